From an optimization exercise on the open Yosys and OpenROAD flow, aimed at small area, a short achievable clock period and few clock cycles per item; shortcuts taken in it are not production practice. At most, simulation tests tie the RTL to the original design; equivalence was not proved. The runs stand in the order in which they began. Some may have run side by side, so a run need not build on the results above it, and the first need not be the original design. The series may have gaps, and a smaller design here may also do less where the tests do not look. The RTL of run 2 was laid out without a check of its function.

### flow/design.v
package deq_pkg;
  localparam int unsigned DEPTH  = 32;
  localparam int unsigned AW     = $clog2(DEPTH);
  localparam int unsigned CW     = $clog2(DEPTH + 1);
  localparam int unsigned CMD_W  = 3;
  localparam int unsigned DATA_W = 32;
  localparam int unsigned ST_W   = 2;
  typedef enum logic [CMD_W-1:0] {
    CMD_PUSH_FRONT = 3'd0,
    CMD_PUSH_REAR  = 3'd1,
    CMD_POP_FRONT  = 3'd2,
    CMD_POP_REAR   = 3'd3,
    CMD_QUERY      = 3'd4,
    CMD_DUMP       = 3'd5
  } cmd_t;
  typedef enum logic [ST_W-1:0] {
    ST_OK    = 2'd0,
    ST_UNDER = 2'd1,
    ST_OVER  = 2'd2
  } status_t;
  function automatic logic [AW-1:0] ring_pos(input logic [AW-1:0] base,
                                             input logic [CW-1:0] off);
    logic [CW:0] sum;
    logic [CW:0] lim;
    lim = DEPTH;
    sum = {{(CW+1-AW){1'b0}}, base} + {1'b0, off};
    if (sum >= lim) begin
      sum = sum - lim;
    end
    ring_pos = sum[AW-1:0];
  endfunction
endpackage
module deq_ram #(
  parameter int unsigned WIDTH = 32,
  parameter int unsigned DEPTH = 32
) (
  input  logic                     clk,
  input  logic                     we,
  input  logic [$clog2(DEPTH)-1:0] waddr,
  input  logic [WIDTH-1:0]         wdata,
  input  logic                     re,
  input  logic [$clog2(DEPTH)-1:0] raddr,
  output logic [WIDTH-1:0]         rdata
);
  logic [WIDTH-1:0] mem [DEPTH];
  always_ff @(posedge clk) begin
    if (we) begin
      mem[waddr] <= wdata;
    end
    if (re) begin
      rdata <= mem[raddr];
    end
  end
endmodule
module double_ended_queue_top (
  input  logic                              clk,
  input  logic                              rst_n,
  input  logic                              in_valid,
  output logic                              in_ready,
  input  logic [deq_pkg::CMD_W-1:0]         in_command,
  input  logic signed [deq_pkg::DATA_W-1:0] in_value,
  output logic                              out_valid,
  input  logic                              out_ready,
  output logic signed [deq_pkg::DATA_W-1:0] out_data,
  output logic [deq_pkg::ST_W-1:0]          out_status,
  output logic                              out_empty_res,
  output logic                              out_last
);
  typedef enum logic [1:0] {
    S_IDLE,
    S_POP,
    S_DUMP
  } state_t;
  state_t                          state_r,      state_nxt;
  logic [deq_pkg::AW-1:0]          head_r,       head_nxt;
  logic [deq_pkg::CW-1:0]          count_r,      count_nxt;
  logic [deq_pkg::CW-1:0]          idx_r,        idx_nxt;
  logic                            out_valid_r,  out_valid_nxt;
  logic [deq_pkg::DATA_W-1:0]      out_data_r,   out_data_nxt;
  deq_pkg::status_t                out_status_r, out_status_nxt;
  logic                            out_empty_r,  out_empty_nxt;
  logic                            out_last_r,   out_last_nxt;
  logic                            we;
  logic                            re;
  logic [deq_pkg::AW-1:0]          waddr;
  logic [deq_pkg::AW-1:0]          raddr;
  logic [deq_pkg::DATA_W-1:0]      rdata;
  logic                            out_free;
  logic                            in_rdy;
  logic                            full;
  logic                            empty;
  logic                            dump_last;
  logic [deq_pkg::AW-1:0]          head_dec;
  logic [deq_pkg::CW-1:0]          idx_inc;
  deq_ram #(
    .WIDTH (deq_pkg::DATA_W),
    .DEPTH (deq_pkg::DEPTH)
  ) u_ram (
    .clk   (clk),
    .we    (we),
    .waddr (waddr),
    .wdata (in_value),
    .re    (re),
    .raddr (raddr),
    .rdata (rdata)
  );
  assign out_free  = !out_valid_r || out_ready;
  assign in_rdy    = (state_r == S_IDLE) && out_free;
  assign full      = (count_r == deq_pkg::CW'(deq_pkg::DEPTH));
  assign empty     = (count_r == '0);
  assign head_dec  = (head_r == '0) ? deq_pkg::AW'(deq_pkg::DEPTH - 1) : head_r - 1'b1;
  assign idx_inc   = idx_r + 1'b1;
  assign dump_last = (idx_inc == count_r);
  assign in_ready      = in_rdy;
  assign out_valid     = out_valid_r;
  assign out_data      = out_data_r;
  assign out_status    = out_status_r;
  assign out_empty_res = out_empty_r;
  assign out_last      = out_last_r;
  always_comb begin
    state_nxt      = state_r;
    head_nxt       = head_r;
    count_nxt      = count_r;
    idx_nxt        = idx_r;
    out_valid_nxt  = out_valid_r;
    out_data_nxt   = out_data_r;
    out_status_nxt = out_status_r;
    out_empty_nxt  = out_empty_r;
    out_last_nxt   = out_last_r;
    we             = 1'b0;
    re             = 1'b0;
    waddr          = head_r;
    raddr          = head_r;
    if (out_valid_r && out_ready) begin
      out_valid_nxt = 1'b0;
    end
    unique case (state_r)
      S_IDLE: begin
        if (in_valid && in_rdy) begin
          out_valid_nxt  = 1'b1;
          out_data_nxt   = '0;
          out_status_nxt = deq_pkg::ST_OK;
          out_empty_nxt  = empty;
          out_last_nxt   = 1'b1;
          case (in_command)
            deq_pkg::CMD_PUSH_FRONT: begin
              if (full) begin
                out_status_nxt = deq_pkg::ST_OVER;
              end else begin
                we            = 1'b1;
                waddr         = head_dec;
                head_nxt      = head_dec;
                count_nxt     = count_r + 1'b1;
                out_empty_nxt = 1'b0;
              end
            end
            deq_pkg::CMD_PUSH_REAR: begin
              if (full) begin
                out_status_nxt = deq_pkg::ST_OVER;
              end else begin
                we            = 1'b1;
                waddr         = deq_pkg::ring_pos(head_r, count_r);
                count_nxt     = count_r + 1'b1;
                out_empty_nxt = 1'b0;
              end
            end
            deq_pkg::CMD_POP_FRONT, deq_pkg::CMD_POP_REAR: begin
              if (empty) begin
                out_status_nxt = deq_pkg::ST_UNDER;
              end else begin
                re            = 1'b1;
                count_nxt     = count_r - 1'b1;
                out_valid_nxt = 1'b0;
                state_nxt     = S_POP;
                if (in_command == deq_pkg::CMD_POP_FRONT) begin
                  raddr    = head_r;
                  head_nxt = deq_pkg::ring_pos(head_r, deq_pkg::CW'(1));
                end else begin
                  raddr = deq_pkg::ring_pos(head_r, count_r - 1'b1);
                end
              end
            end
            deq_pkg::CMD_DUMP: begin
              if (!empty) begin
                re            = 1'b1;
                raddr         = head_r;
                idx_nxt       = '0;
                out_valid_nxt = 1'b0;
                state_nxt     = S_DUMP;
              end
            end
            default: begin
            end
          endcase
        end
      end
      S_POP: begin
        if (out_free) begin
          out_valid_nxt  = 1'b1;
          out_data_nxt   = rdata;
          out_status_nxt = deq_pkg::ST_OK;
          out_empty_nxt  = empty;
          out_last_nxt   = 1'b1;
          state_nxt      = S_IDLE;
        end
      end
      S_DUMP: begin
        if (out_free) begin
          out_valid_nxt  = 1'b1;
          out_data_nxt   = rdata;
          out_status_nxt = deq_pkg::ST_OK;
          out_empty_nxt  = 1'b0;
          out_last_nxt   = dump_last;
          if (dump_last) begin
            state_nxt = S_IDLE;
          end else begin
            idx_nxt = idx_inc;
            re      = 1'b1;
            raddr   = deq_pkg::ring_pos(head_r, idx_inc);
          end
        end
      end
      default: begin
        state_nxt = S_IDLE;
      end
    endcase
  end
  always_ff @(posedge clk) begin
    if (!rst_n) begin
      state_r     <= S_IDLE;
      head_r      <= '0;
      count_r     <= '0;
      idx_r       <= '0;
      out_valid_r <= 1'b0;
    end else begin
      state_r     <= state_nxt;
      head_r      <= head_nxt;
      count_r     <= count_nxt;
      idx_r       <= idx_nxt;
      out_valid_r <= out_valid_nxt;
    end
    out_data_r   <= out_data_nxt;
    out_status_r <= out_status_nxt;
    out_empty_r  <= out_empty_nxt;
    out_last_r   <= out_last_nxt;
  end
endmodule
### flow/run.sh
#!/bin/bash
# synth_recipe.tcl (not shown) runs the flow's synth.tcl, then flattens the netlist and writes it again
# the make line also repeats each setting of config.mk as NAME=value (left out here)
make -C /OpenROAD-flow-scripts/flow DESIGN_CONFIG=/design/flow/config.mk WORK_HOME=/design/flow/orfs CLKGATE_MAP_FILE= SYNTH_SCRIPT=/design/flow/synth_recipe.tcl finish
### flow/config.mk
export PLATFORM = sky130hd
export DESIGN_NAME = double_ended_queue_top
export DESIGN_NICKNAME = double_ended_queue_top
export VERILOG_FILES = /design/flow/design.v
export SDC_FILE = /design/flow/constraint.sdc
export NUM_CORES = 4
export LEC_CHECK = 0
export CAP_MARGIN = 20
export CORE_MARGIN = 2
export CORE_UTILIZATION = 40
export SLEW_MARGIN = 20
### flow/constraint.sdc
create_clock -name core_clock -period 5.0 [get_ports {clk}]
set_input_delay 1.0000 -clock core_clock [delete_from_list [all_inputs] [get_ports {clk}]]
set_output_delay 1.0000 -clock core_clock [all_outputs]
set_load 0.01 [all_outputs]
==> key figures, run 1 <==
STA
  – Final Setup Violations: 0
  – Final Max Tran Viols: 0
  – Worst-Margin Slew: roughly 1.1 ns
  – Period minus WS final: around 4.6 ns
  – Final period util: between 90 and 100%
  – Skew final: 0.0241 ns
  – Slew headroom: between 20% and 30%
  – Final TNS setup: 0 ns
  – Final hold viol count: 0
  – FMAX: roughly 220 MHz
  – RSZ-0062 raised after global routing: no

Critical path
  – Worst endpoint required time: 5.43 ns
  – Critical Path End Type: register
  – Worst setup SP type: register
  – WP data arrival: 4.98 ns
  – Crit path kind: register to register
  – CP max FO: 10

Final layout
  – Commonest non-fill, non-tap cells in the layout: edfxtp_1, mux2i_1, nand2_1
  – Commonest non-fill, non-tap cell in the layout: edfxtp_1
  – Nets: around 3200
  – Diode count: 0
  – Layout cell share with drive strength beyond 1: 12.5%
  – Layout area overhead: 16.2%

Clock tree
  – Clock transition at path regs: approximately 0.06 ns
  – Num CTS Buffers: 110
  – Clock latency on the worst-skew pair: ~0.70 ns
  – H-tree levels: 3
  – Clk sinks: between 1000 and 1500
  – Clock Tree Root: clkbuf_16
  – # hold bufs at CTS: 0
  – Longest Clk Path Bufs: 3
  – Cts repair resizes: 0
  – Post-CTS Setup Inserts: 0
  – CTS tree: built

Yosys
  – Syn Area/Cell: 15.3 um2
  – Post-Syn Area: roughly 45000 um2
  – Top_reg_cell synth: edfxtp_1
  – Post-synthesis sequential area ratio: 73.0%
  – Post-synth EDFFs: approximately 1100
  – Post-synthesis mux area share: 9.38%
  – Simple-Gate Fraction of Synth Area: 6.78%
  – Adder-Cell Fraction of Synth Area: 0.737%
  – Syn_nets: between 3000 and 4000
  – Post-synthesis compound-gate area fraction: under 10%
  – Syn. warnings: 2
  – Syn Inst Count: roughly 3000
  – Post-synthesis xor/xnor area fraction: less than 1%
  – Largest family of logic cells by synthesized area: multiplexers
  – Netlist cell types: 66
  – Async S/R FF share, synth: 0%
  – Yosys reg bits: between 1000 and 1500

Run status
  – Outcome: timing/DRC/antenna clean

Floorplan
  – I/O pins: 77
  – Initial Utilization: approximately two fifths
  – Die Wd: about 340 um
  – Die height: around 340 um
  – Rows: 123
  – Core box area: between 100000 and 150000 um2
  – Die area: around 120000 um2

Placement
  – Port Buf Inserts: 76
  – Hpwl dp: just under 70000 um
  – GPL Wtd Cong: about 0.8

Routing
  – Via Count: ~27000
  – Vias/cell: approximately 5.6
  – Drt pass-1 iters: 5
  – WL per Instance: 25.1 um
  – Initial drt markers: between 2000 and 3000
  – Routed WL: between 100000 and 150000 um
  – Remaining routing DRC violations: 0
  – Antenna Nets Post-Route: 0

Global route
  – Initial antenna violation count: 10
  – Total GRT Usage: between 20% and 30%
  – Global-route wire length before repair: 173000 um
  – Vias in the first global route: ~25000
  – Largest net degree at the start of global routing: 87
  – Global route total overflow: 0

Min path
  – Worst min path class: register to register

Job
  – Max-cap violations: 0
stage by stage:
stage | hold WS [ns] | area, um2 | worst slack [ns] | std cells | utilization (%)
floorplan | 0.481 | 45500 | 0.535 | 2973 | -
global placement | 0.507 | 49400 | 0.0351 | 4529 | 43.9
detailed placement | 0.519 | 49400 | 0.0426 | 4529 | 43.8
CTS | 0.530 | 52900 | 0.452 | 4731 | 47.0
global route | 0.569 | 52800 | 0.154 | 4731 | 46.9
finish | 0.524 | 52800 | 0.448 | 4731 | 46.9
kinds of logic after synthesis:
| group | count (synthesis) |
|---|---|
| multiplexers | 425 |
| AO/OA/AOI/OAI | 419 |
| XOR/XNOR | 30 |
| AND/OR/NAND/NOR | 691 |
| adder cells (fa/ha/maj) | 25 |
| flip-flops | 1112 |
| buffers and inverters | 271 |
sequential cells by signal, summed over array words and instances (netlist names):
register and flops:
head_r 5, count_r 6, u_ram.mem 1024, out_data_r 32
out_last_r 1, state_r 2, out_empty_r 1, idx_r 6
out_status_r 2, u_ram.rdata 32, out_valid_r 1
metal layers:
layer  wire, um  track usage (%)
met5          0                0
met4       2240             4.58
met3       7960             3.29
met2      55700             32.1
met1      53000             29.0
synth_stat cells, types with 7 or more instances:
cell type / instances / area share [%]
edfxtp_1: 1092 / 72
mux2i_1: 423 / 9.3
nand2_1: 360 / 3.0
nand3_1: 173 / 1.9
clkbuf_1: 117 / 0.97
a211oi_1: 102 / 1.7
a2111oi_0: 93 / 1.8
inv_1: 77 / 0.64
o22ai_1: 65 / 0.89
a311oi_1: 63 / 1.2
nor2_1: 56 / 0.46
and2_1: 41 / 0.56
a21oi_1: 37 / 0.41
buf_2: 37 / 0.41
buf_4: 29 / 0.48
ha_1: 22 / 0.61
xnor2_1: 22 / 0.42
dfxtp_1: 20 / 0.88
nor3_1: 18 / 0.20
o21ai_0: 17 / 0.19
buf_1: 9 / 0.074
nor2b_1: 8 / 0.11
xor2_1: 8 / 0.15
a21o_1: 7 / 0.12
nand2b_1: 7 / 0.096
layout make-up:
class                   instances  area (um2)
fillers                      9706       59800
flip-flops and latches       1112       33200
multi-input cells            1590       11500
clock buffers                 138        2900
repair buffers                249        2470
well taps                    1500        1880
clock inverters                64         637
inverters                      78         293
path summary, 6_finish.rpt:
check | from | to | slack, ns | cells past startpoint
worst min register to register | idx_r[1] | idx_r[1] | 0.52 | 2
worst min-delay path | idx_r[1] | idx_r[1] | 0.52 | 2
worst max-delay path | idx_r[0] | u_ram.rdata[16] | 0.45 | 14
worst max register to register | idx_r[0] | u_ram.rdata[16] | 0.45 | 14
worst max-delay path, cell delays in order, from the launching register on:
cell and delay, ns:
dfxtp_1 0.41, ha_1 0.26, xor2_1 0.26, ha_1 0.32, a21o_1 0.19, a21oi_1 0.17, xnor2_1 0.11, a211oi_1 0.31
a211oi_1 0.18, o211ai_1 0.83, buf_4 0.38, a311oi_1 0.09, a311oi_1 0.48, buf_4 0.22, a211oi_1 0.07
Testbench counts, summed over its fixed seeds: cycles 7,969, items 4,800.
Power of run 1 is not shown: the default activity estimate is doubtful for this run.
==> run 2: changes to the inputs <==
==> flow/design.v (replaced) <==
package deq_pkg;
  localparam int unsigned DEPTH  = 32;
  localparam int unsigned AW     = $clog2(DEPTH);
  localparam int unsigned CW     = $clog2(DEPTH + 1);
  localparam int unsigned CMD_W  = 3;
  localparam int unsigned DATA_W = 32;
  localparam int unsigned ST_W   = 2;
  typedef enum logic [CMD_W-1:0] {
    CMD_PUSH_FRONT = 3'd0,
    CMD_PUSH_REAR  = 3'd1,
    CMD_POP_FRONT  = 3'd2,
    CMD_POP_REAR   = 3'd3,
    CMD_QUERY      = 3'd4,
    CMD_DUMP       = 3'd5
  } cmd_t;
  typedef enum logic [ST_W-1:0] {
    ST_OK    = 2'd0,
    ST_UNDER = 2'd1,
    ST_OVER  = 2'd2
  } status_t;
  function automatic logic [AW-1:0] ring_pos(input logic [AW-1:0] base,
                                             input logic [CW-1:0] off);
    logic [CW:0] sum;
    logic [CW:0] lim;
    lim = DEPTH;
    sum = {{(CW+1-AW){1'b0}}, base} + {1'b0, off};
    if (sum >= lim) begin
      sum = sum - lim;
    end
    ring_pos = sum[AW-1:0];
  endfunction
endpackage
module deq_ram #(
  parameter int unsigned WIDTH = 32,
  parameter int unsigned DEPTH = 32
) (
  input  logic                     clk,
  input  logic                     we,
  input  logic [$clog2(DEPTH)-1:0] waddr,
  input  logic [WIDTH-1:0]         wdata,
  input  logic                     re,
  input  logic [$clog2(DEPTH)-1:0] raddr,
  output logic [WIDTH-1:0]         rdata
);
  logic [WIDTH-1:0] mem [DEPTH];
  always_ff @(posedge clk) begin
    if (we) begin
      mem[waddr] <= wdata;
    end
    if (re) begin
      rdata <= mem[raddr];
    end
  end
endmodule
module double_ended_queue_top (
  input  logic                              clk,
  input  logic                              rst_n,
  input  logic                              in_valid,
  output logic                              in_ready,
  input  logic [deq_pkg::CMD_W-1:0]         in_command,
  input  logic signed [deq_pkg::DATA_W-1:0] in_value,
  output logic                              out_valid,
  input  logic                              out_ready,
  output logic signed [deq_pkg::DATA_W-1:0] out_data,
  output logic [deq_pkg::ST_W-1:0]          out_status,
  output logic                              out_empty_res,
  output logic                              out_last
);
  localparam int unsigned DEPTH = deq_pkg::DEPTH;
  localparam int unsigned AW    = deq_pkg::AW;
  localparam int unsigned CW    = deq_pkg::CW;
  localparam int unsigned DW    = deq_pkg::DATA_W;
  logic [DW-1:0] mem [DEPTH];
  logic [AW-1:0] front;        
  logic [AW-1:0] rear;         
  logic [CW-1:0] cnt;
  logic [AW-1:0] front_m1;     
  logic [AW-1:0] rear_p1;      
  logic          rdy;
  logic          y_v;
  logic [AW-1:0] rp;
  logic [DEPTH-1:0] rsel;      
  logic [1:0]    y_s;
  logic          y_e;
  logic          y_l;
  logic          dnl;          
  logic          out_v;
  logic [DW-1:0] out_d;
  logic [1:0]    out_s;
  logic          out_e;
  logic          out_l;
  logic          sk_v;
  logic [DW-1:0] sk_d;
  logic [1:0]    sk_s;
  logic          sk_e;
  logic          sk_l;
  logic          x;
  logic          full;
  logic          empty;
  logic          cnt_one;
  logic          cnt_ge2;
  logic          c_pushf, c_pushr, c_popf, c_popr, c_dump, c_push, c_pop;
  logic          we;
  logic [AW-1:0] wa;
  logic          out_free;
  logic          y_mv;
  logic [AW-1:0] rp_inc;
  logic          nxt_last;
  logic [DW-1:0] res_d;
  logic          sk_v_n;
  logic          dnl_n;
  logic [1:0]    x_s;
  logic [DEPTH-1:0] front_oh;
  logic [DEPTH-1:0] rear_oh;
  logic          x_e;
  assign full    = cnt[CW-1];
  assign empty   = (cnt == '0);
  assign cnt_one = (cnt == CW'(1));
  assign cnt_ge2 = |cnt[CW-1:1];
  assign c_pushf = (in_command == 3'd0);
  assign c_pushr = (in_command == 3'd1);
  assign c_popf  = (in_command == 3'd2);
  assign c_popr  = (in_command == 3'd3);
  assign c_dump  = (in_command == 3'd5);
  assign c_push  = c_pushf || c_pushr;
  assign c_pop   = c_popf || c_popr;
  assign x  = in_valid && rdy;
  assign we = x && c_push && !full;
  assign wa = c_pushf ? front_m1 : rear_p1;
  assign out_free = !out_v || out_ready;
  assign y_mv     = !sk_v;
  assign rp_inc   = rp + 1'b1;
  assign nxt_last = (rp_inc == rear);
  assign in_ready = rdy;
  always_comb begin
    x_s = deq_pkg::ST_OK;
    x_e = empty;
    if (c_push) begin
      x_e = 1'b0;
      if (full) x_s = deq_pkg::ST_OVER;
    end
    if (c_pop) begin
      if (empty) x_s = deq_pkg::ST_UNDER;
      else       x_e = cnt_one;
    end
    if (c_dump && !empty) x_e = 1'b0;
  end
  always_comb begin
    res_d = sk_d & {DW{sk_v}};
    for (int i = 0; i < DEPTH; i++) begin
      res_d = res_d | (mem[i] & {DW{rsel[i] && !sk_v}});
    end
  end
  always_comb begin
    for (int i = 0; i < DEPTH; i++) begin
      front_oh[i] = (front == AW'(i));
      rear_oh[i]  = (rear == AW'(i));
    end
  end
  always_ff @(posedge clk) begin
    if (we) mem[wa] <= in_value;
  end
  always_comb begin
    sk_v_n = !out_free && (sk_v || y_v);
    dnl_n = dnl;
    if (y_mv) begin
      if (dnl)    dnl_n = !nxt_last;
      else if (x) dnl_n = c_dump && cnt_ge2;
      else        dnl_n = 1'b0;
    end
  end
  always_ff @(posedge clk) begin
    if (!rst_n) begin
      front    <= '0;
      rear     <= '1;
      front_m1 <= '1;
      rear_p1  <= '0;
      cnt   <= '0;
      rdy   <= 1'b1;
      y_v   <= 1'b0;
      dnl   <= 1'b0;
      out_v <= 1'b0;
      sk_v  <= 1'b0;
    end else begin
      if (x) begin
        if (c_pushf && !full) begin
          front    <= front_m1;
          front_m1 <= front_m1 - 1'b1;
        end
        if (c_popf && !empty) begin
          front    <= front + 1'b1;
          front_m1 <= front;
        end
        if (c_pushr && !full) begin
          rear    <= rear_p1;
          rear_p1 <= rear_p1 + 1'b1;
        end
        if (c_popr && !empty) begin
          rear    <= rear - 1'b1;
          rear_p1 <= rear;
        end
        if (c_push && !full)   cnt   <= cnt + 1'b1;
        if (c_pop && !empty)   cnt   <= cnt - 1'b1;
      end
      rdy  <= !sk_v_n && !dnl_n;
      dnl  <= dnl_n;
      sk_v <= sk_v_n;
      if (y_mv) y_v <= dnl || x;
      if (out_free) out_v <= sk_v || y_v;
    end
  end
  always_ff @(posedge clk) begin
    if (y_mv) begin
      if (dnl) begin
        rp   <= rp_inc;
        rsel <= {rsel[DEPTH-2:0], rsel[DEPTH-1]};
        y_s  <= deq_pkg::ST_OK;
        y_e  <= 1'b0;
        y_l  <= nxt_last;
      end else begin
        rp   <= c_popr ? rear : front;
        rsel <= (x && (c_pop || c_dump) && !empty) ? (c_popr ? rear_oh : front_oh) : '0;
        y_s  <= x_s;
        y_e  <= x_e;
        y_l  <= !(c_dump && cnt_ge2);
      end
    end
    if (out_free) begin
      out_d <= res_d;
      out_s <= sk_v ? sk_s : y_s;
      out_e <= sk_v ? sk_e : y_e;
      out_l <= sk_v ? sk_l : y_l;
    end
    if (!sk_v) begin
      sk_d <= res_d;
      sk_s <= y_s;
      sk_e <= y_e;
      sk_l <= y_l;
    end
  end
  assign out_valid     = out_v;
  assign out_data      = out_d;
  assign out_status    = out_s;
  assign out_empty_res = out_e;
  assign out_last      = out_l;
endmodule
--- a/flow/config.mk
+++ b/flow/config.mk
@@ -9,3 +9,4 @@
 export CORE_MARGIN = 2
-export CORE_UTILIZATION = 40
+export CORE_UTILIZATION = 65
+export SETUP_SLACK_MARGIN = 2.8
 export SLEW_MARGIN = 20
==> run 2 against run 1 <==
Setup slack better by 2.0 ns. Via count up 14%. Non-clock buffer count up 213. Die area down 42%. Flip-flop and latch count up 56. Register-to-register slack better by 2.0 ns. Fmax up 80%.
==> key figures, run 2 <==
Critical path
  – Worst Path Buf+Inv: 9 (+7)
  – Crit path kind: input port to register
  – CP most frequent cell: buf_6
  – CP max FO: 6 (-4)
  – Crit path cell chain: buf_6 -> buf_8 -> buf_12 -> buf_6 -> buf_6 -> buf_6 -> nand3b_1 -> buf_6 -> buf_12 -> mux2i_4 -> buf_4 -> nand2_4 -> nor2_1 -> a22o_1
  – Critical path's largest stage delay: 0.33 ns (-0.50 ns)
  – Worst endpoint required time: 5.53 ns (+0.10 ns)
  – WP data arrival: 3.06 ns (-1.92 ns)
  – Critical Path End Type: register
  – CP delay by family, top: buffers and inverters
  – Slowest cell on the critical path: mux2i_4
  – Worst setup SP type: input port

Yosys
  – Yosys reg bits: 1168 (+5.0%)
  – Synth area leader: edfxtp_1
  – Post-synth EDFFs: 1133 (+3.8%)
  – Syn. warnings: 1 (-1)
  – Post-synth top cells: edfxtp_1, a22oi_1, clkbuf_1, nand4_1, a22o_1
  – Syn Area/Cell: 17.7 um2 (+16%)
  – Netlist cell types: 68 (+3.0%)
  – Post-Syn Area: 42900 um2 (-5.7%)
  – Syn_nets: 2474 (-19%)
  – Syn Inst Count: 2423 (-18%)
  – Top_reg_cell synth: edfxtp_1
  – Async S/R FF share, synth: 0% (unchanged)
  – Top-count cell post-synth: edfxtp_1
  – Post-synthesis sequential area ratio: 80.9% (+8.0 points)
  – Synth area leaders: edfxtp_1, a22oi_1, a22o_1, a221oi_1, dfxtp_1
  – Yosys top cell area share: 79.3% (+7.2 points)

Final layout
  – Commonest non-fill, non-tap cells in the layout: edfxtp_1, a22oi_1, clkbuf_16
  – Layout area overhead: 28.8%
  – Most flops, register: mem
  – Nets: 2893 (-9.7%)
  – Layout cell share with drive strength beyond 1: 26.2% (+14 points)
  – Commonest non-fill, non-tap cell in the layout: edfxtp_1
  – Number of flip-flops in the largest register: 1024 (unchanged)

STA
  – Slew headroom: 22.9% (-4.8 points)
  – Skew final: 0.0482 ns (+0.0241 ns)
  – Final Setup Violations: 0 (unchanged)
  – FMAX: 395 MHz (+80%)
  – Final hold viol count: 0 (unchanged)
  – Final TNS setup: 0 ns (unchanged)
  – Final Max Tran Viols: 0 (unchanged)
  – Period minus WS final: 2.53 ns (-2.02 ns)
  – RSZ-0062 raised after global routing: yes
  – Worst-Margin Slew: 1.15 ns (+0.0689 ns)
  – Final period util: 50.7% (-40 points)

Global route
  – Total GRT Usage: 43.5% (+23 points)
  – Global-route wire length before repair: 201000 um (+16%)
  – Initial antenna violation count: 4 (-6)
  – Vias in the first global route: 26800 (+5.6%)
  – Largest net degree at the start of global routing: 49 (-44%)
  – Global route total overflow: 0 (unchanged)

Placement
  – Port Buf Inserts: 76 (unchanged)
  – GPL Wtd Cong: 0.855 (+5.8%)
  – Hpwl dp: 68100 um (-2.2%)

Clock tree
  – Clk sinks: 1168 (+5.0%)
  – Clock Tree Root: clkbuf_16
  – Num CTS Buffers: 110 (unchanged)
  – H-tree levels: 3 (unchanged)
  – Clock transition at path regs: 0.07 ns (about the same)
  – # hold bufs at CTS: 0 (unchanged)
  – Clock latency on the worst-skew pair: 0.72 ns (+0.02 ns)
  – CTS tree: built
  – Longest Clk Path Bufs: 3 (unchanged)

Routing
  – M1 wire length: 50700 um (-4.4%)
  – Highest metal layer with signal wires: met5
  – Remaining routing DRC violations: 0 (unchanged)
  – Drt pass-1 iters: 10 (+5)
  – WL per Instance: 45.3 um (+80%)
  – Initial drt markers: 6133 (+140%)
  – Routed WL: 172000 um (+45%)
  – Met3 routed WL: 32900 um (+310%)
  – Antenna Nets Post-Route: 0 (unchanged)
  – DR WL met2: 72000 um (+29%)
  – Via Count: 30200 (+14%)
  – Vias/cell: 7.95 (+42%)

Run status
  – Outcome: timing/DRC/antenna clean

Floorplan
  – I/O pins: 77 (unchanged)
  – Die Wd: 261 um (-24%)
  – Die height: 261 um (-24%)
  – Core box area: 65500 um2 (-42%)
  – Die area: 68100 um2 (-42%)
  – Initial Utilization: 65.5% (+25 points)
  – Rows: 94 (-24%)

Min path
  – Worst min path class: register to register

Job
  – Max-cap violations: 0 (unchanged)
==> run 2: layout make-up <==
| type | instances | area [um2] |
|---|---|---|
| well taps | 864 | 1080 |
| repair buffers | 462 | 6990 |
| multi-input cells | 1088 | 8610 |
| inverters | 12 | 47.5 |
| flip-flops and latches | 1168 | 34700 |
| clock inverters | 71 | 868 |
| clock buffers | 133 | 2920 |
| fillers | 2735 | 10300 |
| diodes | 1 | 2.50 |
==> run 2: worst paths after layout <==
| kind | startpoint | end | slack [ns] | cells after the start |
|---|---|---|---|---|
| max | in_command[1] | rsel[2] | 2.47 | 14 |
| min | sk_s[0] | sk_s[0] | 0.50 | 1 |
| max reg2reg | rsel[12] | sk_d[1] | 2.47 | 5 |
| min reg2reg | sk_s[0] | sk_s[0] | 0.50 | 1 |
==> run 2: timing repair <==
action | in CTS | in global routing
setup buffers | 123 | 72
pin swaps | 38 | 47
setup endpoints to repair | 1202 | 1122
gates cloned | 46 | 58
gates resized for setup | 357 | 185
==> run 2: kinds of logic after synthesis <==
| group | synth area share, % |
|---|---|
| XOR/XNOR | 0.286 |
| adder cells (fa/ha/maj) | 0.350 |
| multiplexers | 0.344 |
| buffers and inverters | 1.60 |
| AO/OA/AOI/OAI | 11.9 |
| flip-flops | 80.9 |
| AND/OR/NAND/NOR | 4.58 |
==> run 2: through the flow <==
| stage | cell area (um2) | util [%] | setup WS, ns | std cells | hold slack [ns] |
|---|---|---|---|---|---|
| 2_1_floorplan | 43400 | - | 2.05 | 2423 | 0.446 |
| 3_3_place_gp | 45500 | 69.5 | 0.862 | 3295 | 0.453 |
| 3_5_place_dp | 45500 | 69.4 | 0.791 | 3295 | 0.463 |
| 4_1_cts | 52400 | 80.0 | 2.62 | 3668 | 0.477 |
| 5_1_grt | 55300 | 84.3 | 2.48 | 3798 | 0.507 |
| 6_report | 55300 | 84.3 | 2.47 | 3799 | 0.497 |
==> run 2: per-layer routing <==
layer,vias to the layer above,GRT usage [%]
met2,3625,64.8
met1,14600,58.0
li1,11000,-
met5,-,0
met4,11,25.2
met3,1000,12.8
Power of run 2 is not shown: the default activity estimate is doubtful for this run.
==> run 3: changes to the inputs <==
--- a/flow/design.v
+++ b/flow/design.v
@@ -102,4 +102,5 @@
   logic          c_pushf, c_pushr, c_popf, c_popr, c_dump, c_push, c_pop;
-  logic          we;
-  logic [AW-1:0] wa;
+  logic [DEPTH-1:0] wf_ok;
+  logic [DEPTH-1:0] wr_ok;
+  logic [DEPTH-1:0] we_w;
   logic          out_free;
@@ -127,4 +128,2 @@
   assign x  = in_valid && rdy;
-  assign we = x && c_push && !full;
-  assign wa = c_pushf ? front_m1 : rear_p1;
   assign out_free = !out_v || out_ready;
@@ -159,4 +158,13 @@
   end
-  always_ff @(posedge clk) begin
-    if (we) mem[wa] <= in_value;
+  always_comb begin
+    for (int i = 0; i < DEPTH; i++) begin
+      wf_ok[i] = rdy && !full && (front_m1 == AW'(i));
+      wr_ok[i] = rdy && !full && (rear_p1 == AW'(i));
+      we_w[i]  = in_command[0] ? wr_ok[i] : wf_ok[i];
+    end
+  end
+  always_ff @(posedge clk) begin
+    for (int i = 0; i < DEPTH; i++) begin
+      if (we_w[i]) mem[i] <= in_value;
+    end
   end
--- a/flow/config.mk
+++ b/flow/config.mk
@@ -9,4 +9,6 @@
 export CORE_MARGIN = 2
-export CORE_UTILIZATION = 65
-export SETUP_SLACK_MARGIN = 2.8
+export CORE_UTILIZATION = 70
+export CTS_CLUSTER_DIAMETER = 80
+export CTS_CLUSTER_SIZE = 25
+export SETUP_SLACK_MARGIN = 2.75
 export SLEW_MARGIN = 20
==> run 3 against run 2 <==
Highest routed layer is now met4. Critical path depth fell by 8. Critical path type is now register to register. Non-clock buffer count fell by 229. First-iteration DRC count fell by 23%. Cell area fell by 13%. Critical endpoint is now out_d[19].
==> key figures, run 3 <==
Global route
  – GR Util met1: 56.7% (-1.3 points)
  – Global-route wire length before repair: 181000 um (-10%)
  – GRT met3 Usage: 9.76% (-3.0 points)
  – Vias in the first global route: 25100 (-6.6%)
  – GRT busiest layer: met2
  – Initial antenna violation count: 0 (-4)
  – GR Layer Usage met2: 64.5% (-0.30 points)
  – Total GRT Usage: 41.3% (-2.2 points)
  – Global route total overflow: 0 (unchanged)
  – Largest net degree at the start of global routing: 51 (+4.1%)

Clock tree
  – Clock latency on the worst-skew pair: 0.67 ns (-0.05 ns)
  – Clk sinks: 1168 (unchanged)
  – H-tree levels: 2 (-1)
  – Num CTS Buffers: 53 (-52%)
  – Clock transition at path regs: 0.10 ns (+0.03 ns)
  – Longest Clk Path Bufs: 3 (unchanged)
  – # hold bufs at CTS: 0 (unchanged)
  – Clock Tree Root: clkbuf_16
  – CTS tree: built

STA
  – RSZ-0062 raised after global routing: yes
  – FMAX: 424 MHz (+7.5%)
  – Period minus WS final: 2.36 ns (-0.176 ns)
  – Final TNS setup: 0 ns (unchanged)
  – Worst-Margin Slew: 1.20 ns (+0.0523 ns)
  – Skew final: 0.0218 ns (-0.0264 ns)
  – Final Max Tran Viols: 0 (unchanged)
  – Final hold viol count: 0 (unchanged)
  – Final hold slack: 0.481 ns (-0.0158 ns)
  – Final period util: 47.2% (-3.5 points)
  – Final Setup Violations: 0 (unchanged)
  – Slew headroom: 19.4% (-3.5 points)

Yosys
  – Syn_nets: 2498 (+0.97%)
  – Post-synth EDFFs: 1133 (unchanged)
  – Netlist cell types: 64 (-5.9%)
  – Top-count cell post-synth: edfxtp_1
  – Yosys reg bits: 1168 (unchanged)
  – Synth area leader: edfxtp_1
  – Syn Area/Cell: 17.6 um2 (-0.71%)
  – Async S/R FF share, synth: 0% (unchanged)
  – Post-Syn Area: 43000 um2 (+0.15%)
  – Post-synth top cells: edfxtp_1, a22oi_1, clkbuf_1, nand4_1, nor2_1
  – Syn Inst Count: 2444 (+0.87%)
  – Syn. warnings: 2 (+1)
  – Yosys top cell area share: 79.2% (-0.12 points)
  – Post-synthesis sequential area ratio: 80.8% (-0.12 points)
  – Synth area leaders: edfxtp_1, a22oi_1, dfxtp_1, a22o_1, nand4_1
  – Top_reg_cell synth: edfxtp_1

Min path
  – Worst min path class: register to register

Critical path
  – WP data arrival: 2.72 ns (-0.34 ns)
  – Crit path kind: register to register
  – Critical Path End Type: register
  – CP max FO: 32 (+26)
  – Worst endpoint required time: 5.37 ns (-0.16 ns)
  – Worst setup SP type: register

Final layout
  – FILL cells: 3179 (+16%)
  – Layout area overhead: 11.2%
  – Number of flip-flops in the largest register: 1024 (unchanged)
  – Commonest non-fill, non-tap cells in the layout: edfxtp_1, a22oi_1, nand4_1
  – Nets: 2626 (-9.2%)
  – Most flops, register: mem
  – Commonest non-fill, non-tap cell in the layout: edfxtp_1
  – Layout cell share with drive strength beyond 1: 15.4% (-11 points)
  – Diode count: 0 (-1)

Floorplan
  – Rows: 90 (-4.3%)
  – Die area: 63400 um2 (-6.9%)
  – I/O pins: 77 (unchanged)
  – Initial Utilization: 71.1% (+5.6 points)
  – Die Wd: 252 um (-3.5%)
  – Die height: 252 um (-3.5%)
  – Core box area: 60500 um2 (-7.7%)

Routing
  – Initial drt markers: 4740 (-23%)
  – Vias/cell: 7.84 (-1.4%)
  – Antenna Nets Post-Route: 0 (unchanged)
  – Drt pass-1 iters: 6 (-4)
  – Via Count: 26400 (-13%)
  – WL per Instance: 38.6 um (-15%)
  – Routed WL: 130000 um (-25%)
  – Remaining routing DRC violations: 0 (unchanged)

Job
  – Max-cap violations: 0 (unchanged)

Run status
  – Outcome: timing/DRC/antenna clean

Placement
  – GPL Wtd Cong: 0.872 (+2.0%)
  – Hpwl dp: 68700 um (+0.94%)
  – Port Buf Inserts: 76 (unchanged)
## run 3: changes by cell type after synthesis, moves of 7 or more
cell,change
a221oi_1,-20
a22o_1,-10
a22oi_1,+39
clkbuf_1,+8
nand2_1,-17
nand4_1,+8
nor2b_1,-7
nor3_1,+7
o21ai_0,+17
o21ai_1,-15
o31ai_1,-7
## run 3: what timing repair did
item | CTS | global route
pin swaps | 26 | 16
setup buffers | 50 | 18
setup endpoints to repair | 1205 | 824
gates cloned | 4 | 3
resized for setup | 234 | 65
## run 3: critical path, cell delays in order (launching register included)
cell	delay, ns
edfxtp_1	0.44
buf_8	0.21
a22o_1	0.28
a221oi_1	0.24
nand4_1	0.39
o22ai_2	0.23
o21ai_0	0.19
## run 3: area by class of cell
class                   count  area (um2)  area share (%)
flip-flops and latches   1168       34700            72.7
clock buffers              64        1420            2.97
clock inverters             4        45.0          0.0942
well taps                 782         978            2.05
multi-input cells        1098        8260            17.3
inverters                  18        72.6           0.152
repair buffers            233        2280            4.78
## run 3: logic make-up (layout without fill, tap and decap cells)
group	after synthesis	count (layout)	share of synthesized area, %
AO/OA/AOI/OAI	694	694	12.0
XOR/XNOR	12	12	0.309
adder cells (fa/ha/maj)	15	15	0.437
buffers and inverters	180	319	1.62
flip-flops	1168	1168	80.8
multiplexers	8	8	0.198
AND/OR/NAND/NOR	367	369	4.59
## run 3: worst paths after layout
path	from	endpoint	slack (ns)	depth (start not counted)
setup / recovery	rsel[19]	out_d[19]	2.64	6
hold / removal	sk_s[1]	sk_s[1]	0.48	1
setup reg to reg	rsel[19]	out_d[19]	2.64	6
hold reg to reg	sk_s[1]	sk_s[1]	0.48	1
## run 3: through the flow
stage / util (%) / setup slack [ns] / cells / cell area, um2
after global placement: 74.9 / 0.828 / 3223 / 45300
after CTS: 78.3 / 2.75 / 3345 / 47400
after global routing: 79.1 / 2.67 / 3367 / 47800
after floorplan: - / 1.87 / 2444 / 43300
final: 79.1 / 2.64 / 3367 / 47800
after detailed placement: 74.9 / 0.726 / 3223 / 45300
## run 3: routing by layer
layer	routed length, um	part of all wire [%]
met1	42700	33
met2	60400	46
met3	19900	15
met4	6990	5.4
met5	0	0
Testbench counts for the RTL of run 3, summed over its fixed seeds: cycles 5,691, items 4,800.
Power of run 3 is not shown: the default activity estimate is doubtful for this run.
==> run 4: changes to the inputs <==
--- a/flow/config.mk
+++ b/flow/config.mk
@@ -10,5 +10,5 @@
 export CORE_UTILIZATION = 70
-export CTS_CLUSTER_DIAMETER = 80
-export CTS_CLUSTER_SIZE = 25
-export SETUP_SLACK_MARGIN = 2.75
+export CTS_CLUSTER_DIAMETER = 100
+export CTS_CLUSTER_SIZE = 30
+export SETUP_SLACK_MARGIN = 2.7
 export SLEW_MARGIN = 20
==> run 4 against run 3 <==
Still clean on timing, DRC and antenna. Setup slack gained 0.036 ns. Critical path depth decreased by 1. Register-to-register slack better by 0.04 ns. Sequential share of layout area increased by 0.66 points. Clock skew increased by 0.0056 ns. Die area is the same.
==> key figures, run 4 <==
Run status
  – Outcome: timing/DRC/antenna clean

Yosys
  – Synth area leaders: edfxtp_1, a22oi_1, dfxtp_1, a22o_1, nand4_1
  – Post-synth top cells: edfxtp_1, a22oi_1, clkbuf_1, nand4_1, nor2_1
  – Netlist cell types: 64 (unchanged)
  – Syn Area/Cell: 17.6 um2 (unchanged)
  – Top-count cell post-synth: edfxtp_1
  – Syn_nets: 2498 (unchanged)
  – Post-synth EDFFs: 1133 (unchanged)
  – Post-Syn Area: 43000 um2 (unchanged)
  – Syn Inst Count: 2444 (unchanged)
  – Yosys reg bits: 1168 (unchanged)
  – Yosys top cell area share: 79.2% (unchanged)
  – Top_reg_cell synth: edfxtp_1
  – Synth area leader: edfxtp_1
  – Async S/R FF share, synth: 0% (unchanged)
  – Post-synthesis sequential area ratio: 80.8% (unchanged)
  – Syn. warnings: 2 (unchanged)

Critical path
  – FF-to-FF Start: cnt[5]
  – Worst endpoint required time: 5.31 ns (-0.06 ns)
  – WP data arrival: 2.64 ns (-0.08 ns)
  – Worst setup SP type: register
  – Critical path's largest stage delay: 0.43 ns (about the same)
  – Reg2reg path depth: 5 (-1)
  – Crit path kind: register to register
  – Slowest cell on the critical path: dfxtp_1
  – CP max FO: 32 (unchanged)
  – Critical Path End Type: register
  – R2R Path End: mem[17][17]
  – Worst reg2reg setup slack: 2.68 ns (+0.04 ns)
  – Crit path cell chain: nand2b_1 -> nor2_4 -> nand2b_1 -> nor2_4 -> buf_12

Routing
  – Routed WL: 129000 um (-0.78%)
  – Remaining routing DRC violations: 0 (unchanged)
  – WL per Instance: 38.6 um (about the same)
  – Vias/cell: 7.82 (-0.17%)
  – Via Count: 26100 (-0.94%)
  – Initial drt markers: 4480 (-5.5%)
  – Antenna Nets Post-Route: 0 (unchanged)
  – Drt pass-1 iters: 6 (unchanged)

STA
  – Final TNS setup: 0 ns (unchanged)
  – Final Max Tran Viols: 0 (unchanged)
  – Final hold viol count: 0 (unchanged)
  – Final Setup Violations: 0 (unchanged)
  – FMAX: 431 MHz (+1.5%)
  – Worst-Margin Slew: 1.18 ns (-0.0229 ns)
  – Slew headroom: 21.0% (+1.5 points)
  – Skew final: 0.0274 ns (+0.00563 ns)
  – RSZ-0062 raised after global routing: yes
  – Final period util: 46.4% (-0.72 points)
  – Period minus WS final: 2.32 ns (-0.0358 ns)

Floorplan
  – Core box area: 60500 um2 (unchanged)
  – I/O pins: 77 (unchanged)
  – Die height: 252 um (unchanged)
  – Initial Utilization: 71.1% (unchanged)
  – Die area: 63400 um2 (unchanged)
  – Die Wd: 252 um (unchanged)
  – Rows: 90 (unchanged)

Final layout
  – Number of flip-flops in the largest register: 1024 (unchanged)
  – FILL cells: 3230 (+1.6%)
  – Layout cell share with drive strength beyond 1: 13.1% (-2.3 points)
  – Commonest non-fill, non-tap cells in the layout: edfxtp_1, a22oi_1, nand4_1
  – Nets: 2605 (-0.80%)
  – Commonest non-fill, non-tap cell in the layout: edfxtp_1
  – Most flops, register: mem
  – Utilization after layout: 78.3% (-0.72 points)
  – Layout area overhead: 10.2%

Min path
  – Worst min path class: register to register
  – Hold Path Stages: 1 (unchanged)
  – Worst Min Path Start: sk_s[0]
  – Hold Path Sink: sk_s[0]

Clock tree
  – H-tree levels: 2 (unchanged)
  – Num CTS Buffers: 45 (-15%)
  – Clock latency on the worst-skew pair: 0.65 ns (-0.02 ns)
  – Clock transition at path regs: 0.11 ns (about the same)
  – # hold bufs at CTS: 0 (unchanged)
  – Clk sinks: 1168 (unchanged)
  – CTS tree: built
  – Longest Clk Path Bufs: 3 (unchanged)
  – Clock Tree Root: clkbuf_16

Placement
  – Hpwl dp: 69600 um (+1.3%)
  – Port Buf Inserts: 76 (unchanged)
  – GPL Wtd Cong: 0.896 (+2.8%)

Global route
  – Global route total overflow: 0 (unchanged)
  – Vias in the first global route: 25400 (+1.5%)
  – Largest net degree at the start of global routing: 75 (+47%)
  – Initial antenna violation count: 1 (+1)
  – Total GRT Usage: 41.1% (-0.22 points)
  – Global-route wire length before repair: 181000 um (+0.23%)

Job
  – Max-cap violations: 0 (unchanged)
-- run 4: cell counts after synthesis --
Identical to the previous run, type by type.
-- run 4: per-stage QoR --
| stage | hold slack [ns] | cell area, um2 | cells | setup WS (ns) |
|---|---|---|---|---|
| finish | 0.485 | 47400 | 3341 | 2.68 |
| global route | 0.516 | 47400 | 3340 | 2.66 |
| CTS | 0.487 | 47300 | 3336 | 2.70 |
| detailed placement | 0.456 | 45300 | 3230 | 0.911 |
| global placement | 0.455 | 45300 | 3229 | 0.949 |
| floorplan | 0.446 | 43300 | 2444 | 1.87 |
-- run 4: worst max-delay path by stage --
stage                  startpoint            end  cells after the start
global route               cnt[5]    mem[19][14]                      5
CTS                      out_s[0]  out_status[0]                      1
global placement    in_command[0]    mem[14][11]                      7
finish                     cnt[5]    mem[17][17]                      5
floorplan           in_command[0]      mem[8][0]                      6
detailed placement  in_command[0]     mem[14][0]                      7
-- run 4: final cells by class --
| class | instances | area [um2] | area share, % |
|---|---|---|---|
| inverter | 18 | 70.1 | 0.148 |
| clock buffer | 51 | 1190 | 2.51 |
| clock inverter | 3 | 50.0 | 0.106 |
| sequential | 1168 | 34700 | 73.3 |
| tap | 782 | 978 | 2.07 |
| antenna | 1 | 2.50 | 0.00528 |
| timing repair buffer | 222 | 2190 | 4.63 |
| multi-input combinational | 1096 | 8150 | 17.2 |
-- run 4: per-layer routing --
metal  global-route usage [%]  wire length (um)
met5                        0                10
met4                     16.5              6020
met3                     8.86             19100
met2                     63.4             59400
met1                     58.5             44400
-- run 4: worst max-delay path, delay by kind of cell (launching register included) --
kind          cells  cell delay, ns
simple gates      4            1.21
flops             1            0.43
buf+inv           1            0.33
-- run 4: repair_timing --
| item | 4_1_cts | 5_1_grt |
|---|---|---|
| pin swaps | 15 | 5 |
| gates cloned | 1 | 1 |
| resized for setup | 163 | 56 |
| setup endpoints to repair | 1186 | 637 |
| setup buffers | 51 | 3 |
-- run 4: kinds of logic (layout without fill, tap and decap cells) --
logic type / count (synthesis) / after routing / share of synthesized area [%]
AOI/OAI and AO/OA: 694 / 694 / 12.0
xor gates and xnor gates: 12 / 12 / 0.309
adders and majority gates: 15 / 15 / 0.437
buffers and inverters: 180 / 294 / 1.62
DFF: 1168 / 1168 / 80.8
muxes: 8 / 8 / 0.198
other: 0 / 1 / 0
and+or+nand+nor: 367 / 367 / 4.59
Power of run 4 is not shown: the default activity estimate is doubtful for this run.
==> run 5: changes to the inputs <==
--- a/flow/design.v
+++ b/flow/design.v
@@ -79,2 +79,3 @@
   logic          rdy;
+  logic          wok;          
   logic          y_v;
@@ -111,2 +112,3 @@
   logic          sk_v_n;
+  logic [CW-1:0] cnt_n;
   logic          dnl_n;
@@ -160,4 +162,4 @@
     for (int i = 0; i < DEPTH; i++) begin
-      wf_ok[i] = rdy && !full && (front_m1 == AW'(i));
-      wr_ok[i] = rdy && !full && (rear_p1 == AW'(i));
+      wf_ok[i] = wok && (front_m1 == AW'(i));
+      wr_ok[i] = wok && (rear_p1 == AW'(i));
       we_w[i]  = in_command[0] ? wr_ok[i] : wf_ok[i];
@@ -171,2 +173,5 @@
   always_comb begin
+    cnt_n = cnt;
+    if (x && c_push && !full) cnt_n = cnt + 1'b1;
+    if (x && c_pop && !empty) cnt_n = cnt - 1'b1;
     sk_v_n = !out_free && (sk_v || y_v);
@@ -187,2 +192,3 @@
       rdy   <= 1'b1;
+      wok   <= 1'b1;
       y_v   <= 1'b0;
@@ -209,6 +215,6 @@
         end
-        if (c_push && !full)   cnt   <= cnt + 1'b1;
-        if (c_pop && !empty)   cnt   <= cnt - 1'b1;
       end
+      cnt  <= cnt_n;
       rdy  <= !sk_v_n && !dnl_n;
+      wok  <= !sk_v_n && !dnl_n && !cnt_n[CW-1];
       dnl  <= dnl_n;
==> run 5 against run 4 <==
First-iteration DRC count fell by 1.3%. Critical path depth rose by 2. Sequential share of layout area fell by 1.3 points.
==> key figures, run 5 <==
Run status
  – Outcome: timing/DRC/antenna clean

Routing
  – Vias/cell: 7.89 (+0.79%)
  – Via Count: 26300 (+0.46%)
  – Routed WL: 130000 um (+0.86%)
  – Antenna Nets Post-Route: 0 (unchanged)
  – Remaining routing DRC violations: 0 (unchanged)
  – Drt pass-1 iters: 6 (unchanged)
  – Initial drt markers: 4421 (-1.3%)
  – WL per Instance: 39.1 um (+1.2%)

Floorplan
  – Rows: 90 (unchanged)
  – Die height: 252 um (+0.16%)
  – I/O pins: 77 (unchanged)
  – Core box area: 60600 um2 (+0.19%)
  – Die area: 63600 um2 (+0.33%)
  – Initial Utilization: 71.2% (+0.10 points)
  – Die Wd: 252 um (+0.16%)

Critical path
  – Worst Path Buf+Inv: 2 (+1)
  – Crit path cell chain: buf_4 -> buf_4 -> a22o_1 -> a221oi_2 -> and3_1 -> nand4_1 -> a22o_1
  – Critical path's largest stage delay: 0.50 ns (+0.07 ns)
  – Reg2reg path depth: 7 (+2)
  – Worst setup SP type: register
  – Worst endpoint required time: 5.38 ns (+0.07 ns)
  – Worst reg2reg setup slack: 2.63 ns (-0.05 ns)
  – CP delay by family, top: compound AO/OA/AOI/OAI gates
  – FF-to-FF Start: rsel[31]
  – Slowest cell on the critical path: edfxtp_1
  – Crit path kind: register to register
  – WP data arrival: 2.75 ns (+0.11 ns)
  – Critical Path End Type: register
  – CP max FO: 10 (-69%)
  – R2R Path End: out_d[4]

Clock tree
  – Clock transition at path regs: 0.11 ns (about the same)
  – Clock Tree Root: clkbuf_16
  – Num CTS Buffers: 45 (unchanged)
  – Clk sinks: 1169 (+0.086%)
  – H-tree levels: 2 (unchanged)
  – CTS tree: built
  – Longest Clk Path Bufs: 3 (unchanged)
  – # hold bufs at CTS: 0 (unchanged)
  – Clock latency on the worst-skew pair: 0.66 ns (about the same)

Global route
  – Initial antenna violation count: 1 (unchanged)
  – Global-route wire length before repair: 181000 um (-0.48%)
  – Total GRT Usage: 41.1% (about the same)
  – Global route total overflow: 0 (unchanged)
  – Vias in the first global route: 25100 (-1.5%)
  – Largest net degree at the start of global routing: 75 (unchanged)

Job
  – Max-cap violations: 0 (unchanged)

Final layout
  – Multi-input logic area: 8600 um2 (+5.5%)
  – Most flops, register: mem
  – Non-filler cells in the finished layout: 3330 (-0.33%)
  – Layout cell share with drive strength beyond 1: 15.9% (+2.8 points)
  – FF+latch area: 34800 um2 (about the same)
  – Commonest non-fill, non-tap cell in the layout: edfxtp_1
  – Layout area overhead: 11.9%
  – Utilization after layout: 79.6% (+1.3 points)
  – Diode count: 0 (-1)
  – Number of flip-flops in the largest register: 1024 (unchanged)
  – Commonest non-fill, non-tap cells in the layout: edfxtp_1, a22o_1, a221oi_1
  – FILL cells: 3148 (-2.5%)
  – Nets: 2592 (-0.50%)

Placement
  – Dpl cells: 3194 (-1.1%)
  – GPL Wtd Cong: 0.886 (-1.2%)
  – Hpwl dp: 67700 um (-2.7%)
  – Port Buf Inserts: 76 (unchanged)

Yosys
  – Yosys top cell area share: 78.9% (-0.26 points)
  – Post-synth EDFFs: 1133 (unchanged)
  – Syn. warnings: 2 (unchanged)
  – Post-synth top cells: edfxtp_1, a22o_1, a221oi_1, clkbuf_1, nand2_1
  – Post-Syn Area: 43100 um2 (+0.33%)
  – Yosys reg bits: 1169 (+0.086%)
  – Synth area leaders: edfxtp_1, a22o_1, a221oi_1, dfxtp_1, clkbuf_1
  – Netlist cell types: 67 (+4.7%)
  – Syn_nets: 2436 (-2.5%)
  – Async S/R FF share, synth: 0% (unchanged)
  – Syn Inst Count: 2383 (-2.5%)
  – Synth area leader: edfxtp_1
  – Post-synthesis sequential area ratio: 80.6% (-0.22 points)
  – Top_reg_cell synth: edfxtp_1
  – Syn Area/Cell: 18.1 um2 (+2.9%)
  – Top-count cell post-synth: edfxtp_1

STA
  – Skew final: 0.0345 ns (+0.00704 ns)
  – Period minus WS final: 2.37 ns (+0.0486 ns)
  – RSZ-0062 raised after global routing: yes
  – FMAX: 422 MHz (-2.1%)
  – Final TNS setup: 0 ns (unchanged)
  – Final period util: 47.4% (+0.97 points)
  – Slew headroom: 21.9% (+0.90 points)
  – Final Setup Violations: 0 (unchanged)
  – Final hold viol count: 0 (unchanged)
  – Final hold slack: 0.495 ns (+0.00980 ns)
  – Worst-Margin Slew: 1.17 ns (-0.0135 ns)
  – Final Max Tran Viols: 0 (unchanged)

Min path
  – Worst Min Path Start: sk_s[1]
  – Hold Path Stages: 1 (unchanged)
  – Worst min path class: register to register
  – Hold Path Sink: sk_s[1]
run 5: changes by cell type after synthesis, moves of 25 or more:
cell | before | now
a221oi_1 | 62 | 207
a22o_1 | 74 | 235
a22oi_1 | 356 | 47
and3_1 | 3 | 28
and4_1 | 1 | 31
clkbuf_1 | 140 | 112
nand2_1 | 52 | 78
nand4_1 | 100 | 44
run 5: layer usage:
layer / global-route usage (%) / vias to the layer above / wire length, um
li1: - / 10300 / -
met2: 63.3 / 2491 / 59100
met5: 0 / - / 13
met4: 19.1 / 2 / 7550
met3: 9.61 / 429 / 19800
met1: 56.9 / 13000 / 43600
run 5: repair_timing:
item / 4_1_cts / 5_1_grt
pin swaps: 14 / 18
gates resized for setup: 212 / 66
setup buffers: 59 / 11
hold endpoints to repair: 0 / 0
gates cloned: 6 / 3
setup endpoints to repair: 1186 / 582
run 5: layout make-up:
class	count	share of cell area [%]
well taps	782	2.03
clock inverters	5	0.163
clock buffers	51	2.38
repair buffers	246	5.37
flip-flops and latches	1169	72.0
inverters	25	0.215
multi-input cells	1052	17.8
run 5: metrics by stage:
stage / area [um2] / setup WS, ns
2_1_floorplan: 43700 / 2.24
3_3_place_gp: 45600 / 1.15
3_5_place_dp: 45600 / 1.09
4_1_cts: 48000 / 2.70
5_1_grt: 48300 / 2.63
6_report: 48300 / 2.63
run 5: logic make-up (layout without fill, tap and decap cells):
group | Yosys count | in the layout | synth area share, %
flip-flops | 1169 | 1169 | 80.6
AO/OA/AOI/OAI | 685 | 685 | 12.8
AND/OR/NAND/NOR | 332 | 332 | 4.18
buffers and inverters | 162 | 327 | 1.46
adder cells (fa/ha/maj) | 14 | 14 | 0.406
multiplexers | 11 | 11 | 0.267
XOR/XNOR | 10 | 10 | 0.305
run 5: worst max-delay path by stage:
stage,startpoint,to,cells past startpoint
after floorplan,in_command[0],mem[10][0],6
after global placement,in_command[0],rear[4],7
after detailed placement,in_command[0],rear_p1[2],7
after CTS,out_d[24],out_data[24],1
after global routing,rsel[31],sk_d[2],7
final,rsel[31],out_d[4],7
Testbench counts for the RTL of run 5, summed over its fixed seeds: cycles 5,691, items 4,800.
Power of run 5 is not shown: the default activity estimate is doubtful for this run.
==> run 6: changes to the inputs <==
--- a/flow/config.mk
+++ b/flow/config.mk
@@ -12,3 +12,3 @@
 export CTS_CLUSTER_SIZE = 30
-export SETUP_SLACK_MARGIN = 2.7
+export SETUP_SLACK_MARGIN = 2.8
 export SLEW_MARGIN = 20
==> run 6 against run 5 <==
Area after synthesis stayed put. Register-to-register slack hardly changed. Still clean on timing, DRC and antenna. Critical path type unchanged. Sequential share of layout area is 2.1 points lower. Critical endpoint is now out_d[11]. Flip-flop and latch count stayed put. Count of clock-buffer cells in the layout is 2 higher. Setup slack worse by 0.0021 ns.
==> key figures, run 6 <==
Final layout
  – Most flops, register: mem
  – Commonest non-fill, non-tap cell in the layout: edfxtp_1
  – FILL cells: 2883 (-8.4%)
  – Nets: 2646 (+2.1%)
  – Utilization after layout: 82.0% (+2.4 points)
  – Layout cell share with drive strength beyond 1: 20.5% (+4.7 points)
  – Layout area overhead: 15.3%
  – Number of flip-flops in the largest register: 1024 (unchanged)
  – Commonest non-fill, non-tap cells in the layout: edfxtp_1, a22o_1, a221oi_1
  – Design area: 49700 um2 (+3.0%)

Yosys
  – Post-synth EDFFs: 1133 (unchanged)
  – Synth area leaders: edfxtp_1, a22o_1, a221oi_1, dfxtp_1, clkbuf_1
  – Yosys top cell area share: 78.9% (unchanged)
  – Yosys reg bits: 1169 (unchanged)
  – Netlist cell types: 67 (unchanged)
  – Async S/R FF share, synth: 0% (unchanged)
  – Post-synth top cells: edfxtp_1, a22o_1, a221oi_1, clkbuf_1, nand2_1
  – Syn Area/Cell: 18.1 um2 (unchanged)
  – Post-Syn Area: 43100 um2 (unchanged)
  – Synth area leader: edfxtp_1
  – Syn_nets: 2436 (unchanged)
  – Top_reg_cell synth: edfxtp_1
  – Post-synthesis sequential area ratio: 80.6% (unchanged)
  – Syn. warnings: 2 (unchanged)
  – Top-count cell post-synth: edfxtp_1
  – Syn Inst Count: 2383 (unchanged)

Placement
  – Port Buf Inserts: 76 (unchanged)
  – GPL Wtd Cong: 0.913 (+3.0%)
  – Placed inst area: 45700 um2 (+0.17%)
  – Hpwl dp: 67600 um (-0.21%)

Critical path
  – CP max FO: 9 (-1)
  – Critical path's largest stage delay: 0.48 ns (-0.02 ns)
  – CP Launch Point: rsel[10]
  – Crit path cell chain: buf_12 -> buf_8 -> a22o_1 -> a221oi_2 -> and3_4 -> nand4_1 -> a22o_1
  – Slowest cell on the critical path: edfxtp_1
  – Worst setup SP type: register
  – CP most frequent cell: a22o_1
  – Critical Path End Type: register
  – Crit path kind: register to register
  – Worst endpoint required time: 5.38 ns (about the same)
  – FF-to-FF Start: rsel[10]
  – CP delay by family, top: compound AO/OA/AOI/OAI gates
  – Worst reg2reg setup slack: 2.63 ns (about the same)
  – WP data arrival: 2.76 ns (about the same)
  – Worst Path Buf+Inv: 2 (unchanged)

Routing
  – WL per Instance: 41.9 um (+7.3%)
  – Via Count: 27400 (+4.4%)
  – Initial drt markers: 5273 (+19%)
  – Remaining routing DRC violations: 0 (unchanged)
  – Drt pass-1 iters: 6 (unchanged)
  – Vias/cell: 8.09 (+2.6%)
  – Antenna Nets Post-Route: 0 (unchanged)
  – Routed WL: 142000 um (+9.2%)

STA
  – Final hold slack: 0.485 ns (-0.00983 ns)
  – Final hold viol count: 0 (unchanged)
  – Slew headroom: 23.5% (+1.7 points)
  – Skew final: 0.0300 ns (-0.00450 ns)
  – Final Setup Violations: 0 (unchanged)
  – Final Max Tran Viols: 0 (unchanged)
  – Period minus WS final: 2.37 ns (+0.00211 ns)
  – Final period util: 47.5% (about the same)
  – Worst-Margin Slew: 1.14 ns (-0.0249 ns)
  – FMAX: 421 MHz (about the same)
  – RSZ-0062 raised after global routing: yes
  – Final TNS setup: 0 ns (unchanged)

Global route
  – Largest net degree at the start of global routing: 68 (-9.3%)
  – Global route total overflow: 0 (unchanged)
  – Total GRT Usage: 42.0% (+0.97 points)
  – Global-route wire length before repair: 185000 um (+2.5%)
  – Vias in the first global route: 25600 (+2.2%)
  – Initial antenna violation count: 2 (+1)

Clock tree
  – Clock transition at path regs: 0.11 ns (about the same)
  – Num CTS Buffers: 45 (unchanged)
  – CTS tree: built
  – Clock latency on the worst-skew pair: 0.65 ns (about the same)
  – Longest Clk Path Bufs: 3 (unchanged)
  – Clk sinks: 1169 (unchanged)
  – H-tree levels: 2 (unchanged)
  – Clock Tree Root: clkbuf_16

Floorplan
  – Initial Utilization: 71.2% (unchanged)
  – Rows: 90 (unchanged)
  – Die Wd: 252 um (unchanged)
  – Die area: 63600 um2 (unchanged)
  – Die height: 252 um (unchanged)
  – I/O pins: 77 (unchanged)
  – Core box area: 60600 um2 (unchanged)

Min path
  – Worst Min Path Start: sk_s[0]
  – Worst min path class: register to register

Run status
  – Outcome: timing/DRC/antenna clean

Job
  – Max-cap violations: 0 (unchanged)
==> run 6: cell counts after synthesis <==
No cell type changed its count.
==> run 6: logic make-up after synthesis <==
group                      after synthesis  share of synthesized area [%]
AOI/OAI and AO/OA                      685                           12.8
DFF                                   1169                           80.6
and+or+nand+nor                        332                           4.18
adders and majority gates               14                          0.406
muxes                                   11                          0.267
xor gates and xnor gates                10                          0.305
buffers and inverters                  162                           1.46
==> run 6: stage by stage <==
step                instances  worst slack (ns)
floorplan                2383              2.24
global placement         3192              1.06
detailed placement       3192              1.06
CTS                      3329              2.70
global route             3385              2.66
finish                   3388              2.63
==> run 6: repair_timing <==
item	in CTS	in global routing
setup buffers	65	40
pin swaps	33	42
hold buffers	0	0
cloned	15	16
resized for setup	343	135
setup endpoints to repair	1215	520
==> run 6: metal layers <==
metal | part of all wire [%] | up-vias | global-route usage, %
met2 | 45 | 2935 | 64.5
met1 | 31 | 13500 | 58.1
met3 | 17 | 577 | 10.5
met4 | 6.8 | 2 | 19.5
li1 | - | 10400 | -
met5 | 0.011 | - | 0
==> run 6: cell type report <==
class                           instances  area, um2  area share [%]
Sequential cell                      1169      34800            69.9
Multi-Input combinational cell       1052       8960            18.0
Timing Repair Buffer                  300       3640            7.33
Clock buffer                           53       1200            2.41
Tap cell                              782        978            1.97
Inverter                               25        110           0.222
Clock inverter                          4       48.8          0.0982
Antenna cell                            3       7.51          0.0151
==> run 6: path summary, 6_finish.rpt <==
check / end / depth (start not counted)
max: out_d[11] / 7
min: sk_s[0] / 1
max reg2reg: out_d[11] / 7
min reg2reg: sk_s[0] / 1
Power of run 6 is not shown: the default activity estimate is doubtful for this run.
==> run 7: changes to the inputs <==
--- a/flow/design.v
+++ b/flow/design.v
@@ -79,3 +79,2 @@
   logic          rdy;
-  logic          wok;          
   logic          y_v;
@@ -112,3 +111,2 @@
   logic          sk_v_n;
-  logic [CW-1:0] cnt_n;
   logic          dnl_n;
@@ -162,4 +160,4 @@
     for (int i = 0; i < DEPTH; i++) begin
-      wf_ok[i] = wok && (front_m1 == AW'(i));
-      wr_ok[i] = wok && (rear_p1 == AW'(i));
+      wf_ok[i] = rdy && !full && (front_m1 == AW'(i));
+      wr_ok[i] = rdy && !full && (rear_p1 == AW'(i));
       we_w[i]  = in_command[0] ? wr_ok[i] : wf_ok[i];
@@ -173,5 +171,2 @@
   always_comb begin
-    cnt_n = cnt;
-    if (x && c_push && !full) cnt_n = cnt + 1'b1;
-    if (x && c_pop && !empty) cnt_n = cnt - 1'b1;
     sk_v_n = !out_free && (sk_v || y_v);
@@ -192,3 +187,2 @@
       rdy   <= 1'b1;
-      wok   <= 1'b1;
       y_v   <= 1'b0;
@@ -215,6 +209,6 @@
         end
+        if (c_push && !full)   cnt   <= cnt + 1'b1;
+        if (c_pop && !empty)   cnt   <= cnt - 1'b1;
       end
-      cnt  <= cnt_n;
       rdy  <= !sk_v_n && !dnl_n;
-      wok  <= !sk_v_n && !dnl_n && !cnt_n[CW-1];
       dnl  <= dnl_n;
--- a/flow/config.mk
+++ b/flow/config.mk
@@ -7,3 +7,3 @@
 export LEC_CHECK = 0
-export CAP_MARGIN = 20
+export CAP_MARGIN = 0
 export CORE_MARGIN = 2
@@ -12,3 +12,3 @@
 export CTS_CLUSTER_SIZE = 30
-export SETUP_SLACK_MARGIN = 2.8
-export SLEW_MARGIN = 20
+export SETUP_SLACK_MARGIN = 2.7
+export SLEW_MARGIN = 0
==> run 7 against run 6 <==
Synthesized cell count increased by 2.6%. Count of clock-buffer cells in the layout fell by 2. Largest cell class unchanged. Still clean. Setup slack improved by 0.048 ns. Register-to-register slack better by 0.07 ns. Routed wire length decreased by 9.1%. Sequential share of layout area grew 3.4 points. Flip-flop and latch count decreased by 1. Cell area fell by 4.7%. Die area shrank 0.32%. Non-clock buffer count fell by 84. Critical endpoint is now mem[7][25]. Fmax up 2.1%. Final cell count decreased by 1.6%.
==> key figures, run 7 <==
Final layout
  – Layout area overhead: 10.2%
  – Nets: 2599 (-1.8%)
  – Layout cell share with drive strength beyond 1: 12.1% (-8.4 points)
  – Design area: 47400 um2 (-4.7%)
  – Commonest non-fill, non-tap cells in the layout: edfxtp_1, a22oi_1, nand4_1
  – Most flops, register: mem
  – Diode count: 0 (-3)
  – Commonest non-fill, non-tap cell in the layout: edfxtp_1
  – Number of flip-flops in the largest register: 1024 (unchanged)
  – Non-filler cells in the finished layout: 3334 (-1.6%)
  – FILL cells: 3225 (+12%)

Min path
  – Worst min path class: register to register

STA
  – RSZ-0062 raised after global routing: yes
  – Final Max Tran Viols: 0 (unchanged)
  – Skew final: 0.0432 ns (+0.0132 ns)
  – Period minus WS final: 2.32 ns (-0.0480 ns)
  – Slew headroom: 11.5% (-12 points)
  – Final TNS setup: 0 ns (unchanged)
  – Worst-Margin Slew: 1.32 ns (+0.180 ns)
  – Final period util: 46.5% (-0.96 points)
  – Final hold viol count: 0 (unchanged)
  – FMAX: 430 MHz (+2.1%)
  – Final Setup Violations: 0 (unchanged)

Yosys
  – Syn Area/Cell: 17.6 um2 (-2.8%)
  – Syn Inst Count: 2444 (+2.6%)
  – Top-count cell post-synth: edfxtp_1
  – Top_reg_cell synth: edfxtp_1
  – Post-Syn Area: 43000 um2 (-0.33%)
  – Synth area leader: edfxtp_1
  – Adder-Cell Fraction of Synth Area: 0.437% (+0.030 points)
  – Post-synthesis mux area share: 0.198% (-0.069 points)
  – Post-synthesis xor/xnor area fraction: 0.309% (+0.0039 points)
  – Simple-Gate Fraction of Synth Area: 4.59% (+0.41 points)
  – Syn. warnings: 2 (unchanged)
  – Post-synth EDFFs: 1133 (unchanged)
  – Post-synth top cells: edfxtp_1, a22oi_1, clkbuf_1, nand4_1, nor2_1
  – Netlist cell types: 64 (-4.5%)
  – Post-synthesis sequential area ratio: 80.8% (+0.22 points)
  – Async S/R FF share, synth: 0% (unchanged)
  – Syn_nets: 2498 (+2.5%)
  – Yosys reg bits: 1168 (-0.086%)
  – Largest family of logic cells by synthesized area: compound AO/OA/AOI/OAI gates
  – Synth area leaders: edfxtp_1, a22oi_1, dfxtp_1, a22o_1, nand4_1
  – Yosys top cell area share: 79.2% (+0.26 points)
  – Post-synthesis compound-gate area fraction: 12.0% (-0.76 points)

Placement
  – Port Buf Inserts: 76 (unchanged)
  – Hpwl dp: 69600 um (+3.1%)
  – Dpl cells: 3229 (+1.2%)
  – Placed inst area: 45300 um2 (-0.77%)
  – GPL Wtd Cong: 0.896 (-1.8%)

Global route
  – GR Layer Usage met2: 64.2% (-0.26 points)
  – Global-route wire length before repair: 182000 um (-1.6%)
  – Initial antenna violation count: 3 (+1)
  – GR Util met1: 59.0% (+0.91 points)
  – Total GRT Usage: 41.3% (-0.71 points)
  – Global route total overflow: 0 (unchanged)
  – Vias in the first global route: 25200 (-1.5%)
  – GRT met3 Usage: 8.84% (-1.7 points)
  – GRT busiest layer: met2
  – Largest net degree at the start of global routing: 75 (+10%)

Critical path
  – R2R Path End: mem[7][25]
  – Worst reg2reg setup slack: 2.70 ns (+0.07 ns)
  – Worst setup SP type: input port
  – CP max FO: 20 (+11)
  – Reg2reg path depth: 5 (-2)
  – Worst endpoint required time: 5.34 ns (-0.04 ns)
  – WP data arrival: 2.66 ns (-0.10 ns)
  – Crit path kind: input port to register
  – Setup crit end: mem[7][25]
  – FF-to-FF Start: front_m1[1]
  – CP Launch Point: in_command[0]
  – Critical Path End Type: register

Routing
  – Vias/cell: 7.85 (-3.0%)
  – Via Count: 26200 (-4.5%)
  – Routed WL: 129000 um (-9.1%)
  – WL per Instance: 38.7 um (-7.6%)
  – Drt pass-1 iters: 6 (unchanged)
  – Initial drt markers: 4638 (-12%)
  – Antenna Nets Post-Route: 0 (unchanged)
  – Remaining routing DRC violations: 0 (unchanged)

Job
  – Max-cap violations: 0 (unchanged)

Clock tree
  – H-tree levels: 2 (unchanged)
  – Clock latency on the worst-skew pair: 0.65 ns (about the same)
  – Clock transition at path regs: 0.11 ns (about the same)
  – Clk sinks: 1168 (-0.086%)
  – CTS tree: built
  – Longest Clk Path Bufs: 3 (unchanged)
  – Num CTS Buffers: 45 (unchanged)
  – Clock Tree Root: clkbuf_16

Floorplan
  – Initial Utilization: 71.1% (-0.10 points)
  – Core box area: 60500 um2 (-0.19%)
  – Rows: 90 (unchanged)
  – Die height: 252 um (-0.16%)
  – Die area: 63400 um2 (-0.32%)
  – Die Wd: 252 um (-0.16%)
  – I/O pins: 77 (unchanged)

Run status
  – Outcome: timing/DRC/antenna clean
run 7: cell families (layout without fill, tap and decap cells):
| kind of cell | count (synthesis) | after routing |
|---|---|---|
| multiplexers | 8 | 8 |
| XOR/XNOR | 12 | 12 |
| adder cells (fa/ha/maj) | 15 | 15 |
| flip-flops | 1168 | 1168 |
| AND/OR/NAND/NOR | 367 | 367 |
| AO/OA/AOI/OAI | 694 | 694 |
| buffers and inverters | 180 | 288 |
run 7: what timing repair did:
item                                    in CTS  in global routing
resized for setup                          163                 48
pin swaps                                   14                  2
hold buffers                                 0                  0
setup buffers                               48                  1
gates cloned                                 2                  0
endpoints found under the setup margin    1184                538
run 7: critical path, cell delays in order:
cell	delay, ns
buf_4	0.17
buf_12	0.19
o31a_2	0.40
or2_4	0.32
nor2_4	0.17
bufbuf_16	0.38
run 7: worst min path at each step:
| stage | cells past startpoint | slack (ns) | start | to |
|---|---|---|---|---|
| 5_1_grt | 1 | 0.52 | sk_s[0] | sk_s[0] |
| 6_report | 1 | 0.48 | sk_s[0] | sk_s[0] |
| 4_1_cts | 1 | 0.49 | sk_s[0] | sk_s[0] |
| 3_3_place_gp | 1 | 0.46 | sk_s[1] | sk_s[1] |
| 2_1_floorplan | 1 | 0.45 | sk_e | sk_e |
| 3_5_place_dp | 1 | 0.46 | sk_e | sk_e |
run 7: layout make-up:
class / count / area (um2) / share of cell area, %
flip-flops and latches: 1168 / 34700 / 73.3
multi-input cells: 1096 / 8130 / 17.2
repair buffers: 216 / 2230 / 4.71
clock buffers: 51 / 1170 / 2.47
well taps: 782 / 978 / 2.07
inverters: 18 / 70.1 / 0.148
clock inverters: 3 / 48.8 / 0.103
run 7: per-stage QoR:
step                utilization, %  setup WS [ns]  hold slack (ns)
finish                        78.3           2.68            0.484
global route                  78.3           2.62            0.516
CTS                           78.2           2.70            0.486
floorplan                        -           1.87            0.446
global placement              75.0          0.949            0.455
detailed placement            75.0          0.913            0.456
run 7: metal layers:
metal,up-vias,part of all wire [%]
met5,-,0.029
met4,6,4.5
met3,381,15
met2,2452,46
met1,13000,34
li1,10300,-
Testbench counts for the RTL of run 7, summed over its fixed seeds: cycles 5,691, items 4,800.
Power of run 7 is not shown: the default activity estimate is doubtful for this run.
==> run 8: changes to the inputs <==
--- a/flow/config.mk
+++ b/flow/config.mk
@@ -7,8 +7,8 @@
 export LEC_CHECK = 0
-export CAP_MARGIN = 0
+export CAP_MARGIN = 20
 export CORE_MARGIN = 2
-export CORE_UTILIZATION = 70
+export CORE_UTILIZATION = 72
 export CTS_CLUSTER_DIAMETER = 100
 export CTS_CLUSTER_SIZE = 30
-export SETUP_SLACK_MARGIN = 2.7
-export SLEW_MARGIN = 0
+export SETUP_SLACK_MARGIN = 2.75
+export SLEW_MARGIN = 20
==> run 8 against run 7 <==
Routed wire length barely moved. Cell area grew 0.75%. Register-to-register slack improved by 0.03 ns. Via count is 1.9% higher. Worst hold slack improved by 0.0020 ns. Final cell count grew 0.48%. Count of clock-buffer cells in the layout stayed put. Sequential share of layout area down 0.55 points. Setup slack got worse by 0.017 ns. Utilization rose by 2.5 points. Largest cell class unchanged.
==> key figures, run 8 <==
Run status
  – Outcome: timing/DRC/antenna clean

Clock tree
  – Clock Tree Root: clkbuf_16
  – Clock latency on the worst-skew pair: 0.65 ns (about the same)
  – CTS tree: built
  – Clk sinks: 1168 (unchanged)
  – Num CTS Buffers: 45 (unchanged)
  – H-tree levels: 2 (unchanged)
  – Longest Clk Path Bufs: 3 (unchanged)
  – # hold bufs at CTS: 0 (unchanged)
  – Clock transition at path regs: 0.12 ns (about the same)

Floorplan
  – Die height: 248 um (-1.4%)
  – Rows: 89 (-1.1%)
  – I/O pins: 77 (unchanged)
  – Initial Utilization: 72.8% (+1.7 points)
  – Die area: 61600 um2 (-2.7%)
  – Die Wd: 248 um (-1.4%)
  – Core box area: 59000 um2 (-2.4%)

Min path
  – Worst min path class: register to register

Placement
  – GPL Wtd Cong: 0.900 (+0.41%)
  – Hpwl dp: 66600 um (-4.4%)
  – Port Buf Inserts: 76 (unchanged)
  – Dpl cells: 3207 (-0.68%)
  – Post-Place Worst Slack: 0.961 ns (+0.0483 ns)

Final layout
  – Nets: 2622 (+0.88%)
  – Layout area overhead: 11.1%
  – Commonest non-fill, non-tap cells in the layout: edfxtp_1, a22oi_1, nand4_1
  – Non-filler cells in the finished layout: 3350 (+0.48%)
  – Most flops, register: mem
  – Number of flip-flops in the largest register: 1024 (unchanged)
  – Commonest non-fill, non-tap cell in the layout: edfxtp_1
  – Layout cell share with drive strength beyond 1: 15.0% (+2.8 points)

Global route
  – Initial antenna violation count: 2 (-1)
  – Global-route wire length before repair: 182000 um (-0.22%)
  – Global route total overflow: 0 (unchanged)
  – Vias in the first global route: 25600 (+1.5%)
  – Largest net degree at the start of global routing: 68 (-9.3%)
  – Total GRT Usage: 42.7% (+1.4 points)

STA
  – FMAX: 427 MHz (-0.72%)
  – Skew final: 0.0414 ns (-0.00181 ns)
  – Final Max Tran Viols: 0 (unchanged)
  – Final period util: 46.8% (+0.34 points)
  – Slew headroom: 25.3% (+14 points)
  – Period minus WS final: 2.34 ns (+0.0168 ns)
  – Worst-Margin Slew: 1.12 ns (-0.207 ns)
  – Final hold slack: 0.486 ns (+0.00195 ns)
  – RSZ-0062 raised after global routing: yes
  – Final Setup Violations: 0 (unchanged)
  – Final TNS setup: 0 ns (unchanged)
  – Final hold viol count: 0 (unchanged)
  – Setup ws final: 2.66 ns (-0.0168 ns)

Yosys
  – Yosys reg bits: 1168 (unchanged)
  – Top-count cell post-synth: edfxtp_1
  – Netlist cell types: 64 (unchanged)
  – Syn. warnings: 2 (unchanged)
  – Post-synth EDFFs: 1133 (unchanged)
  – Top_reg_cell synth: edfxtp_1
  – Syn_nets: 2498 (unchanged)
  – Post-synth top cells: edfxtp_1, a22oi_1, clkbuf_1, nand4_1, nor2_1
  – Syn Inst Count: 2444 (unchanged)
  – Post-synthesis sequential area ratio: 80.8% (unchanged)
  – Synth area leaders: edfxtp_1, a22oi_1, dfxtp_1, a22o_1, nand4_1
  – Syn Area/Cell: 17.6 um2 (unchanged)
  – Post-Syn Area: 43000 um2 (unchanged)
  – Yosys top cell area share: 79.2% (unchanged)
  – Async S/R FF share, synth: 0% (unchanged)
  – Synth area leader: edfxtp_1

Critical path
  – Crit path kind: input port to register
  – Worst setup SP type: input port
  – Worst reg2reg setup slack: 2.73 ns (+0.03 ns)
  – WP data arrival: 2.69 ns (+0.03 ns)
  – Critical Path End Type: register
  – CP max FO: 16 (-20%)
  – Worst endpoint required time: 5.35 ns (about the same)

Routing
  – Initial drt markers: 4835 (+4.2%)
  – Remaining routing DRC violations: 0 (unchanged)
  – WL per Instance: 38.6 um (-0.42%)
  – Drt pass-1 iters: 6 (unchanged)
  – Via Count: 26700 (+1.9%)
  – Routed WL: 129000 um (about the same)
  – Antenna Nets Post-Route: 0 (unchanged)
  – Vias/cell: 7.96 (+1.4%)

Job
  – Max-cap violations: 0 (unchanged)
==> run 8: path summary, 6_finish.rpt <==
path                      start          to  cells after the start
setup / recovery  in_command[0]  mem[2][31]                      6
hold / removal              y_e        sk_e                      1
setup reg to reg        rsel[1]     sk_d[6]                      6
hold reg to reg             y_e        sk_e                      1
==> run 8: cell type report <==
cell class,count,area [um2]
Antenna cell,2,5.00
Inverter,18,72.6
Fill cell,2952,11300
Multi-Input combinational cell,1097,8220
Tap cell,773,967
Clock inverter,3,52.6
Timing Repair Buffer,238,2500
Sequential cell,1168,34700
Clock buffer,51,1170
==> run 8: kinds of logic after synthesis <==
kind of cell,after synthesis,synth area share [%]
xor+xnor,12,0.309
buf+inv,180,1.62
compound gates,694,12.0
flops,1168,80.8
simple gates,367,4.59
fa+ha+maj,15,0.437
mux,8,0.198
==> run 8: through the flow <==
step / area, um2 / util [%]
CTS: 47500 / 80.5
finish: 47700 / 80.9
floorplan: 43300 / -
detailed placement: 45200 / 76.5
global route: 47700 / 80.9
global placement: 45200 / 76.5
==> run 8: worst max-delay path: stages <==
cell,delay [ns]
buf_4,0.15
mux2i_4,0.37
nand2_4,0.16
or2_4,0.34
nor2_4,0.25
bufbuf_16,0.40
==> run 8: timing repair <==
| action | in CTS | in global routing |
|---|---|---|
| setup buffers | 65 | 11 |
| pin swaps | 21 | 11 |
| cloned | 9 | 0 |
| gates resized for setup | 264 | 59 |
| endpoints found under the setup margin | 1216 | 499 |
==> run 8: metal layers <==
layer,vias up,routed length [um],track usage [%]
li1,10400,-,-
met3,468,20100,9.30
met1,13200,41900,59.5
met5,-,0,0
met4,0,7290,19.6
met2,2632,59900,66.2
Power of run 8 is not shown: the default activity estimate is doubtful for this run.
==> run 9: changes to the inputs <==
--- a/flow/config.mk
+++ b/flow/config.mk
@@ -7,5 +7,5 @@
 export LEC_CHECK = 0
-export CAP_MARGIN = 20
+export CAP_MARGIN = 0
 export CORE_MARGIN = 2
-export CORE_UTILIZATION = 72
+export CORE_UTILIZATION = 70
 export CTS_CLUSTER_DIAMETER = 100
@@ -13,2 +13,2 @@
 export SETUP_SLACK_MARGIN = 2.75
-export SLEW_MARGIN = 20
+export SLEW_MARGIN = 0
==> run 9 against run 8 <==
Largest cell class unchanged. Non-clock buffer count fell by 8. Still clean. Sequential share of layout area rose by 0.15 points. Critical path depth did not move. Global-route usage fell by 1.5 points.
==> key figures, run 9 <==
Yosys
  – Syn Area/Cell: 17.6 um2 (unchanged)
  – Syn_nets: 2498 (unchanged)
  – Top-count cell post-synth: edfxtp_1
  – Top_reg_cell synth: edfxtp_1
  – Async S/R FF share, synth: 0% (unchanged)
  – Netlist cell types: 64 (unchanged)
  – Post-Syn Area: 43000 um2 (unchanged)
  – Yosys top cell area share: 79.2% (unchanged)
  – Post-synthesis sequential area ratio: 80.8% (unchanged)
  – Syn Inst Count: 2444 (unchanged)
  – Syn. warnings: 2 (unchanged)
  – Synth area leaders: edfxtp_1, a22oi_1, dfxtp_1, a22o_1, nand4_1
  – Post-synth top cells: edfxtp_1, a22oi_1, clkbuf_1, nand4_1, nor2_1
  – Synth area leader: edfxtp_1
  – Yosys reg bits: 1168 (unchanged)
  – Post-synth EDFFs: 1133 (unchanged)

Critical path
  – CP delay by family, top: buffers and inverters
  – WP data arrival: 2.60 ns (-0.09 ns)
  – Critical path's largest stage delay: 0.40 ns (about the same)
  – Worst Path Buf+Inv: 3 (+1)
  – Crit path cell chain: clkbuf_4 -> buf_6 -> o31a_2 -> or2_4 -> nor2_4 -> buf_6
  – Worst endpoint required time: 5.32 ns (-0.03 ns)
  – Worst setup SP type: input port
  – CP most frequent cell: buf_6
  – Slowest cell on the critical path: o31a_2
  – CP max FO: 19 (+3)
  – Critical Path End Type: register
  – Crit path kind: input port to register

Min path
  – Worst min path class: register to register

STA
  – Period minus WS final: 2.28 ns (-0.0651 ns)
  – Worst-Margin Slew: 1.28 ns (+0.167 ns)
  – Final TNS setup: 0 ns (unchanged)
  – Final Setup Violations: 0 (unchanged)
  – Final Max Tran Viols: 0 (unchanged)
  – RSZ-0062 raised after global routing: yes
  – FMAX: 439 MHz (+2.9%)
  – Skew final: 0.0265 ns (-0.0149 ns)
  – Final hold viol count: 0 (unchanged)
  – Slew headroom: 14.1% (-11 points)
  – Final period util: 45.5% (-1.3 points)

Final layout
  – Diode count: 0 (-2)
  – Most flops, register: mem
  – Commonest non-fill, non-tap cells in the layout: edfxtp_1, a22oi_1, nand4_1
  – Commonest non-fill, non-tap cell in the layout: edfxtp_1
  – Nets: 2616 (-0.23%)
  – Number of flip-flops in the largest register: 1024 (unchanged)
  – Layout area overhead: 10.8%
  – Layout cell share with drive strength beyond 1: 14.2% (-0.71 points)

Routing
  – WL per Instance: 38.6 um (+0.17%)
  – Via Count: 26400 (-0.90%)
  – Remaining routing DRC violations: 0 (unchanged)
  – Vias/cell: 7.88 (-0.96%)
  – Routed WL: 129000 um (+0.23%)
  – Antenna Nets Post-Route: 0 (unchanged)
  – Drt pass-1 iters: 6 (unchanged)
  – Initial drt markers: 4375 (-9.5%)

Job
  – Max-cap violations: 0 (unchanged)

Clock tree
  – Clk sinks: 1168 (unchanged)
  – Longest Clk Path Bufs: 3 (unchanged)
  – H-tree levels: 2 (unchanged)
  – # hold bufs at CTS: 0 (unchanged)
  – CTS tree: built
  – Clock latency on the worst-skew pair: 0.66 ns (about the same)
  – Clock transition at path regs: 0.10 ns (-0.02 ns)
  – Clock Tree Root: clkbuf_16
  – Num CTS Buffers: 45 (unchanged)

Floorplan
  – Die Wd: 252 um (+1.4%)
  – Initial Utilization: 71.1% (-1.7 points)
  – Core box area: 60500 um2 (+2.5%)
  – Rows: 90 (+1.1%)
  – Die area: 63400 um2 (+2.8%)
  – I/O pins: 77 (unchanged)
  – Die height: 252 um (+1.4%)

Placement
  – GPL Wtd Cong: 0.872 (-3.2%)
  – Hpwl dp: 68700 um (+3.1%)
  – Port Buf Inserts: 76 (unchanged)

Global route
  – Initial antenna violation count: 3 (+1)
  – Global-route wire length before repair: 181000 um (-0.54%)
  – Global route total overflow: 0 (unchanged)
  – Largest net degree at the start of global routing: 51 (-25%)
  – Vias in the first global route: 25000 (-2.3%)
  – Total GRT Usage: 41.2% (-1.5 points)

Run status
  – Outcome: timing/DRC/antenna clean
-- run 9: changes by cell type in the layout (fill, tap and decap cells not counted), sizes merged, moves of 2 or more --
| cell | previous run | this run |
|---|---|---|
| buf | 211 | 188 |
| bufbuf | 6 | 2 |
| clkdlybuf4s50 | 14 | 34 |
| diode | 2 | 0 |
| nor2 | 77 | 79 |
-- run 9: final cells by class --
| cell class | instances | area (um2) |
|---|---|---|
| multi-input combinational | 1099 | 8260 |
| sequential | 1168 | 34700 |
| timing repair buffer | 230 | 2340 |
| fill | 3211 | 12800 |
| clock inverter | 3 | 45.0 |
| inverter | 18 | 72.6 |
| clock buffer | 52 | 1190 |
| tap | 782 | 978 |
-- run 9: logic make-up after synthesis --
group                      count (synthesis)  synth area share, %
muxes                                      8                0.198
buffers and inverters                    180                 1.62
AOI/OAI and AO/OA                        694                 12.0
xor gates and xnor gates                  12                0.309
DFF                                     1168                 80.8
and+or+nand+nor                          367                 4.59
adders and majority gates                 15                0.437
-- run 9: final timing paths --
check | from | endpoint | slack [ns] | cells past startpoint
worst max-delay path | in_command[0] | mem[15][23] | 2.72 | 6
worst max register to register | rsel[11] | sk_d[19] | 2.73 | 5
worst min-delay path | sk_s[1] | sk_s[1] | 0.49 | 1
worst min register to register | sk_s[1] | sk_s[1] | 0.49 | 1
-- run 9: metrics by stage --
stage | util [%] | hold slack (ns) | cells | setup slack, ns | instance area (um2)
after floorplan | - | 0.446 | 2444 | 1.87 | 43300
after global placement | 74.9 | 0.452 | 3223 | 0.828 | 45300
after detailed placement | 74.9 | 0.461 | 3223 | 0.726 | 45300
after CTS | 78.2 | 0.488 | 3337 | 2.73 | 47300
after global routing | 78.8 | 0.501 | 3352 | 2.73 | 47600
final | 78.8 | 0.485 | 3352 | 2.72 | 47600
-- run 9: routing by layer --
metal  track usage (%)  up-vias  wire length, um
li1                  -    10300                -
met1              56.1    13100            42200
met2              63.9     2539            59800
met3              9.85      469            20000
met4              20.2        4             7420
met5                 0        -               22
-- run 9: timing repair --
action / 4_1_cts / 5_1_grt
gates resized for setup: 246 / 55
gates cloned: 4 / 1
hold endpoints to repair: 0 / 0
setup buffers: 55 / 14
pin swaps: 27 / 11
setup endpoints to repair: 1206 / 351
Power of run 9 is not shown: the default activity estimate is doubtful for this run.
==> run 10: changes to the inputs <==
--- a/flow/design.v
+++ b/flow/design.v
@@ -79,2 +79,3 @@
   logic          rdy;
+  logic          wok;          
   logic          y_v;
@@ -111,2 +112,3 @@
   logic          sk_v_n;
+  logic [CW-1:0] cnt_n;
   logic          dnl_n;
@@ -160,4 +162,4 @@
     for (int i = 0; i < DEPTH; i++) begin
-      wf_ok[i] = rdy && !full && (front_m1 == AW'(i));
-      wr_ok[i] = rdy && !full && (rear_p1 == AW'(i));
+      wf_ok[i] = wok && (front_m1 == AW'(i));
+      wr_ok[i] = wok && (rear_p1 == AW'(i));
       we_w[i]  = in_command[0] ? wr_ok[i] : wf_ok[i];
@@ -171,2 +173,5 @@
   always_comb begin
+    cnt_n = cnt;
+    if (x && c_push && !full) cnt_n = cnt + 1'b1;
+    if (x && c_pop && !empty) cnt_n = cnt - 1'b1;
     sk_v_n = !out_free && (sk_v || y_v);
@@ -187,2 +192,3 @@
       rdy   <= 1'b1;
+      wok   <= 1'b1;
       y_v   <= 1'b0;
@@ -209,6 +215,6 @@
         end
-        if (c_push && !full)   cnt   <= cnt + 1'b1;
-        if (c_pop && !empty)   cnt   <= cnt - 1'b1;
       end
+      cnt  <= cnt_n;
       rdy  <= !sk_v_n && !dnl_n;
+      wok  <= !sk_v_n && !dnl_n && !cnt_n[CW-1];
       dnl  <= dnl_n;
--- a/flow/config.mk
+++ b/flow/config.mk
@@ -12,3 +12,3 @@
 export CTS_CLUSTER_SIZE = 30
-export SETUP_SLACK_MARGIN = 2.75
+export SETUP_SLACK_MARGIN = 2.7
 export SLEW_MARGIN = 0
==> run 10 against run 9 <==
Still clean on timing, DRC and antenna. Register-to-register slack lost 0.08 ns. Synthesized cell count shrank 2.5%. Flip-flop and latch count grew 1. Critical endpoint is now sk_d[2]. Highest routed layer unchanged.
==> key figures, run 10 <==
Run status
  – Outcome: timing/DRC/antenna clean

Critical path
  – Crit path cell chain: buf_4 -> buf_4 -> a22o_1 -> a221oi_1 -> and3_2 -> nand2_1 -> a22o_1
  – Critical Path End Type: register
  – Critical path's largest stage delay: 0.51 ns (+0.11 ns)
  – Crit path kind: register to register
  – Slowest cell on the critical path: edfxtp_1
  – Worst Path Buf+Inv: 2 (-1)
  – Worst endpoint required time: 5.41 ns (+0.09 ns)
  – CP max FO: 10 (-9)
  – Worst setup SP type: register
  – CP delay by family, top: compound AO/OA/AOI/OAI gates
  – WP data arrival: 2.76 ns (+0.16 ns)

STA
  – FMAX: 426 MHz (-3.1%)
  – Worst-Margin Slew: 1.38 ns (+0.0977 ns)
  – RSZ-0062 raised after global routing: yes
  – Period minus WS final: 2.35 ns (+0.0739 ns)
  – Final period util: 47.0% (+1.5 points)
  – Final TNS setup: 0 ns (unchanged)
  – Final Max Tran Viols: 0 (unchanged)
  – Final hold viol count: 0 (unchanged)
  – Final Setup Violations: 0 (unchanged)
  – Skew final: 0.0325 ns (+0.00599 ns)
  – Slew headroom: 7.59% (-6.5 points)

Clock tree
  – Clock transition at path regs: 0.11 ns (about the same)
  – # hold bufs at CTS: 0 (unchanged)
  – Clock Tree Root: clkbuf_16
  – H-tree levels: 2 (unchanged)
  – CTS tree: built
  – Longest Clk Path Bufs: 3 (unchanged)
  – Clock latency on the worst-skew pair: 0.66 ns (about the same)
  – Clk sinks: 1169 (+0.086%)
  – Num CTS Buffers: 45 (unchanged)

Global route
  – Vias in the first global route: 25100 (+0.12%)
  – Largest net degree at the start of global routing: 75 (+47%)
  – Initial antenna violation count: 1 (-2)
  – Total GRT Usage: 41.1% (-0.15 points)
  – Global-route wire length before repair: 181000 um (about the same)
  – Global route total overflow: 0 (unchanged)

Final layout
  – Most flops, register: mem
  – Design area: 48300 um2 (+1.5%)
  – Number of flip-flops in the largest register: 1024 (unchanged)
  – Commonest non-fill, non-tap cell in the layout: edfxtp_1
  – Layout area overhead: 12.1%
  – FILL cells: 3138 (-2.3%)
  – Diode count: 0 (unchanged)
  – Commonest non-fill, non-tap cells in the layout: edfxtp_1, a22o_1, a221oi_1
  – Layout cell share with drive strength beyond 1: 15.1% (+0.84 points)
  – Nets: 2590 (-0.99%)

Routing
  – Vias/cell: 7.88 (about the same)
  – Drt pass-1 iters: 7 (+1)
  – Via Count: 26200 (-0.70%)
  – Remaining routing DRC violations: 0 (unchanged)
  – Antenna Nets Post-Route: 0 (unchanged)
  – Routed WL: 130000 um (about the same)
  – Initial drt markers: 4639 (+6.0%)
  – WL per Instance: 38.9 um (+0.80%)

Yosys
  – Syn. warnings: 2 (unchanged)
  – Top-count cell post-synth: edfxtp_1
  – Post-synthesis sequential area ratio: 80.6% (-0.22 points)
  – Netlist cell types: 67 (+4.7%)
  – Yosys top cell area share: 78.9% (-0.26 points)
  – Yosys reg bits: 1169 (+0.086%)
  – Syn Inst Count: 2383 (-2.5%)
  – Synth area leaders: edfxtp_1, a22o_1, a221oi_1, dfxtp_1, clkbuf_1
  – Syn_nets: 2436 (-2.5%)
  – Post-Syn Area: 43100 um2 (+0.33%)
  – Synth area leader: edfxtp_1
  – Syn Area/Cell: 18.1 um2 (+2.9%)
  – Post-synth EDFFs: 1133 (unchanged)
  – Post-synth top cells: edfxtp_1, a22o_1, a221oi_1, clkbuf_1, nand2_1
  – Top_reg_cell synth: edfxtp_1
  – Async S/R FF share, synth: 0% (unchanged)

Min path
  – Worst min path class: register to register

Floorplan
  – Rows: 90 (unchanged)
  – Die area: 63600 um2 (+0.33%)
  – Core box area: 60600 um2 (+0.19%)
  – I/O pins: 77 (unchanged)
  – Die height: 252 um (+0.16%)
  – Initial Utilization: 71.2% (+0.10 points)
  – Die Wd: 252 um (+0.16%)

Job
  – Max-cap violations: 0 (unchanged)

Placement
  – Port Buf Inserts: 76 (unchanged)
  – Hpwl dp: 67700 um (-1.4%)
  – Placed inst area: 45600 um2 (+0.71%)
  – GPL Wtd Cong: 0.886 (+1.6%)
run 10: worst register-to-register path: cells and delay by family (launching register included):
kind                   cells  cell delay [ns]
flip-flops                 1             0.51
AND/OR/NAND/NOR            2             0.38
buffers and inverters      2             0.40
AO/OA/AOI/OAI              3             0.82
run 10: repair_timing:
item / CTS / global route
cloned: 6 / 3
setup buffers: 59 / 10
pin swaps: 14 / 17
setup endpoints to repair: 1186 / 583
gates resized for setup: 212 / 65
run 10: cell type report:
cell class / count / area, um2 / area share, %
Inverter: 25 / 104 / 0.215
Tap cell: 782 / 978 / 2.03
Multi-Input combinational cell: 1052 / 8600 / 17.8
Sequential cell: 1169 / 34800 / 71.9
Clock buffer: 51 / 1150 / 2.38
Timing Repair Buffer: 244 / 2650 / 5.49
Clock inverter: 5 / 78.8 / 0.163
run 10: stage by stage:
stage                     std cells  util, %  setup slack [ns]  hold slack, ns
final                          3328     79.8              2.65           0.494
after global routing           3328     79.8              2.63           0.516
after global placement         3194     75.3              1.15           0.455
after CTS                      3315     79.2              2.70           0.497
after detailed placement       3194     75.3              1.09           0.462
after floorplan                2383        -              2.24           0.446
run 10: cell families after synthesis:
group | share of synthesized area, %
and+or+nand+nor | 4.18
xor gates and xnor gates | 0.305
DFF | 80.6
AOI/OAI and AO/OA | 12.8
adders and majority gates | 0.406
muxes | 0.267
buffers and inverters | 1.46
run 10: metal layers:
metal,global-route usage (%),vias to the layer above,wire (um)
li1,-,10300,-
met1,56.9,13100,42900
met2,63.3,2425,59000
met3,9.61,423,20300
met4,19.1,2,7410
met5,0,-,13
run 10: final timing paths:
path | start | end | slack (ns) | depth (start not counted)
max reg2reg | rsel[31] | sk_d[2] | 2.65 | 7
min | sk_s[1] | sk_s[1] | 0.49 | 1
min reg2reg | sk_s[1] | sk_s[1] | 0.49 | 1
max | rsel[31] | sk_d[2] | 2.65 | 7
Testbench counts for the RTL of run 10, summed over its fixed seeds: cycles 5,691, items 4,800.
Power of run 10 is not shown: the default activity estimate is doubtful for this run.
==> run 11: changes to the inputs <==
--- a/flow/design.v
+++ b/flow/design.v
@@ -79,3 +79,2 @@
   logic          rdy;
-  logic          wok;          
   logic          y_v;
@@ -112,3 +111,2 @@
   logic          sk_v_n;
-  logic [CW-1:0] cnt_n;
   logic          dnl_n;
@@ -162,4 +160,4 @@
     for (int i = 0; i < DEPTH; i++) begin
-      wf_ok[i] = wok && (front_m1 == AW'(i));
-      wr_ok[i] = wok && (rear_p1 == AW'(i));
+      wf_ok[i] = rdy && !full && (front_m1 == AW'(i));
+      wr_ok[i] = rdy && !full && (rear_p1 == AW'(i));
       we_w[i]  = in_command[0] ? wr_ok[i] : wf_ok[i];
@@ -173,5 +171,2 @@
   always_comb begin
-    cnt_n = cnt;
-    if (x && c_push && !full) cnt_n = cnt + 1'b1;
-    if (x && c_pop && !empty) cnt_n = cnt - 1'b1;
     sk_v_n = !out_free && (sk_v || y_v);
@@ -192,3 +187,2 @@
       rdy   <= 1'b1;
-      wok   <= 1'b1;
       y_v   <= 1'b0;
@@ -215,6 +209,6 @@
         end
+        if (c_push && !full)   cnt   <= cnt + 1'b1;
+        if (c_pop && !empty)   cnt   <= cnt - 1'b1;
       end
-      cnt  <= cnt_n;
       rdy  <= !sk_v_n && !dnl_n;
-      wok  <= !sk_v_n && !dnl_n && !cnt_n[CW-1];
       dnl  <= dnl_n;
--- a/flow/config.mk
+++ b/flow/config.mk
@@ -12,3 +12,3 @@
 export CTS_CLUSTER_SIZE = 30
-export SETUP_SLACK_MARGIN = 2.7
+export SETUP_SLACK_MARGIN = 2.8
 export SLEW_MARGIN = 0
==> run 11 against run 10 <==
Utilization rose by 0.59 points. Area after synthesis shrank 0.33%. First-iteration DRC count up 11%. Critical path depth decreased by 3. Global-route usage up 0.71 points. Register-to-register slack improved by 0.07 ns. Worst hold slack worse by 0.0065 ns. Routed wire length grew 4.6%. Flip-flop and latch count shrank 1. Cell area up 0.55%.
==> key figures, run 11 <==
Clock tree
  – Clock latency on the worst-skew pair: 0.65 ns (about the same)
  – Longest Clk Path Bufs: 3 (unchanged)
  – CTS tree: built
  – Clock Tree Root: clkbuf_16
  – Clock transition at path regs: 0.11 ns (about the same)
  – H-tree levels: 2 (unchanged)
  – Num CTS Buffers: 45 (unchanged)
  – Clk sinks: 1168 (-0.086%)

STA
  – Slew headroom: 8.09% (+0.50 points)
  – Final Setup Violations: 0 (unchanged)
  – RSZ-0062 raised after global routing: yes
  – FMAX: 439 MHz (+3.1%)
  – Final hold viol count: 0 (unchanged)
  – Period minus WS final: 2.28 ns (-0.0699 ns)
  – Final Max Tran Viols: 0 (unchanged)
  – Final TNS setup: 0 ns (unchanged)
  – Worst-Margin Slew: 1.37 ns (-0.00743 ns)
  – Skew final: 0.0439 ns (+0.0114 ns)
  – Final period util: 45.6% (-1.4 points)

Floorplan
  – Die height: 252 um (-0.16%)
  – Die area: 63400 um2 (-0.32%)
  – Core box area: 60500 um2 (-0.19%)
  – I/O pins: 77 (unchanged)
  – Rows: 90 (unchanged)
  – Die Wd: 252 um (-0.16%)
  – Initial Utilization: 71.1% (-0.10 points)

Critical path
  – CP Launch Point: rear_p1[1]
  – Worst endpoint required time: 5.34 ns (-0.07 ns)
  – Worst Path Buf+Inv: 2 (unchanged)
  – FF-to-FF Start: rear_p1[1]
  – Reg2reg path depth: 4 (-3)
  – Setup crit end: mem[13][11]
  – Crit path kind: register to register
  – WP data arrival: 2.62 ns (-0.14 ns)
  – CP delay by family, top: compound AO/OA/AOI/OAI gates
  – R2R Path End: mem[13][11]
  – Slowest cell on the critical path: a32oi_4
  – Worst reg2reg setup slack: 2.72 ns (+0.07 ns)
  – Crit path depth: 4 (-3)
  – Worst setup SP type: register
  – Crit path cell chain: inv_1 -> a32oi_4 -> nor3_4 -> buf_8
  – Critical Path End Type: register
  – CP max FO: 32 (+22)
  – Critical path's largest stage delay: 0.71 ns (+0.20 ns)

Final layout
  – FILL cells: 3100 (-1.2%)
  – Number of flip-flops in the largest register: 1024 (unchanged)
  – FF+latch area: 34700 um2 (about the same)
  – Non-filler cells in the finished layout: 3410 (+2.5%)
  – Multi-input logic area: 8370 um2 (-2.6%)
  – Nets: 2671 (+3.1%)
  – Layout area overhead: 13.1%
  – Most flops, register: mem
  – Commonest non-fill, non-tap cells in the layout: edfxtp_1, a22oi_1, buf_4
  – Commonest non-fill, non-tap cell in the layout: edfxtp_1
  – Layout cell share with drive strength beyond 1: 16.5% (+1.4 points)

Routing
  – Remaining routing DRC violations: 0 (unchanged)
  – Routed WL: 136000 um (+4.6%)
  – Via Count: 27100 (+3.3%)
  – Antenna Nets Post-Route: 0 (unchanged)
  – Vias/cell: 7.95 (+0.82%)
  – Drt pass-1 iters: 7 (unchanged)
  – Initial drt markers: 5146 (+11%)
  – WL per Instance: 39.8 um (+2.1%)

Job
  – Max-cap violations: 0 (unchanged)

Yosys
  – Post-synth top cells: edfxtp_1, a22oi_1, clkbuf_1, nand4_1, nor2_1
  – Syn Area/Cell: 17.6 um2 (-2.8%)
  – Yosys reg bits: 1168 (-0.086%)
  – Post-synth EDFFs: 1133 (unchanged)
  – Top_reg_cell synth: edfxtp_1
  – Synth area leaders: edfxtp_1, a22oi_1, dfxtp_1, a22o_1, nand4_1
  – Top-count cell post-synth: edfxtp_1
  – Synth area leader: edfxtp_1
  – Yosys top cell area share: 79.2% (+0.26 points)
  – Async S/R FF share, synth: 0% (unchanged)
  – Post-synthesis sequential area ratio: 80.8% (+0.22 points)
  – Post-Syn Area: 43000 um2 (-0.33%)
  – Syn_nets: 2498 (+2.5%)
  – Netlist cell types: 64 (-4.5%)
  – Syn Inst Count: 2444 (+2.6%)
  – Syn. warnings: 2 (unchanged)

Run status
  – Outcome: timing/DRC/antenna clean

Global route
  – Largest net degree at the start of global routing: 50 (-33%)
  – Global-route wire length before repair: 183000 um (+1.5%)
  – Global route total overflow: 0 (unchanged)
  – Vias in the first global route: 25400 (+1.3%)
  – Initial antenna violation count: 2 (+1)
  – Total GRT Usage: 41.8% (+0.71 points)

Placement
  – Port Buf Inserts: 76 (unchanged)
  – Hpwl dp: 70300 um (+3.8%)
  – GPL Wtd Cong: 0.887 (+0.11%)
  – Dpl cells: 3226 (+1.0%)

Min path
  – Worst min path class: register to register
  – Hold Path Stages: 1 (unchanged)
-- run 11: cell types whose count changed after synthesis, moves of 12 or more --
cell       delta
a22o_1      -161
and3_1       -25
a2bb2oi_1    +13
a222oi_1     -12
nor2_1       +16
clkbuf_1     +28
nand4_1      +56
a22oi_1     +309
and4_1       -30
nand2_1      -26
nor4_1       +19
a221oi_1    -145
-- run 11: layout make-up --
| class | instances | share of cell area [%] |
|---|---|---|
| clock buffer | 53 | 2.47 |
| tap | 782 | 2.01 |
| timing repair buffer | 287 | 6.51 |
| sequential | 1168 | 71.5 |
| clock inverter | 3 | 0.0979 |
| inverter | 18 | 0.152 |
| antenna | 2 | 0.0103 |
| multi-input combinational | 1097 | 17.2 |
-- run 11: metal layers --
| metal | up-vias | GRT usage (%) | part of all wire [%] |
|---|---|---|---|
| li1 | 10500 | - | - |
| met1 | 13300 | 58.2 | 32 |
| met2 | 2813 | 64.8 | 45 |
| met3 | 523 | 8.95 | 17 |
| met4 | 2 | 19.3 | 6.4 |
| met5 | - | 0 | 0.0066 |
-- run 11: cells by family (layout without fill, tap and decap cells) --
kind of cell / count (synthesis) / in the layout / synth area share, %
xor gates and xnor gates: 12 / 12 / 0.309
buffers and inverters: 180 / 361 / 1.62
other: 0 / 2 / 0
DFF: 1168 / 1168 / 80.8
muxes: 8 / 8 / 0.198
AOI/OAI and AO/OA: 694 / 694 / 12.0
adders and majority gates: 15 / 15 / 0.437
and+or+nand+nor: 367 / 368 / 4.59
-- run 11: worst reg2reg max path, stage by stage, from the launching register on --
cell and delay (ns):
dfxtp_1 0.58, inv_1 0.25, a32oi_4 0.71, nor3_4 0.13, buf_8 0.30
-- run 11: worst min-delay path by stage --
stage                        from      end
after floorplan              sk_e     sk_e
after global placement       sk_e     sk_e
after detailed placement     sk_l     sk_l
after CTS                    sk_e     sk_e
after global routing      sk_s[0]  sk_s[0]
final                        sk_e     sk_e
-- run 11: stage by stage --
| stage | utilization (%) | instance area, um2 | hold WS, ns | setup WS, ns |
|---|---|---|---|---|
| floorplan | - | 43300 | 0.446 | 1.87 |
| global placement | 74.9 | 45300 | 0.456 | 0.978 |
| detailed placement | 74.9 | 45300 | 0.464 | 0.940 |
| CTS | 79.1 | 47800 | 0.491 | 2.79 |
| global route | 80.3 | 48600 | 0.514 | 2.75 |
| finish | 80.3 | 48600 | 0.488 | 2.72 |
-- run 11: timing repair --
item | 4_1_cts | 5_1_grt
setup endpoints to repair | 1207 | 633
setup buffers | 76 | 34
gates cloned | 7 | 9
resized for setup | 287 | 56
hold buffers | 0 | 0
pin swaps | 30 | 17
Testbench counts for the RTL of run 11, summed over its fixed seeds: cycles 5,691, items 4,800.
Power of run 11 is not shown: the default activity estimate is doubtful for this run.

afterwards: timing with drivers on the ports:
In the flow no input, the clock included, has a driving cell. The finished layouts below were timed again as built, in two steps.
Step 1, drivers: a clkbuf_16 drives clk and a buf_2 each remaining input, both assumed.
Step 2 adds t to the input delays and takes it off the output delays; t is the mean of the earliest and latest rising clock arrival at the registers after step 1. Input paths then give back, and output paths get back, about the clock's delay inside the block.
Slacks: ideal ports / drivers / drivers and shift; pairs: ideal ports / drivers.
run	shift t [ns]	slack for setup (ns)	worst hold slack (ns)
run 1	0.758	0.448 / 0.448 / -0.034	0.524 / 0.524 / 0.524
run 2	0.765	2.466 / 2.469 / 1.736	0.497 / 0.497 / 0.497
run 3	0.724	2.642 / 2.642 / 2.026	0.481 / 0.481 / 0.481
run 4	0.702	2.678 / 2.660 / 2.028	0.485 / 0.485 / 0.485
run 5	0.712	2.630 / 2.630 / 1.993	0.495 / 0.495 / 0.495
run 6	0.709	2.627 / 2.627 / 2.034	0.485 / 0.485 / 0.485
run 7	0.698	2.676 / 2.653 / 2.022	0.484 / 0.484 / 0.484
run 8	0.699	2.659 / 2.608 / 2.006	0.486 / 0.486 / 0.486
run 9	0.711	2.724 / 2.719 / 2.061	0.485 / 0.485 / 0.485
run 10	0.710	2.650 / 2.650 / 1.988	0.494 / 0.494 / 0.494
run 11	0.694	2.720 / 2.720 / 2.103	0.488 / 0.488 / 0.488
With both steps, setup timing fails in run 1, where it was met with ideal ports. For run 2, which loses most, drivers alone change the setup slack by +0.003 ns; drivers and shift together by -0.730 ns.
